What follows belongs to an exercise in optimizing a design on an open flow for small area, a short achievable clock period and few clock cycles per item; a production flow would make more cautious choices. At most, simulation tests tie the RTL to the original design; equivalence was not proved. Order is by start time. A run may have started before the one above it ended, and the first run may already hold edits. Not every run is shown, and edits may drop behaviour that the tests do not exercise. The RTL of run 2 was laid out without a check of its function.

**run.sh**
```bash
#!/bin/bash
# synth_recipe.tcl (not shown) runs the flow's synth.tcl, then flattens the netlist and writes it again
# the make line also repeats each setting of config.mk as NAME=value (left out here)
make -C /OpenROAD-flow-scripts/flow DESIGN_CONFIG=/design/flow/config.mk WORK_HOME=/design/flow/orfs CLKGATE_MAP_FILE= SYNTH_SCRIPT=/design/flow/synth_recipe.tcl finish
```
**config.mk**
```make
export PLATFORM = sky130hd
export DESIGN_NAME = instr_fetch
export DESIGN_NICKNAME = instr_fetch
export VERILOG_FILES = /design/flow/design.v
export SDC_FILE = /design/flow/constraint.sdc
export NUM_CORES = 4
export LEC_CHECK = 0
export CAP_MARGIN = 20
export CORE_MARGIN = 2
export CORE_UTILIZATION = 40
export SLEW_MARGIN = 20
```
**constraint.sdc**
```tcl
create_clock -name core_clock -period 5.0 [get_ports {clk}]
set_input_delay 1.0000 -clock core_clock [delete_from_list [all_inputs] [get_ports {clk}]]
set_output_delay 1.0000 -clock core_clock [all_outputs]
set_load 0.01 [all_outputs]
```
**design.v**
```verilog
module instr_fetch #(
  parameter int          IMEM_DEPTH = 64,
  parameter logic [31:0] PC_RESET   = 32'h0000_0000,
  parameter logic [31:0] HALT_WORD  = 32'hFFFF_FFFF
) (
  input  logic          clk,
  input  logic          reset,
  input  logic          load_en,
  input  logic [$clog2(IMEM_DEPTH)-1:0] load_addr,
  input  logic [31:0]   load_data,
  input  logic          start,
  input  logic          instr_ready,
  input  logic          PCSrc,
  output logic          instr_valid,
  output logic [31:0]   Instr,
  output logic [31:0]   pc,
  output logic          halted,
  output logic          pc_err
);
  localparam int AW = $clog2(IMEM_DEPTH);
  typedef enum logic [1:0] {
    IDLE  = 2'd0,
    FETCH = 2'd1,
    ISSUE = 2'd2,
    HALT  = 2'd3
  } state_t;
  state_t      r_state;
  state_t      w_state_nxt;
  logic [31:0] r_pc;
  logic [31:0] w_pc_nxt;
  logic [31:0] r_instr;
  logic        r_pc_err;
  logic        w_pc_err_nxt;
  logic        w_fetch;
  logic        w_load_ok;
  logic        w_handshake;
  logic [31:0] w_imm_ext;
  logic [31:0] w_npc;
  logic        w_oor;
  logic [31:0] r_imem [IMEM_DEPTH];
  assign w_load_ok   = (r_state == IDLE) || (r_state == HALT);
  assign w_handshake = (r_state == ISSUE) && instr_ready;
  assign w_imm_ext = {{14{r_instr[15]}}, r_instr[15:0], 2'b00};
  assign w_npc     = r_pc + 32'd4 + (PCSrc ? w_imm_ext : 32'd0);
  assign w_oor     = |w_npc[31:AW+2];
  always_ff @(posedge clk) begin
    if (load_en && w_load_ok) begin
      r_imem[load_addr] <= load_data;
    end
  end
  always_ff @(posedge clk) begin
    if (reset) begin
      r_state  <= IDLE;
      r_pc     <= PC_RESET;
      r_instr  <= 32'd0;
      r_pc_err <= 1'b0;
    end else begin
      r_state  <= w_state_nxt;
      r_pc     <= w_pc_nxt;
      r_pc_err <= w_pc_err_nxt;
      if (w_fetch) begin
        r_instr <= r_imem[r_pc[AW+1:2]];
      end
    end
  end
  always_comb begin
    w_state_nxt  = r_state;
    w_pc_nxt     = r_pc;
    w_pc_err_nxt = r_pc_err;
    w_fetch      = 1'b0;
    unique case (r_state)
      IDLE, HALT: begin
        if (start) begin
          w_state_nxt  = FETCH;
          w_pc_nxt     = PC_RESET;
          w_pc_err_nxt = 1'b0;
        end
      end
      FETCH: begin
        w_fetch     = 1'b1;
        w_state_nxt = ISSUE;
      end
      ISSUE: begin
        if (w_handshake) begin
          if (r_instr == HALT_WORD) begin
            w_state_nxt = HALT;
          end else begin
            w_pc_nxt = w_npc;
            if (w_oor) begin
              w_state_nxt  = HALT;
              w_pc_err_nxt = 1'b1;
            end else begin
              w_state_nxt = FETCH;
            end
          end
        end
      end
      default: w_state_nxt = IDLE;
    endcase
  end
  assign instr_valid = (r_state == ISSUE);
  assign halted      = (r_state == HALT);
  assign Instr       = r_instr;
  assign pc          = r_pc;
  assign pc_err      = r_pc_err;
endmodule
```
==> summary.txt, run 1 <==
The floorplan has 166 rows. In the post-synthesis netlist, the biggest area contributors are edfxtp_1, mux4_2, dfxtp_1. After layout, the minimum clock period comes to 4.16 ns.

The tool flagged a number of max-cap violations equal to 0. Setup violations remaining at the end of the flow were counted as 0. The post-detailed-route DRC marker count was 0; the buffer depth of the longest clock path was 3. The number of cells on the worst reg-to-reg path is 16. The cell count after synthesis came out at 3491. The number of non-filler instances in the completed layout is 6642, and the number of hold-repair buffers added at the cts stage is 0. The run gives 0 as the post-cts repair resize count. The die is 457 microns wide. The tools report the clock latency reported for the late side of the worst-skew pair as 0.83 ns. The final number of max-transition violations is 0, and the upper clock frequency limit is 0.241 GHz. Core area: 204000 sq um.

The first detailed-routing pass took 5 iterations. In the layout the commonest cells are edfxtp_1, mux4_2, clkbuf_16. For the wire length on met3, the log shows 14000 microns. For the yosys synthesis warning count, the log shows 1.

After the last flow step, the layout net total stands at 3885. The worst setup path is captured at a register. The synthesized netlist contains 60 unique library cells. The number of flip-flops and latches in the synthesized netlist was 2113; the worst path arrival time was 4.82 ns. Routed signal wires occupy layers up through met5. Start-to-end type of the worst setup path: input port to register. The tools report the initial antenna violation count as 30. For this design, the slowest cell found on the critical path is clkdlybuf4s50_1. The tree is rooted in a clkbuf_16.

For the setup slack of the worst register-to-register path, the log shows 0.95 ns. The count of nets left with antenna violations once routing finished came out at 0. The worst setup path is launched from an input port. The number of clock buffers inserted by TritonCTS came out at 205. In this run the most critical hold path is launched from r_pc[10].

The flow ran to the end and the layout has no timing, DRC or antenna violations. Clock-pin slew of the registers on the worst-case setup and hold paths: 0.06 ns. The maximum fanout along the worst path is 14, and the buffer count from post-CTS setup fixing is 0. The worst hold path terminates at r_pc[10]. The number of primary I/O pins is 111, and the mean area per synthesized cell is 23.5 sq um. Once detailed placement completed, the half-perimeter wirelength came to 116000 microns. The logs give 298000 microns for the wire length of the first global-routing pass and 0 for the final-report hold violation count.

The tools report the routed length on met1 as 89000 microns. In this run the vertical extent of the chip is 457 microns. The logs give 2113 for the clock sink total and 4 for the maximum level of the CTS H-tree. The run gives 209000 sq um as the die area. Summed over all layers, the global routing overflow is 0.

The synthesized netlist occupies a cell area of 82200 sq um. Highest cell delay on the worst timing path: 0.51 ns. In this run the critical register-to-register path is captured at r_state[1]. TritonCTS built the clock tree. For the worst setup path, the data required time is 5.67 ns. The number of enable-type register cells in the synthesized netlist is 2048.

The min-delay analysis places its worst path in the category register to register. The via count of the first global-routing pass was 39000; the setup clock skew after layout was 0.0186 ns. The total routing usage reported by global routing came out at 0.201. Most common library cell in the layout ignoring fill and taps: edfxtp_1.

The routed layout has 38700 vias. For the pin with the worst max-slew slack, the measured transition is 1.12 ns. For the final routed database, the setup TNS stands at 0 ns. For the placer congestion estimate, the log shows 0.859. Setup repair after global routing left no endpoint under its margin. The first routing iteration left 4482 violations. Summed over all nets, wire length on met2 after detailed routing comes to 103000 microns. Including well taps, the total number of placed cells is 6260.

The share of synthesized flip-flops with an asynchronous set or reset is 0. Walking the worst path, the cells encountered are clkdlybuf4s50_1, buf_4, and2_1, buf_4, ha_1, ha_1, a21oi_1, o21ai_1, a21oi_1, a221oi_1, a211oi_2, xnor2_1, or3b_1, nor4_1, and4_1, a211oi_1. During placement, the flow inserted port buffers numbering 108.

The fraction of final layout cells sized beyond drive strength 1 was 0.313. For the worst max-slew margin expressed relative to the limit, the log shows 0.253. The leading area contributor after synthesis is edfxtp_1. Dividing the detail-routed wire length by the instance count gives 31.6 microns. The number of cells on the worst hold path is 2, and the share of synthesized area occupied by flip-flops and latches is 0.764.

The top cell type's share of synthesized area was 0.748; the area overhead of the layout relative to synthesis was 14.7%. The worst register-to-register path begins at r_pc[2]. The initial core utilization is 0.402, and the via count normalized by instance count is 5.83. The routed design has 210000 microns of wire.

The post-route clock period utilization was 0.831. Entering global routing, the biggest net connects 114 pins. Among all flip-flop cells after synthesis, the most frequent one is edfxtp_1.
## area by class of cell
type,instances,area (sq um)
Tap cell,2688,3360
Sequential cell,2113,62800
Clock buffer,262,5540
Multi-Input combinational cell,1179,19000
Timing Repair Buffer,264,2570
Antenna cell,7,17.5
Fill cell,16800,110000
Inverter,16,60.1
Clock inverter,113,936
## cells in the mapped netlist (5+ instances only)
master and count:
a21o_1 5, a21oi_1 37, a22oi_1 16, and2_1 20, buf_1 21, buf_2 34
buf_4 19, clkbuf_1 106, dfxtp_1 65, edfxtp_1 2048, ha_1 61, inv_1 16
mux2i_1 34, mux4_2 672, nand2_1 39, nand3_1 20, nand4_1 13, nor2_1 139
nor3_1 7, nor4_1 5, o21ai_0 11, o21ai_1 5, xnor2_1 19, xor2_1 12
## sequential cells by signal (all words and copies together), names as in the netlist
signal and count:
r_pc_err 1, r_instr 32, r_pc 30, r_state 2, r_imem 2048
## per-stage QoR
stage          utilization  setup WS (ns)  hold WS, ns  instance area (sq um)
6_report             0.461          0.844        0.497                  94300
5_1_grt              0.461          0.530        0.535                  94300
4_1_cts              0.461          0.881        0.501                  94200
3_5_place_dp         0.429         0.0315        0.492                  87700
3_3_place_gp         0.429         0.0269        0.487                  87700
2_1_floorplan            -          0.877        0.492                  82200
## cell families (layout without fill, tap and decap cells)
kind of cell / after synthesis / in the layout / share of synthesized area
flip-flops: 2113 / 2113 / 0.764
multiplexers: 706 / 706 / 0.188
AND/OR/NAND/NOR: 266 / 266 / 0.0148
buffers and inverters: 200 / 655 / 0.0109
AO/OA/AOI/OAI: 112 / 112 / 0.00909
adder cells (fa/ha/maj): 62 / 62 / 0.00953
XOR/XNOR: 31 / 31 / 0.00330
other: 1 / 9 / 0.0000456
## metal layers
layer | GRT usage | vias up
met5 | 0 | -
met4 | 0.0466 | 8
met3 | 0.0300 | 269
met2 | 0.324 | 1510
met1 | 0.289 | 21400
li1 | - | 15600
## how the worst max path moves through the flow
stage | startpoint | end | slack (ns) | depth (start not counted)
6_report | PCSrc | r_state[1] | 0.84 | 16
5_1_grt | PCSrc | r_state[1] | 0.53 | 16
4_1_cts | r_pc[2] | pc[2] | 0.88 | 2
3_5_place_dp | PCSrc | r_state[1] | 0.03 | 16
3_3_place_gp | PCSrc | r_pc_err | 0.03 | 16
2_1_floorplan | PCSrc | r_pc_err | 0.88 | 16
## worst max-delay path, delay by kind of cell
family | cells | cell delay, ns
AND/OR/NAND/NOR | 4 | 1.21
adder cells (fa/ha/maj) | 2 | 0.56
buffers and inverters | 3 | 0.94
XOR/XNOR | 1 | 0.12
AO/OA/AOI/OAI | 6 | 0.96
Testbench counts, summed over its fixed seeds: cycles 8,574, items 3,967.
Power of run 1 is not shown: the default activity estimate is doubtful for this run.
==> run 2, diff against run 1 <==
==> design.v (replaced) <==
module instr_fetch_dec3 (
  input  logic [2:0] a,
  output logic [7:0] n        
);
  always_comb begin
    for (int k = 0; k < 8; k++) begin
      n[k] = (a != 3'(k));
    end
  end
endmodule
module instr_fetch_incdec (
  input  logic [5:0]  a,
  output logic [63:0] sel
);
  logic [7:0] nl, nh;
  instr_fetch_dec3 u_l (.a(a[2:0]), .n(nl));
  instr_fetch_dec3 u_h (.a(a[5:3]), .n(nh));
  for (genvar i = 0; i < 64; i++) begin : g_sel
    instr_fetch_nor2 u (.a(nl[(i+63)%8]), .b(nh[((i+63)%64)/8]), .y(sel[i]));
  end
endmodule
module instr_fetch_sumterm0 (
  input  logic       a, b,
  output logic [1:0] t         
);
  assign t[0] = a ^ b;
  assign t[1] = ~(a ^ b);
endmodule
module instr_fetch_sumterm (
  input  logic       a1, b1,   
  input  logic       a0, b0,   
  output logic [3:0] t         
);
  logic x, g, p;
  assign x = a1 ^ b1;
  assign g = a0 & b0;
  assign p = a0 | b0;
  assign t[0] = ~(x ^ p);
  assign t[1] = ~(x ^ g);
  assign t[2] =  (x ^ p);
  assign t[3] =  (x ^ g);
endmodule
module instr_fetch_nand3 (
  input  logic a, b, c,
  output logic y
);
  assign y = ~(a & b & c);
endmodule
module instr_fetch_nor2 (
  input  logic a, b,
  output logic y
);
  assign y = ~(a | b);
endmodule
module instr_fetch_sumdec (
  input  logic [5:0]  a,
  input  logic [5:0]  b,
  output logic [63:0] sel
);
  logic [1:0] t0;
  logic [3:0] t [1:5];
  logic [7:0] nl;    
  logic [15:0] nh;   
  instr_fetch_sumterm0 u_t0 (.a(a[0]), .b(b[0]), .t(t0));
  for (genvar j = 1; j < 6; j++) begin : g_t
    instr_fetch_sumterm u (.a1(a[j]), .b1(b[j]), .a0(a[j-1]), .b0(b[j-1]), .t(t[j]));
  end
  for (genvar k = 0; k < 8; k++) begin : g_l
    instr_fetch_nand3 u (.a(t0[k%2]), .b(t[1][(k/2)%2*2 + k%2]), .c(t[2][(k/4)%2*2 + (k/2)%2]),
                         .y(nl[k]));
  end
  for (genvar m = 0; m < 16; m++) begin : g_h
    instr_fetch_nand3 u (.a(t[3][(m/2)%2*2 + m%2]), .b(t[4][(m/4)%2*2 + (m/2)%2]),
                         .c(t[5][(m/8)%2*2 + (m/4)%2]), .y(nh[m]));
  end
  for (genvar i = 0; i < 64; i++) begin : g_sel
    instr_fetch_nor2 u (.a(nl[i%8]), .b(nh[i/4]), .y(sel[i]));
  end
endmodule
module instr_fetch_or8 (
  input  logic [7:0] s,
  input  logic [7:0] w,
  output logic       y
);
  assign y = ~(~((s[0] & w[0]) | (s[1] & w[1])) & ~((s[2] & w[2]) | (s[3] & w[3])) &
               ~((s[4] & w[4]) | (s[5] & w[5])) & ~((s[6] & w[6]) | (s[7] & w[7])));
endmodule
module instr_fetch_nor4 (
  input  logic a, b, c, d,
  output logic y
);
  assign y = ~(a | b | c | d);
endmodule
module instr_fetch_nand2 (
  input  logic a, b,
  output logic y
);
  assign y = ~(a & b);
endmodule
module instr_fetch_rdport #(
  parameter int W = 32
) (
  input  logic [63:0]     sel,
  input  logic [64*W-1:0] words,
  output logic [W-1:0]    q
);
  for (genvar b = 0; b < W; b++) begin : g_bit
    logic [7:0]  l2;
    logic [1:0]  l3;
    for (genvar i = 0; i < 8; i++) begin : g_l2
      logic [7:0] w;
      for (genvar k = 0; k < 8; k++) begin : g_w
        assign w[k] = words[(8*i+k)*W + b];
      end
      instr_fetch_or8 u (.s(sel[8*i +: 8]), .w(w), .y(l2[i]));
    end
    for (genvar i = 0; i < 2; i++) begin : g_l3
      instr_fetch_nor4 u (.a(l2[4*i]), .b(l2[4*i+1]), .c(l2[4*i+2]), .d(l2[4*i+3]), .y(l3[i]));
    end
    instr_fetch_nand2 u_l4 (.a(l3[0]), .b(l3[1]), .y(q[b]));
  end
endmodule
module instr_fetch #(
  parameter int          IMEM_DEPTH = 64,
  parameter logic [31:0] HALT_WORD  = 32'hFFFF_FFFF
) (
  input  logic          clk,
  input  logic          reset,
  input  logic          load_en,
  input  logic [$clog2(IMEM_DEPTH)-1:0] load_addr,
  input  logic [31:0]   load_data,
  input  logic          start,
  input  logic          instr_ready,
  input  logic          PCSrc,
  output logic          instr_valid,
  output logic [31:0]   Instr,
  output logic [31:0]   pc,
  output logic          halted,
  output logic          pc_err
);
  localparam int AW = $clog2(IMEM_DEPTH);
  localparam int HW = 16 - AW + 1;   
  logic                  r_run;
  logic                  r_halt;
  logic                  r_pc_err;
  logic [31:0]           r_instr;
  logic [AW-1:0]         r_pcw;      
  logic [HW-1:0]         r_pchi;     
  logic [31:0]           r_imem [IMEM_DEPTH];
  logic [IMEM_DEPTH*32-1:0] w_words;
  logic                  w_is_halt;
  logic [AW-1:0]         w_imm;
  logic [AW:0]           w_nt;       
  logic [AW:0]           w_tl;       
  logic [HW-1:0]         w_thi;      
  logic                  w_oor_t;
  logic                  w_tk;
  logic                  w_oor;
  logic [IMEM_DEPTH-1:0] w_ntsel;    
  logic [IMEM_DEPTH-1:0] w_tsel;     
  logic [31:0]           w_rd_nt;    
  logic [31:0]           w_rd_t;     
  logic [31:0]           w_rd_0;     
  assign w_is_halt = (r_instr == HALT_WORD);
  assign w_imm     = r_instr[AW-1:0];
  assign w_nt    = {1'b0, r_pcw} + 1'b1;
  assign w_tl    = {1'b0, r_pcw} + {1'b0, w_imm} + 1'b1;
  assign w_thi   = {r_instr[15], r_instr[15:AW]} + {{(HW-1){1'b0}}, w_tl[AW]};
  assign w_oor_t = ~(((r_instr[15:AW] == '0) && !w_tl[AW]) ||
                     ((r_instr[15:AW] == '1) &&  w_tl[AW]));
  assign w_tk    = PCSrc || w_is_halt;
  assign w_oor   = w_tk ? w_oor_t : w_nt[AW];
  always_comb begin
    for (int i = 0; i < IMEM_DEPTH; i++) begin
      w_words[i*32 +: 32] = r_imem[i];
    end
  end
  instr_fetch_incdec u_ntdec (.a(r_pcw), .sel(w_ntsel));
  instr_fetch_sumdec u_tdec  (.a(r_pcw), .b(w_imm), .sel(w_tsel));
  instr_fetch_rdport #(.W(32)) u_rd_nt (.sel(w_ntsel), .words(w_words), .q(w_rd_nt));
  instr_fetch_rdport #(.W(32)) u_rd_t  (.sel(w_tsel),  .words(w_words), .q(w_rd_t));
  assign w_rd_0 = (load_en && load_addr == '0) ? load_data : r_imem[0];
  always_ff @(posedge clk) begin
    if (load_en && !r_run) begin
      r_imem[load_addr] <= load_data;
    end
  end
  always_ff @(posedge clk) begin
    if (reset) begin
      r_run  <= 1'b0;
      r_halt <= 1'b0;
    end else if (!r_run) begin
      if (start) begin
        r_run  <= 1'b1;
        r_halt <= 1'b0;
      end
    end else if (instr_ready) begin
      if (w_is_halt || w_oor) begin
        r_run  <= 1'b0;
        r_halt <= 1'b1;
      end
    end
  end
  always_ff @(posedge clk) begin
    if (!r_run) begin
      if (start) begin
        r_pcw   <= '0;
        r_pchi  <= '0;
        r_instr <= w_rd_0;
      end
    end else if (instr_ready) begin
      r_pcw    <= w_tk ? w_tl[AW-1:0] : w_nt[AW-1:0];
      r_pchi   <= w_tk ? w_thi : {{(HW-1){1'b0}}, w_nt[AW]};
      r_instr  <= w_tk ? w_rd_t : w_rd_nt;
      r_pc_err <= w_oor;
    end
  end
  assign instr_valid = r_run;
  assign halted      = r_halt;
  assign Instr       = r_instr;
  assign pc          = {{(32-AW-2-HW){r_pchi[HW-1]}}, r_pchi, r_pcw, 2'b00};
  assign pc_err      = r_pc_err;
endmodule
--- a/config.mk
+++ b/config.mk
@@ -7,5 +7,7 @@
 export LEC_CHECK = 0
 export CAP_MARGIN = 20
 export CORE_MARGIN = 2
-export CORE_UTILIZATION = 40
+export CORE_UTILIZATION = 45
+export SETUP_SLACK_MARGIN = 2.2
 export SLEW_MARGIN = 20
+export SYNTH_HIERARCHICAL = 1
==> run 2 against run 1 <==
  * Still clean on timing, DRC and antenna
  * Register-to-register slack lost 0.11 ns
  * Hold slack got worse by 0.14 ns
  * Final cell count grew 43%
==> summary.txt, run 2 <==
The synthesized netlist cell count was 5581 (was 3491); the top cell type's share of synthesized area was 0.721 (was 0.748). The height of the chip was 445 microns (was 457 microns); the final wirelength was 419000 microns (was 210000 microns). Number of enable-type register cells in the synthesized netlist: 2098 (was 2048).

For the combined area of all synthesized cells, the log shows 87400 sq um (was 82200 sq um). TritonCTS built the clock tree. The number of cells on the worst hold path is 1 (was 2).

The logs give 0.721 (was 0.764) for the share of synthesized area occupied by flip-flops and latches and 0 (unchanged) for the number of nets with antenna violations after routing. Cell types with the highest counts after synthesis: edfxtp_1, a22oi_1, nand4_1 (was edfxtp_1, mux4_2, nor2_1). The fraction of final layout cells sized beyond drive strength 1 came out at 0.271 (was 0.313). The placer congestion estimate is 1.02 (was 0.859), and the via total after detailed routing is 73400 (was 38700). Most frequent cells in the layout: edfxtp_1, a22oi_1, buf_4 (was edfxtp_1, mux4_2, clkbuf_16). For the initial antenna violation count, the log shows 22 (was 30). In this design, the critical path's most frequently occurring cell is buf_12. Count of final setup violators: 0 (unchanged). The run gives 193000 sq um (was 204000 sq um) as the core area.

Count of buffering cells on the critical path with inverters included: 5 (was 3). Hold path startpoint: load_data[10] (was r_pc[10]). The number of distinct library cells after synthesis is 52 (was 60), and the routed wire length per instance is 44.0 microns (was 31.6 microns). For the first-iteration detailed-routing DRC count, the log shows 14700 (was 4482). Final number of max-transition violations: 0 (unchanged). The buffer depth of the longest clock path was 3 (unchanged). Setup clock skew after layout: 0.0447 ns (was 0.0186 ns).

The fill cell instance count of the final layout was 14500 (was 16800); the upper clock frequency limit was 0.240 GHz (was 0.241 GHz). The cell with the most instances after synthesis was edfxtp_1 (unchanged). Nature of the critical path startpoint: a register (was an input port). The number of nets in the finished design came out at 6862 (was 3885). The reg-to-reg endpoint was r_instr[4] (was r_state[1]). The run gives 0.92 ns (was 0.83 ns) as the clock latency reported for the late side of the worst-skew pair. For the clock sink total, the log shows 2100 (was 2113). The family with the most delay on the worst path is simple AND/OR/NAND/NOR gates (unchanged). The setup total negative slack is 0 ns (unchanged), and the number of flip-flops and latches in the synthesized netlist is 2100 (was 2113). The endpoint type of the worst setup path was a register (unchanged). The most common library cell in the layout ignoring fill and taps is edfxtp_1 (unchanged).

The final critical-path setup slack was 0.839 ns (was 0.844 ns). The share of synthesized flip-flops with an asynchronous set or reset is 0 (unchanged). Maximum fanout along the worst path: 6 (was 14). The start-to-end type of the worst setup path is register to register (was input port to register). The flow ran to the end and the layout has no timing, DRC or antenna violations. The global-route congestion overflow total was 0 (unchanged); the clock period minus worst slack was 4.16 ns (about the same). The die area came out at 198000 sq um (was 209000 sq um).

The total routing usage reported by global routing was 0.410 (was 0.201). Register with the most flip-flops: r_imem (unchanged). The number of clock buffers inserted by TritonCTS was 215 (was 205); the total of buffers placed on input and output ports was 108 (unchanged). The tools report the floorplan row count as 161 (was 166). Setup repair after global routing could not meet its margin everywhere. The highest cell delay on the worst timing path is 0.73 ns (was 0.51 ns). Cell with the largest stage delay on the worst path: nand4_1 (was clkdlybuf4s50_1). The wire length of the first global-routing pass was 557000 microns (was 298000 microns); the largest net degree at the start of global routing was 54 (was 114). The mean area per synthesized cell came out at 15.7 sq um (was 23.5 sq um). The area of the multi-input gates is 28500 sq um (was 19000 sq um).

For the post-place setup slack, the log shows 0.313 ns (was 0.0315 ns). The tools report the buffer type at the clock tree root as clkbuf_16 (unchanged). The transition at the pin with the smallest max-transition slack came out at 1.14 ns (was 1.12 ns). Post-route clock period utilization: 0.832 (was 0.831). The run gives 10 (was 1) as the yosys synthesis warning count. The number of cell instances on the worst register-to-register path is 15 (was 16), and the number of hold-repair buffers added at the cts stage is 0 (unchanged). The logs give 0.84 ns (was 0.95 ns) for the setup slack of the worst register-to-register path and 0.454 (was 0.402) for the initial core utilization.

Largest registers: r_imem x2048, r_instr x32, r_pchi x11 (was r_imem x2048, r_instr x32, r_pc x30). Maximum level of the CTS H-tree: 4 (unchanged). Die boundary width: 445 microns (was 457 microns). Startpoint of the worst-slack reg-to-reg timing path: r_pcw[1] (was r_pc[2]). The worst max-slew margin expressed relative to the limit was 0.239 (was 0.253). Most used flip-flop cell after synthesis: edfxtp_1 (unchanged). The run gives 0 (unchanged) as the post-detailed-route DRC marker count. The type of the tightest min-delay check was input port to register (was register to register). For the max-cap violation count, the log shows 0 (unchanged).

Area contributors post-synth: edfxtp_1, a22oi_1, nand4_1 (was edfxtp_1, mux4_2, dfxtp_1). The data required time at the worst endpoint is 5.63 ns (was 5.67 ns). The flip-flop count of the largest register after layout is 2048 (unchanged), and the worst path arrival time is 4.79 ns (was 4.82 ns).

The via count of the first global-routing pass is 66300 (was 39000). The final-report hold violation count is 0 (unchanged). The number of primary I/O pins is 111 (unchanged), and the via count normalized by instance count is 7.71 (was 5.83). The leading area contributor after synthesis is edfxtp_1 (unchanged). The sequential cell area in the final layout is 63000 sq um (was 62800 sq um).

The area overhead of the layout relative to synthesis is 27.6% (was 14.7%), and the length of the first detailed-routing pass in iterations is 9 (was 5). Cell chain of the critical path: buf_6, xor2_4, buf_12, xnor2_4, nand3_4, buf_6, buf_12, nor2_4, buf_12, a22oi_2, nand4_1, nor4_4, nand2_2, o32ai_2, nor3_1 (was clkdlybuf4s50_1, buf_4, and2_1, buf_4, ha_1, ha_1, a21oi_1, o21ai_1, a21oi_1, a221oi_1, a211oi_2, xnor2_1, or3b_1, nor4_1, and4_1, a211oi_1). The clock-pin slew of the registers on the worst-case setup and hold paths works out to 0.07 ns (was 0.06 ns). The tools report the hold path endpoint as r_imem[50][10] (was r_pc[10]). The detailed-placement wirelength estimate was 241000 microns (was 116000 microns).
[run 2: cell count changes after synthesis, sizes merged, moves of 52 or more]
cell and delta:
a22oi +2032, nand2 +121, clkbuf -74, nand4 +514, mux4 -672, dfxtp -63, nor4 +127, nor2 +82
ha -52
[run 2: repair_timing]
action / 4_1_cts / 5_1_grt
setup buffers: 449 / 69
pin swaps: 347 / 170
gates cloned: 77 / 3
setup endpoints to repair: 963 / 241
resized for setup: 645 / 164
[run 2: modules after synthesis (local to each module, per instance), excerpt]
module | cell area (sq um) | cells inside
instr_fetch_nor2 | 3.75 | 1
instr_fetch_nor4 | 12.5 | 1
instr_fetch_sumterm0 | 17.5 | 2
instr_fetch_sumterm | 60.1 | 8
instr_fetch | 66000 | 2619
instr_fetch_or8 | 36.3 | 5
instr_fetch_nand3 | 5.00 | 1
instr_fetch_dec3 | 60.1 | 8
instr_fetch_nand2 | 3.75 | 1
[run 2: worst max-delay path by stage]
stage	startpoint	endpoint	cells past startpoint
2_1_floorplan	load_addr[4]	r_imem[40][0]	3
5_1_grt	r_pcw[1]	r_instr[28]	17
3_3_place_gp	r_pcw[2]	r_instr[1]	11
4_1_cts	r_pcw[2]	r_instr[1]	14
6_report	r_pcw[1]	r_instr[4]	15
3_5_place_dp	r_pcw[2]	r_instr[1]	11
[run 2: logic make-up after synthesis]
family / share of synthesized area
mux: 0.000243
xor+xnor: 0.00441
compound gates: 0.183
other cells: 0.0000429
buf+inv: 0.00415
fa+ha+maj: 0.00152
flops: 0.721
simple gates: 0.0852
[run 2: worst reg2reg max path, cell delays in order (launching register included)]
cell and delay, ns:
edfxtp_1 0.47, buf_6 0.18, xor2_4 0.16, buf_12 0.13, xnor2_4 0.16, nand3_4 0.26, buf_6 0.16, buf_12 0.09
nor2_4 0.08, buf_12 0.17, a22oi_2 0.14, nand4_1 0.73, nor4_4 0.66, nand2_2 0.12, o32ai_2 0.27, nor3_1 0.09
[run 2: through the flow]
step | hold WS [ns] | instances | utilization | instance area, sq um
2_1_floorplan | 0.504 | 5582 | - | 88400
6_report | 0.358 | 9522 | 0.579 | 112000
4_1_cts | 0.338 | 9433 | 0.571 | 110000
3_3_place_gp | 0.641 | 8519 | 0.495 | 95400
3_5_place_dp | 0.659 | 8519 | 0.495 | 95400
5_1_grt | 0.357 | 9508 | 0.579 | 112000
[run 2: layer usage]
| metal | up-vias | GRT usage | share of wire |
|---|---|---|---|
| li1 | 27500 | - | - |
| met1 | 36900 | 0.523 | 0.33 |
| met2 | 7438 | 0.565 | 0.40 |
| met3 | 1615 | 0.197 | 0.19 |
| met4 | 18 | 0.239 | 0.079 |
| met5 | - | 0.00830 | 0.00068 |
[run 2: layout make-up]
| class | instances | share of cell area |
|---|---|---|
| Sequential cell | 2100 | 0.565 |
| Multi-Input combinational cell | 3483 | 0.256 |
| Timing Repair Buffer | 1001 | 0.0909 |
| Clock buffer | 254 | 0.0495 |
| Tap cell | 2526 | 0.0283 |
| Clock inverter | 134 | 0.00957 |
| Antenna cell | 17 | 0.000381 |
| Inverter | 7 | 0.000258 |
Power of run 2 is not shown: the default activity estimate is doubtful for this run.
==> run 3, diff against run 2 <==
==> design.v (replaced) <==
module instr_fetch_dec3 (
  input  logic [2:0] a,
  output logic [7:0] n
);
  always_comb begin
    for (int k = 0; k < 8; k++) begin
      n[k] = (a != 3'(k));
    end
  end
endmodule
module instr_fetch_nand3 (
  input  logic a, b, c,
  output logic y
);
  assign y = ~(a & b & c);
endmodule
module instr_fetch_sel (
  input  logic t,
  input  logic nlt, nht,    
  input  logic nln, nhn,    
  output logic s
);
  assign s = (t & ~nlt & ~nht) | (~t & ~nln & ~nhn);
endmodule
module instr_fetch_incdec (
  input  logic [5:0] a,
  output logic [7:0] nl,
  output logic [7:0] nh
);
  logic [5:0] a1;
  assign a1 = a + 6'd1;
  instr_fetch_dec3 u_l (.a(a1[2:0]), .n(nl));
  instr_fetch_dec3 u_h (.a(a1[5:3]), .n(nh));
endmodule
module instr_fetch_sumterm0 (
  input  logic       a, b,
  output logic [1:0] t         
);
  assign t[0] = a ^ b;
  assign t[1] = ~(a ^ b);
endmodule
module instr_fetch_sumterm (
  input  logic       a1, b1,   
  input  logic       a0, b0,   
  output logic [3:0] t         
);
  logic x, g, p;
  assign x = a1 ^ b1;
  assign g = a0 & b0;
  assign p = a0 | b0;
  assign t[0] = ~(x ^ p);
  assign t[1] = ~(x ^ g);
  assign t[2] =  (x ^ p);
  assign t[3] =  (x ^ g);
endmodule
module instr_fetch_sumdec (
  input  logic [5:0]  a,
  input  logic [5:0]  b,
  output logic [7:0]  nl,
  output logic [15:0] nh
);
  logic [1:0]  t0;
  logic [3:0]  t [1:5];
  instr_fetch_sumterm0 u_t0 (.a(a[0]), .b(b[0]), .t(t0));
  for (genvar j = 1; j < 6; j++) begin : g_t
    instr_fetch_sumterm u (.a1(a[j]), .b1(b[j]), .a0(a[j-1]), .b0(b[j-1]), .t(t[j]));
  end
  for (genvar k = 0; k < 8; k++) begin : g_l
    instr_fetch_nand3 u (.a(t0[k%2]), .b(t[1][(k/2)%2*2 + k%2]), .c(t[2][(k/4)%2*2 + (k/2)%2]),
                         .y(nl[k]));
  end
  for (genvar m = 0; m < 16; m++) begin : g_h
    instr_fetch_nand3 u (.a(t[3][(m/2)%2*2 + m%2]), .b(t[4][(m/4)%2*2 + (m/2)%2]),
                         .c(t[5][(m/8)%2*2 + (m/4)%2]), .y(nh[m]));
  end
endmodule
module instr_fetch_or8 (
  input  logic [7:0] s,
  input  logic [7:0] w,
  output logic       y
);
  assign y = ~(~((s[0] & w[0]) | (s[1] & w[1])) & ~((s[2] & w[2]) | (s[3] & w[3])) &
               ~((s[4] & w[4]) | (s[5] & w[5])) & ~((s[6] & w[6]) | (s[7] & w[7])));
endmodule
module instr_fetch_nor4 (
  input  logic a, b, c, d,
  output logic y
);
  assign y = ~(a | b | c | d);
endmodule
module instr_fetch_nand2 (
  input  logic a, b,
  output logic y
);
  assign y = ~(a & b);
endmodule
module instr_fetch_rdport #(
  parameter int W = 32
) (
  input  logic [63:0]     s,
  input  logic [64*W-1:0] words,
  output logic [W-1:0]    q
);
  for (genvar b = 0; b < W; b++) begin : g_bit
    logic [7:0] l2;
    logic [1:0] l3;
    for (genvar i = 0; i < 8; i++) begin : g_l2
      logic [7:0] w;
      for (genvar k = 0; k < 8; k++) begin : g_w
        assign w[k] = words[(8*i+k)*W + b];
      end
      instr_fetch_or8 u (.s(s[8*i +: 8]), .w(w), .y(l2[i]));
    end
    instr_fetch_nor4 u0 (.a(l2[0]), .b(l2[1]), .c(l2[2]), .d(l2[3]), .y(l3[0]));
    instr_fetch_nor4 u1 (.a(l2[4]), .b(l2[5]), .c(l2[6]), .d(l2[7]), .y(l3[1]));
    instr_fetch_nand2 uq (.a(l3[0]), .b(l3[1]), .y(q[b]));
  end
endmodule
module instr_fetch #(
  parameter int          IMEM_DEPTH = 64,
  parameter logic [31:0] HALT_WORD  = 32'hFFFF_FFFF
) (
  input  logic          clk,
  input  logic          reset,
  input  logic          load_en,
  input  logic [$clog2(IMEM_DEPTH)-1:0] load_addr,
  input  logic [31:0]   load_data,
  input  logic          start,
  input  logic          instr_ready,
  input  logic          PCSrc,
  output logic          instr_valid,
  output logic [31:0]   Instr,
  output logic [31:0]   pc,
  output logic          halted,
  output logic          pc_err
);
  localparam int AW = 6;             
  localparam int HW = 16 - AW + 1;   
  logic                  r_run;      
  logic                  r_fetch;    
  logic                  r_halt;
  logic                  r_pc_err;
  logic [31:0]           r_instr;
  logic [AW-1:0]         r_pcw;      
  logic [HW-1:0]         r_pchi;     
  logic [31:0]           r_imem [IMEM_DEPTH];
  logic [IMEM_DEPTH*32-1:0] w_words;
  logic                  w_is_halt;
  logic [AW-1:0]         w_imm;
  logic [AW:0]           w_nt;       
  logic [AW:0]           w_tl;       
  logic [HW-1:0]         w_thi;      
  logic                  w_oor_t;
  logic                  w_tk;
  logic                  w_oor;
  logic                  w_rd_t;     
  logic [AW-1:0]         w_ntbase;
  logic [31:0]           w_rd;
  assign w_is_halt = (r_instr == HALT_WORD);
  assign w_imm     = r_instr[AW-1:0];
  assign w_nt    = {1'b0, r_pcw} + 1'b1;
  assign w_tl    = {1'b0, r_pcw} + {1'b0, w_imm} + 1'b1;
  assign w_thi   = {r_instr[15], r_instr[15:AW]} + {{(HW-1){1'b0}}, w_tl[AW]};
  assign w_oor_t = ~(((r_instr[15:AW] == '0) && !w_tl[AW]) ||
                     ((r_instr[15:AW] == '1) &&  w_tl[AW]));
  assign w_tk    = PCSrc || w_is_halt;
  assign w_oor   = w_tk ? w_oor_t : w_nt[AW];
  assign w_rd_t  = r_run && PCSrc;
  always_comb begin
    for (int i = 0; i < IMEM_DEPTH; i++) begin
      w_words[i*32 +: 32] = r_imem[i];
    end
  end
  assign w_ntbase = r_run ? r_pcw : '1;
  logic [7:0]            w_nln, w_nhn;
  logic [7:0]            w_nlt;
  logic [15:0]           w_nht;
  logic [IMEM_DEPTH-1:0] w_sel;
  instr_fetch_incdec u_ntdec (.a(w_ntbase), .nl(w_nln), .nh(w_nhn));
  instr_fetch_sumdec u_tdec  (.a(r_pcw), .b(w_imm), .nl(w_nlt), .nh(w_nht));
  for (genvar i = 0; i < IMEM_DEPTH; i++) begin : g_sel
    instr_fetch_sel u (.t(w_rd_t), .nlt(w_nlt[i%8]), .nht(w_nht[i/4]),
                       .nln(w_nln[i%8]), .nhn(w_nhn[i/8]), .s(w_sel[i]));
  end
  instr_fetch_rdport #(.W(32)) u_rd (.s(w_sel), .words(w_words), .q(w_rd));
  always_ff @(posedge clk) begin
    if (load_en && !r_run && !r_fetch) begin
      r_imem[load_addr] <= load_data;
    end
  end
  always_ff @(posedge clk) begin
    if (reset) begin
      r_run   <= 1'b0;
      r_fetch <= 1'b0;
      r_halt  <= 1'b0;
    end else if (r_fetch) begin
      r_run   <= 1'b1;
      r_fetch <= 1'b0;
    end else if (!r_run) begin
      if (start) begin
        r_run   <= !load_en;
        r_fetch <= load_en;
        r_halt  <= 1'b0;
      end
    end else if (instr_ready) begin
      if (w_is_halt || w_oor) begin
        r_run  <= 1'b0;
        r_halt <= 1'b1;
      end
    end
  end
  always_ff @(posedge clk) begin
    if (!r_run || instr_ready) begin
      r_instr <= w_rd;
    end
  end
  always_ff @(posedge clk) begin
    if (!r_run) begin
      if (start || r_fetch) begin
        r_pcw  <= '0;
        r_pchi <= '0;
      end
    end else if (instr_ready) begin
      r_pcw    <= w_tk ? w_tl[AW-1:0] : w_nt[AW-1:0];
      r_pchi   <= w_tk ? w_thi : {{(HW-1){1'b0}}, w_nt[AW]};
      r_pc_err <= w_oor;
    end
  end
  assign instr_valid = r_run;
  assign halted      = r_halt;
  assign Instr       = r_instr;
  assign pc          = {{(32-AW-2-HW){r_pchi[HW-1]}}, r_pchi, r_pcw, 2'b00};
  assign pc_err      = r_pc_err;
endmodule
==> flow/run.sh (new file) <==
#!/bin/bash
# Layout flow: the standard flow, with the instruction-memory flip-flops placed
# by hand after the floorplan. Each bit of the 64 words gets a tile of its own (a
# 6x6 grid of tiles with the middle 2x2 left for the control logic), so that the
# AND-OR read tree of a bit stays inside its tile. The port buffers are buf_4
# rather than the standard flow's pick. Everything else is the standard flow.
set -euo pipefail
export BUFFER_PORTS_ARGS="-buffer_cell sky130_fd_sc_hd__buf_4"
bash standard.sh synth floorplan > std_synth_floorplan.log 2>&1
openroad -no_init -exit flow/preplace.tcl > preplace.log 2>&1
bash standard.sh > std_finish.log 2>&1
==> flow/preplace.tcl (new file) <==
# Place the r_imem flip-flops in per-bit tiles and mark them FIRM. Reads and writes
# the floorplan result that the standard flow's placement step reads next.
set odb orfs/results/$::env(FLOW_PLATFORM)/instr_fetch/base/2_floorplan.odb
read_db $odb
set block [ord::get_db_block]
set core  [$block getCoreArea]
set cx0 [$core xMin]
set cy0 [$core yMin]
set cw  [expr {[$core xMax] - $cx0}]
set ch  [expr {[$core yMax] - $cy0}]

# Rows by y, and the tap cells in each row.
set rowh 0
foreach row [$block getRows] {
  set y [[$row getBBox] yMin]
  set orient($y) [$row getOrient]
  set rowh [[$row getSite] getHeight]
  set sitew [[$row getSite] getWidth]
  set taps($y) {}
}
set ys [lsort -integer [array names orient]]
foreach inst [$block getInsts] {
  if {[string match "*tapvpwrvgnd*" [[$inst getMaster] getName]]} {
    lassign [$inst getLocation] x y
    lappend taps($y) [list $x [[$inst getMaster] getWidth]]
  }
}

# Memory flip-flops by word and bit.
foreach inst [$block getInsts] {
  if {[regexp {^r_imem\\?\[(\d+)\\?\]\\?\[(\d+)\\?\]} [$inst getName] -> w b]} {
    set ff($w,$b) $inst
  }
}
set ffw [[$ff(0,0) getMaster] getWidth]

# Tile slots: 6x6 grid, the middle 2x2 kept free. Bits 0-5 (the branch offset that
# the next-pc logic reads) next to the middle, then outwards.
set order {
  {1 2} {4 3} {2 4} {3 1} {1 3} {4 2}
  {2 1} {3 4} {1 1} {4 4} {1 4} {4 1}
  {0 2} {5 3} {2 5} {3 0} {0 3} {5 2} {3 5} {2 0}
  {0 1} {5 4} {1 5} {4 0} {0 4} {5 1} {4 5} {1 0}
  {0 0} {5 5} {0 5} {5 0}
}
set slotw [expr {$cw / 6}]
set sloth [expr {$ch / 6}]

# Free spans of a row, right of x0: start of each gap between tap cells that fits two
# flip-flops.
proc pair_starts {y x0 n} {
  global taps ffw cx0 cw sitew
  set edges {}
  foreach t [lsort -integer -index 0 $taps($y)] { lappend edges $t }
  set starts {}
  set prev_end $cx0
  lappend edges [list [expr {$cx0 + $cw}] 0]
  foreach t $edges {
    lassign $t tx tw
    set s [expr {max($prev_end, $x0)}]
    set s [expr {$cx0 + (($s - $cx0 + $sitew - 1) / $sitew) * $sitew}]
    if {$s + 2 * $ffw <= $tx} { lappend starts $s }
    set prev_end [expr {$tx + $tw}]
    if {[llength $starts] >= $n} { break }
  }
  return $starts
}

set placed 0
for {set b 0} {$b < 32} {incr b} {
  lassign [lindex $order $b] sx sy
  set x0 [expr {$cx0 + $sx * $slotw + $sitew * 4}]
  set r0 [expr {($sy * $sloth) / $rowh + 1}]
  for {set k 0} {$k < 24} {incr k} {
    set g   [expr {$k / 3}]
    set sub [expr {$k % 3}]
    if {$sub == 2} { continue }
    set y [lindex $ys [expr {$r0 + $k}]]
    set starts [pair_starts $y $x0 2]
    if {[llength $starts] < 2} { error "no room in row $y for bit $b" }
    set base [expr {8 * $g + 4 * $sub}]
    set xs [list [lindex $starts 0] [expr {[lindex $starts 0] + $ffw}] \
                 [lindex $starts 1] [expr {[lindex $starts 1] + $ffw}]]
    for {set j 0} {$j < 4} {incr j} {
      set inst $ff([expr {$base + $j}],$b)
      $inst setOrient $orient($y)
      $inst setLocation [lindex $xs $j] $y
      $inst setPlacementStatus FIRM
      incr placed
    }
  }
}
puts "placed $placed memory flip-flops"
write_db $odb
==> standard.sh (new file) <==
#!/bin/bash
# synth_recipe.tcl (not shown) runs the flow's synth.tcl, then flattens the netlist and writes it again
# the make line also repeats each setting of config.mk as NAME=value (left out here)
make -C /OpenROAD-flow-scripts/flow DESIGN_CONFIG=/design/flow/config.mk WORK_HOME=/design/flow/orfs CLKGATE_MAP_FILE= SYNTH_SCRIPT=/design/flow/synth_recipe.tcl "${@:-finish}"
--- a/config.mk
+++ b/config.mk
@@ -7,7 +7,9 @@
 export LEC_CHECK = 0
 export CAP_MARGIN = 20
 export CORE_MARGIN = 2
-export CORE_UTILIZATION = 45
-export SETUP_SLACK_MARGIN = 2.2
+export CORE_UTILIZATION = 40
+export CTS_CLUSTER_SIZE = 25
+export SETUP_SLACK_MARGIN = 2.0
 export SLEW_MARGIN = 20
 export SYNTH_HIERARCHICAL = 1
+export TNS_END_PERCENT = 10
removed: run.sh
==> run 3 against run 2 <==
  * Die area fell by 1.2%
  * Final cell count fell by 21%
  * Critical path type unchanged
  * Clock skew rose by 0.0086 ns
  * Design area fell by 13%
  * Global-route usage rose by 4.8 points
==> summary.txt, run 3 <==
The run finished with no timing, DRC or antenna violations. The number of flip-flops and latches in the synthesized netlist was 2101 (was 2100). The length of the first detailed-routing pass in iterations is 7 (was 9). Buffer depth of the longest clock path: 3 (unchanged). The cell with the most instances after synthesis is edfxtp_1 (unchanged). The detailed-placement wirelength estimate was 228000 microns (was 241000 microns); the top cell type's share of synthesized area was 0.820 (was 0.721). The die area is 196000 sq um (was 198000 sq um), and the share of synthesized flip-flops with an asynchronous set or reset is 0 (unchanged).

The minimum hold slack came out at 0.357 ns (was 0.358 ns). The most used flip-flop cell after synthesis is edfxtp_1 (unchanged). Largest family of logic cells by synthesized area: compound AO/OA/AOI/OAI gates (unchanged). The tools report the core area as 190000 sq um (was 193000 sq um). Most common library cell in the layout ignoring fill and taps: edfxtp_1 (unchanged). The mux contribution to synthesized area is 0.000261 (was 0.000243), and the placer congestion estimate is 0.966 (was 1.02). The post-detailed-route DRC marker count came out at 0 (unchanged). The total of buffers placed on input and output ports is 108 (unchanged), and the first-iteration detailed-routing DRC count is 12000 (was 14700).

For the maximum level of the CTS H-tree, the log shows 4 (unchanged). The tools report the post-place setup slack as 0.598 ns (was 0.313 ns). The run gives 544000 microns (was 557000 microns) as the wire length of the first global-routing pass. Most frequent cells in the layout: edfxtp_1, a22oi_1, buf_4 (unchanged).

The via total after detailed routing was 56300 (was 73400). Leading area contributor after synthesis: edfxtp_1 (unchanged). The tools report the clock latency reported for the late side of the worst-skew pair as 0.92 ns (about the same).

The run gives 0 (unchanged) as the global-route congestion overflow total. Initial core utilization: 0.403 (was 0.454). The final critical-path setup slack is 1.50 ns (was 0.839 ns).

The number of nets in the finished design came out at 4813 (was 6862). The number of distinct library cells after synthesis is 45 (was 52), and the die boundary width is 442 microns (was 445 microns). For the data required time at the worst endpoint, the log shows 5.64 ns (was 5.63 ns). The run gives 32 (was 22) as the initial antenna violation count.

Cell chain of the critical path: inv_2, nand2_4, ha_4, nand3_4, xnor2_4, buf_6, or3b_4, buf_12, buf_4, o32ai_4, buf_6, clkbuf_16, a22oi_2, nand4_1, nor4_4, nand2_1 (was buf_6, xor2_4, buf_12, xnor2_4, nand3_4, buf_6, buf_12, nor2_4, buf_12, a22oi_2, nand4_1, nor4_4, nand2_2, o32ai_2, nor3_1). The number of clock buffers inserted by TritonCTS was 208 (was 215). The flip-flop count of the largest register after layout works out to 2048 (unchanged). The routed wire length per instance works out to 62.6 microns (was 44.0 microns). Setup repair after global routing could not meet its margin everywhere.

The tools report the endpoint type of the worst setup path as a register (unchanged). The register with the most flip-flops is r_imem (unchanged). The area fraction in and, or, nand and nor cells after synthesis came out at 0.0522 (was 0.0852).

Type of the tightest min-delay check: input port to register (unchanged). The height of the chip works out to 442 microns (was 445 microns). The count of final setup violators came out at 0 (unchanged). For the final design utilization, the log shows 0.508 (was 0.579). The family with the most delay on the worst path was simple AND/OR/NAND/NOR gates (unchanged).

The buffer type at the clock tree root was clkbuf_16 (unchanged). The fraction of final layout cells sized beyond drive strength 1 is 0.275 (was 0.271). Area contributors post-synth: edfxtp_1, a22oi_1, nand4_1 (unchanged). The logs give 65 (was 54) for the largest net degree at the start of global routing and 0.286 GHz (was 0.240 GHz) for the upper clock frequency limit. The mean area per synthesized cell was 19.4 sq um (was 15.7 sq um). The transition at the pin with the smallest max-transition slack is 1.27 ns (was 1.14 ns). The fraction of the mapped netlist area in adder cells works out to 0.00189 (was 0.00152). The clock sink total is 2101 (was 2100), and the synthesized netlist cell count is 3950 (was 5581). The maximum fanout along the worst path came out at 7 (was 6). The max-cap violation count was 0 (unchanged); the clock period minus worst slack was 3.50 ns (was 4.16 ns). Nature of the critical path startpoint: a register (unchanged). The total routing usage reported by global routing was 0.459 (was 0.410). The share of synthesized area occupied by flip-flops and latches is 0.821 (was 0.721), and the highest cell delay on the worst timing path is 0.44 ns (was 0.73 ns). The run gives 1.50 ns (was 0.84 ns) as the setup slack of the worst register-to-register path.

TritonCTS built the clock tree. Largest registers: r_imem x2048, r_instr x32, r_pchi x11 (unchanged). Floorplan row count: 160 (was 161). The worst path arrival time is 4.13 ns (was 4.79 ns). The number of primary I/O pins was 111 (unchanged). The final-report hold violation count was 0 (unchanged).

The number of enable-type register cells in the synthesized netlist is 2098 (unchanged). The run gives 10 (unchanged) as the yosys synthesis warning count. The setup total negative slack is 0 ns (unchanged).

The count of buffering cells on the critical path with inverters included is 6 (was 5). The compound-gate portion of the synthesized area is 0.116 (was 0.183). The tools report the worst max-slew margin expressed relative to the limit as 0.150 (was 0.239). The logs give 47900 (was 66300) for the via count of the first global-routing pass and 0 (unchanged) for the number of nets with antenna violations after routing.

The area overhead of the layout relative to synthesis was 25.9% (was 27.6%); the post-route clock period utilization was 0.700 (was 0.832). The xor/xnor cell area share of the yosys netlist is 0.00570 (was 0.00441). Cell types with the highest counts after synthesis: edfxtp_1, a22oi_1, nand4_1 (unchanged).

The setup clock skew after layout is 0.0533 ns (was 0.0447 ns). The cell type with the highest occurrence count on the critical path was buf_6 (was buf_12). The final number of max-transition violations is 0 (unchanged), and the combined area of all synthesized cells is 76800 sq um (was 87400 sq um). The final wirelength is 469000 microns (was 419000 microns).

The cell with the largest stage delay on the worst path was nor4_4 (was nand4_1). The start-to-end type of the worst setup path is register to register (unchanged). The via count normalized by instance count came out at 7.52 (was 7.71). The clock-pin slew of the registers on the worst-case setup and hold paths works out to 0.07 ns (about the same).
run 3: cell types whose count changed in the layout (fill, tap and decap cells not counted), sizes merged, moves of 32 or more:
| cell | previous run | this run |
|---|---|---|
| dlygate4sd2 | 42 | 0 |
| nor4 | 132 | 66 |
| nand2 | 160 | 53 |
| a22oi | 2048 | 1024 |
| nand2b | 3 | 75 |
| nor2 | 288 | 93 |
| buf | 934 | 606 |
| or3 | 39 | 3 |
| nand4 | 527 | 265 |
| o32ai | 32 | 64 |
| o22ai | 33 | 1 |
run 3: path summary, 6_finish.rpt:
kind	depth (start not counted)	start	to
setup / recovery	16	r_pcw[0]	r_instr[9]
hold / removal	2	reset	r_fetch
setup reg to reg	16	r_pcw[0]	r_instr[9]
hold reg to reg	1	r_halt	r_halt
run 3: logic make-up after synthesis:
family / count (synthesis)
buffers and inverters: 36
adders and majority gates: 11
AOI/OAI and AO/OA: 1116
other: 1
and+or+nand+nor: 633
xor gates and xnor gates: 50
muxes: 2
DFF: 2101
run 3: layout make-up:
type	instances	area (sq um)
fillers	14400	93700
well taps	2511	3140
multi-input cells	1817	16100
clock buffers	256	5410
flip-flops and latches	2101	63100
clock inverters	126	1140
repair buffers	620	7640
diodes	46	115
inverters	10	37.5
run 3: metal layers:
layer | track usage | part of all wire
met1 | 0.554 | 0.35
met2 | 0.597 | 0.39
met3 | 0.288 | 0.18
met5 | 0.0486 | 0.0015
met4 | 0.298 | 0.085
run 3: modules after synthesis, one instance, submodules excluded, excerpt:
module,times used,area (sq um)
instr_fetch_nand2,32,3.75
instr_fetch_or8,256,36.3
instr_fetch_nand3,24,5.00
instr_fetch_incdec,1,77.6
instr_fetch_dec3,2,60.1
instr_fetch_sumterm0,1,17.5
instr_fetch_sel,64,22.5
instr_fetch_sumterm,5,60.1
instr_fetch_nor4,64,12.5
run 3: per-stage QoR:
step                instances  area, sq um
global placement         6827        84500
floorplan                3951        77000
detailed placement       6835        84600
CTS                      7394        95100
finish                   7487        96700
global route             7451        96600
run 3: timing repair:
item	4_1_cts	5_1_grt
resized for setup	354	184
endpoints found under the setup margin	186	579
cloned	29	9
pin swaps	82	115
setup buffers	148	38
hold buffers	0	0
Testbench counts for the RTL of run 3, summed over its fixed seeds: cycles 4,607, items 3,967.
Power of run 3 is not shown: the default activity estimate is doubtful for this run.
==> run 4, diff against run 3 <==
==> run.sh (new file) <==
#!/bin/bash
# synth_recipe.tcl (not shown) runs the flow's synth.tcl, then flattens the netlist and writes it again
# the make line also repeats each setting of config.mk as NAME=value (left out here)
make -C /OpenROAD-flow-scripts/flow DESIGN_CONFIG=/design/flow/config.mk WORK_HOME=/design/flow/orfs CLKGATE_MAP_FILE= SYNTH_SCRIPT=/design/flow/synth_recipe.tcl finish
--- a/config.mk
+++ b/config.mk
@@ -7,8 +7,7 @@
 export LEC_CHECK = 0
 export CAP_MARGIN = 20
 export CORE_MARGIN = 2
-export CORE_UTILIZATION = 40
-export CTS_CLUSTER_SIZE = 25
+export CORE_UTILIZATION = 45
 export SETUP_SLACK_MARGIN = 2.0
 export SLEW_MARGIN = 20
 export SYNTH_HIERARCHICAL = 1
removed: flow/run.sh
removed: flow/preplace.tcl
removed: standard.sh
==> run 4 against run 3 <==
  * Design area fell by 2.4%
  * Clock-buffer cell count rose by 1
  * Clock skew fell by 0.013 ns
==> summary.txt, run 4 <==
The total of buffers placed on input and output ports came out at 108 (unchanged). Cell types with the highest counts after synthesis: edfxtp_1, a22oi_1, nand4_1 (unchanged). The run gives 46500 (was 56300) as the via total after detailed routing.

The clock-pin slew of the registers on the worst-case setup and hold paths was 0.07 ns (about the same); the instance area at placement was 84200 sq um (was 84600 sq um). Cell with the most instances after synthesis: edfxtp_1 (unchanged). Via count normalized by instance count: 6.49 (was 7.52). The logs give 4 (unchanged) for the maximum level of the CTS H-tree and 45 (unchanged) for the number of distinct library cells after synthesis. The synthesized netlist cell count is 3950 (unchanged). The wire length of the first global-routing pass was 340000 microns (was 544000 microns). The logs give 112000 microns (was 181000 microns) for the met2 routed wirelength and 2101 (unchanged) for the clock sink total.

The fill cell instance count of the final layout was 12700 (was 14400). The topmost layer with routed signal wires was met5 (unchanged). The number of primary I/O pins was 111 (unchanged). The maximum fanout along the worst path came out at 10 (was 7). The type of the tightest min-delay check was register to register (was input port to register).

Number of hold-repair buffers added at the cts stage: 0 (unchanged). The final number of max-transition violations came out at 0 (unchanged). The routed length on met1 is 100000 microns (was 165000 microns). The largest net degree at the start of global routing was 65 (unchanged); the worst path arrival time was 4.41 ns (was 4.13 ns).

Number of nets with antenna violations after routing: 0 (unchanged). Area contributors post-synth: edfxtp_1, a22oi_1, nand4_1 (unchanged). The height of the chip is 417 microns (was 442 microns), and the total routing usage reported by global routing is 0.279 (was 0.459). The first-iteration detailed-routing DRC count is 7408 (was 12000). The wire length on met3 was 29200 microns (was 82100 microns); the transition at the pin with the smallest max-transition slack was 1.17 ns (was 1.27 ns).

The logs give 7170 (was 7487) for the number of non-filler instances in the completed layout and 6563 (was 6835) for the number of instances in the placed design. The start-to-end type of the worst setup path is register to register (unchanged). The flip-flop count of the largest register after layout was 2048 (unchanged). The initial antenna violation count came out at 11 (was 32). The placer congestion estimate is 0.937 (was 0.966), and the area overhead of the layout relative to synthesis is 22.8% (was 25.9%). Most used flip-flop cell after synthesis: edfxtp_1 (unchanged). The leading area contributor after synthesis was edfxtp_1 (unchanged). The data required time at the worst endpoint is 5.59 ns (was 5.64 ns). The floorplan row count came out at 151 (was 160).

The run finished with no timing, DRC or antenna violations. The max-cap violation count is 0 (unchanged), and the die area is 174000 sq um (was 196000 sq um). The buffer depth of the longest clock path is 3 (unchanged), and the setup total negative slack is 0 ns (unchanged). The tools report the buffer type at the clock tree root as clkbuf_16 (unchanged). The detailed-placement wirelength estimate was 149000 microns (was 228000 microns). The most common library cell in the layout ignoring fill and taps was edfxtp_1 (unchanged).

The logs give 76800 sq um (unchanged) for the combined area of all synthesized cells and 0 (unchanged) for the global-route congestion overflow total. The top cell type's share of synthesized area is 0.820 (unchanged), and the worst max-slew margin expressed relative to the limit is 0.221 (was 0.150). The final-report hold violation count is 0 (unchanged). The final design utilization came out at 0.557 (was 0.508).

Nature of the critical path startpoint: a register (unchanged). Setup repair after global routing could not meet its margin everywhere. The number of flip-flops and latches in the synthesized netlist was 2101 (unchanged); the clock period minus worst slack was 3.82 ns (was 3.50 ns).

For the setup clock skew after layout, the log shows 0.0407 ns (was 0.0533 ns). The via count of the first global-routing pass came out at 43100 (was 47900). The mean area per synthesized cell was 19.4 sq um (unchanged); the number of enable-type register cells in the synthesized netlist was 2098 (unchanged).

Yosys synthesis warning count: 10 (unchanged). The register with the most flip-flops was r_imem (unchanged). For the count of final setup violators, the log shows 0 (unchanged).

The post-route cell area was 94300 sq um (was 96700 sq um); the initial core utilization was 0.453 (was 0.403). The tools report the endpoint type of the worst setup path as a register (unchanged). Post-detailed-route DRC marker count: 0 (unchanged). The fraction of final layout cells sized beyond drive strength 1 was 0.239 (was 0.275).

The length of the first detailed-routing pass in iterations was 10 (was 7). The post-route clock period utilization came out at 0.764 (was 0.700). Largest registers: r_imem x2048, r_instr x32, r_pchi x11 (unchanged).

The die boundary width is 417 microns (was 442 microns). The logs give 4837 (was 4813) for the number of nets in the finished design and 251000 microns (was 469000 microns) for the final wirelength. The run gives 169000 sq um (was 190000 sq um) as the core area. For the clock latency reported for the late side of the worst-skew pair, the log shows 0.86 ns (was 0.92 ns). Most frequent cells in the layout: edfxtp_1, a22oi_1, buf_4 (unchanged). The tools report the number of clock buffers inserted by TritonCTS as 204 (was 208). The share of synthesized flip-flops with an asynchronous set or reset was 0 (unchanged). The share of synthesized area occupied by flip-flops and latches is 0.821 (unchanged), and the routed wire length per instance is 35.0 microns (was 62.6 microns). TritonCTS built the clock tree. For the upper clock frequency limit, the log shows 0.262 GHz (was 0.286 GHz).
run 4: cell count changes in the layout (fill, tap and decap cells not counted), moves of 28 or more:
cell / before / now
buf_2: 0 / 31
buf_4: 338 / 405
a22oi_2: 158 / 54
buf_6: 83 / 54
a22oi_1: 866 / 970
clkdlybuf4s50_1: 0 / 71
buf_16: 31 / 3
diode_2: 46 / 7
buf_12: 126 / 60
run 4: Yosys stat by module (local to each module, per instance), excerpt:
module	cells	times used
instr_fetch_sel	2	64
instr_fetch_sumterm0	2	1
instr_fetch_dec3	8	2
instr_fetch_nand2	1	32
instr_fetch_nor4	1	64
instr_fetch_incdec	9	1
instr_fetch_sumterm	8	5
instr_fetch_or8	5	256
instr_fetch_nand3	1	24
instr_fetch	2355	1
run 4: repair_timing:
| action | in CTS | in global routing |
|---|---|---|
| endpoints found under the setup margin | 451 | 491 |
| setup buffers | 128 | 86 |
| gates cloned | 8 | 9 |
| pin swaps | 91 | 137 |
| gates resized for setup | 139 | 151 |
run 4: final timing paths:
kind / startpoint / endpoint / slack [ns] / cells after the start
max: r_pcw[0] / r_instr[6] / 1.18 / 15
min: r_halt / r_halt / 0.58 / 1
max reg2reg: r_pcw[0] / r_instr[6] / 1.18 / 15
min reg2reg: r_halt / r_halt / 0.58 / 1
run 4: final cells by class:
type | instances | area [sq um] | area share
inverters | 10 | 42.5 | 0.000451
flip-flops and latches | 2101 | 63100 | 0.668
diodes | 7 | 17.5 | 0.000186
clock inverters | 112 | 1010 | 0.0108
clock buffers | 257 | 5350 | 0.0567
repair buffers | 647 | 6240 | 0.0661
multi-input cells | 1818 | 15800 | 0.168
well taps | 2218 | 2780 | 0.0294
run 4: layer usage:
metal  up-vias  track usage
li1      18900            -
met1     24400        0.408
met2      2799        0.406
met3       391       0.0649
met4         4        0.109
met5         -            0
run 4: cell families (layout without fill, tap and decap cells):
kind of cell,count (synthesis),after routing,synth area share
buf+inv,36,1026,0.00262
compound gates,1116,1119,0.116
xor+xnor,50,50,0.00570
mux,2,2,0.000261
other cells,1,9,0.0000488
flops,2101,2101,0.821
simple gates,633,634,0.0522
fa+ha+maj,11,11,0.00189
run 4: critical path: stages (launching register included):
cell	delay (ns)
edfxtp_1	0.42
inv_2	0.08
nand2_4	0.08
and3_4	0.22
nand3_4	0.10
xnor2_4	0.15
buf_6	0.14
buf_4	0.13
nand3b_1	0.12
buf_12	0.18
o32ai_4	0.22
buf_4	0.28
a22oi_1	0.20
nand4_1	0.49
nor4_4	0.64
nand2_1	0.08
run 4: stage by stage:
stage          hold WS (ns)  setup slack [ns]
2_1_floorplan         0.550              1.23
3_3_place_gp          0.539            -0.310
3_5_place_dp          0.549            -0.130
4_1_cts               0.567              1.27
5_1_grt               0.602              1.19
6_report              0.575              1.18
Power of run 4 is not shown: the default activity estimate is doubtful for this run.
==> run 5, diff against run 4 <==
==> flow/run.sh (new file) <==
#!/bin/bash
# Layout flow: the standard flow, with the instruction-memory flip-flops placed
# by hand after the floorplan. Each bit of the 64 words gets a tile of its own (a
# 6x6 grid of tiles with the middle 2x2 left for the control logic), so that the
# AND-OR read tree of a bit stays inside its tile. The port buffers are buf_4
# rather than the standard flow's pick. Everything else is the standard flow.
set -euo pipefail
export BUFFER_PORTS_ARGS="-buffer_cell sky130_fd_sc_hd__buf_4"
bash standard.sh synth floorplan > std_synth_floorplan.log 2>&1
openroad -no_init -exit flow/preplace.tcl > preplace.log 2>&1
bash standard.sh > std_finish.log 2>&1
==> flow/preplace.tcl: back to that of run 3 <==
==> standard.sh (new file) <==
#!/bin/bash
# synth_recipe.tcl (not shown) runs the flow's synth.tcl, then flattens the netlist and writes it again
# the make line also repeats each setting of config.mk as NAME=value (left out here)
make -C /OpenROAD-flow-scripts/flow DESIGN_CONFIG=/design/flow/config.mk WORK_HOME=/design/flow/orfs CLKGATE_MAP_FILE= SYNTH_SCRIPT=/design/flow/synth_recipe.tcl "${@:-finish}"
--- a/config.mk
+++ b/config.mk
@@ -7,7 +7,8 @@
 export LEC_CHECK = 0
 export CAP_MARGIN = 20
 export CORE_MARGIN = 2
-export CORE_UTILIZATION = 45
+export CORE_UTILIZATION = 40
+export CTS_BUF_LIST = sky130_fd_sc_hd__clkbuf_8
 export SETUP_SLACK_MARGIN = 2.0
 export SLEW_MARGIN = 20
 export SYNTH_HIERARCHICAL = 1
removed: run.sh
==> run 5 against run 4 <==
  * Still clean on timing, DRC and antenna
  * Via count rose by 24%
  * Sequential share of layout area fell by 0.75 points
  * Clock-buffer cell count rose by 101
  * Hold slack got worse by 0.43 ns
  * Critical path depth fell by 10
  * Final cell count rose by 7.6%
  * Setup slack improved by 0.40 ns
  * Critical path type unchanged
  * Largest cell class unchanged
==> summary.txt, run 5 <==
The placer congestion estimate came out at 0.966 (was 0.937). The via total after detailed routing came out at 57600 (was 46500). The hold path startpoint was reset (was r_halt). The tools report the hold path endpoint as r_fetch (was r_halt). Routed wire length per instance: 60.3 microns (was 35.0 microns). The number of nets in the finished design is 4929 (was 4837).

For the synthesized netlist cell count, the log shows 3950 (unchanged). The logs give 0.145 (was 0.221) for the worst max-slew margin expressed relative to the limit and 111 (unchanged) for the number of primary I/O pins. The die area was 196000 sq um (was 174000 sq um); the number of non-filler instances in the completed layout was 7716 (was 7170). The wire length of the first global-routing pass is 539000 microns (was 340000 microns). The flip-flop count of the largest register after layout came out at 2048 (unchanged). Buffer type at the clock tree root: clkbuf_8 (was clkbuf_16). The via count normalized by instance count was 7.46 (was 6.49).

The most common library cell in the layout ignoring fill and taps is edfxtp_1 (unchanged). The register with the most flip-flops was r_imem (unchanged). The final number of max-transition violations was 0 (unchanged); the number of distinct library cells after synthesis was 45 (unchanged). For the yosys synthesis warning count, the log shows 10 (unchanged). Mean area per synthesized cell: 19.4 sq um (unchanged).

The number of nets with antenna violations after routing came out at 0 (unchanged). TritonCTS built the clock tree. Setup repair after global routing could not meet its margin everywhere. The share of synthesized area occupied by flip-flops and latches was 0.821 (unchanged). Transition at the pin with the smallest max-transition slack: 1.28 ns (was 1.17 ns). The setup clock skew after layout came out at 0.0782 ns (was 0.0407 ns).

The post-place setup slack is 0.598 ns (was -0.130 ns). The max-cap violation count is 0 (unchanged), and the clock period minus worst slack is 3.42 ns (was 3.82 ns). The maximum level of the CTS H-tree came out at 5 (was 4).

Total of buffers placed on input and output ports: 108 (unchanged). The startpoint of the worst-slack reg-to-reg timing path was r_fetch (was r_pcw[0]). The number of flip-flops and latches in the synthesized netlist is 2101 (unchanged), and the area overhead of the layout relative to synthesis is 24.2% (was 22.8%).

For the combined area of all synthesized cells, the log shows 76800 sq um (unchanged). The tools report the final critical-path setup slack as 1.58 ns (was 1.18 ns). Total routing usage reported by global routing: 0.453 (was 0.279). Most frequent cells in the layout: edfxtp_1, a22oi_1, clkbuf_8 (was edfxtp_1, a22oi_1, buf_4). The initial antenna violation count is 33 (was 11), and the upper clock frequency limit is 0.292 GHz (was 0.262 GHz). The core area came out at 190000 sq um (was 169000 sq um). Largest registers: r_imem x2048, r_instr x32, r_pchi x11 (unchanged).

The worst path arrival time was 4.11 ns (was 4.41 ns). The share of synthesized flip-flops with an asynchronous set or reset works out to 0 (unchanged). Leading area contributor after synthesis: edfxtp_1 (unchanged).

The final-report hold violation count was 0 (unchanged); the maximum fanout along the worst path was 20 (was 10). The most used flip-flop cell after synthesis was edfxtp_1 (unchanged). The fraction of final layout cells sized beyond drive strength 1 was 0.268 (was 0.239); the number of cell instances on the worst register-to-register path was 5 (was 15). The number of cells on the worst hold path was 2 (was 1). Type of the tightest min-delay check: input port to register (was register to register). The cell with the most instances after synthesis was edfxtp_1 (unchanged). For the post-detailed-route DRC marker count, the log shows 0 (unchanged).

Detailed-placement wirelength estimate: 228000 microns (was 149000 microns). The run gives 12900 (was 7408) as the first-iteration detailed-routing DRC count. The final wirelength came out at 465000 microns (was 251000 microns). Post-route clock period utilization: 0.684 (was 0.764). The height of the chip works out to 442 microns (was 417 microns). The number of clock buffers inserted by TritonCTS was 353 (was 204). The tools report the initial core utilization as 0.403 (was 0.453). The start point of the critical path was r_fetch (was r_pcw[0]). The global-route congestion overflow total came out at 0 (unchanged).

The buffer depth of the longest clock path came out at 4 (was 3). Cell types with the highest counts after synthesis: edfxtp_1, a22oi_1, nand4_1 (unchanged). For the clock sink total, the log shows 2101 (unchanged). The clock-pin slew of the registers on the worst-case setup and hold paths works out to 0.07 ns (about the same). The setup total negative slack was 0 ns (unchanged).

The die boundary width works out to 442 microns (was 417 microns). Reg-to-reg endpoint: r_imem[62][29] (was r_instr[6]). The logs give 5.69 ns (was 5.59 ns) for the data required time at the worst endpoint and 10 (unchanged) for the length of the first detailed-routing pass in iterations.

The setup slack of the worst register-to-register path is 1.58 ns (was 1.18 ns). The number of enable-type register cells in the synthesized netlist was 2098 (unchanged); the number of instances in the placed design was 6835 (was 6563). Area contributors post-synth: edfxtp_1, a22oi_1, nand4_1 (unchanged). Endpoint type of the worst setup path: a register (unchanged). The run gives 0 (unchanged) as the count of final setup violators.

The top cell type's share of synthesized area was 0.820 (unchanged). The flow ran to the end and the layout has no timing, DRC or antenna violations. The start-to-end type of the worst setup path is register to register (unchanged). The tools report the via count of the first global-routing pass as 48800 (was 43100).

The nature of the critical path startpoint was a register (unchanged). For the floorplan row count, the log shows 160 (was 151). The largest net degree at the start of global routing was 65 (unchanged); the clock latency reported for the late side of the worst-skew pair was 1.15 ns (was 0.86 ns).
run 5: cell counts after synthesis:
No cell type changed its count.
run 5: how the worst max path moves through the flow:
stage / end / cells past startpoint
floorplan: r_instr[10] / 6
global placement: r_instr[29] / 10
detailed placement: r_instr[29] / 10
CTS: r_imem[47][1] / 5
global route: r_instr[28] / 16
finish: r_imem[62][29] / 5
run 5: critical path, cell delays in order (launching register included):
cell,delay [ns]
dfxtp_1,0.39
nand3b_1,0.21
nor3b_1,0.43
nand2b_1,0.62
nor2_4,0.37
buf_4,0.92
run 5: per-layer routing:
layer / GRT usage / up-vias / share of wire
li1: - / 19200 / -
met1: 0.548 / 28200 / 0.36
met2: 0.587 / 8105 / 0.38
met3: 0.288 / 2056 / 0.17
met4: 0.294 / 28 / 0.089
met5: 0.0391 / - / 0.0017
run 5: per-stage QoR:
| step | hold WS, ns | util | instance area (sq um) |
|---|---|---|---|
| finish | 0.142 | 0.501 | 95400 |
| global route | 0.121 | 0.500 | 95300 |
| CTS | 0.0951 | 0.492 | 93700 |
| detailed placement | 0.526 | 0.445 | 84600 |
| global placement | 0.516 | 0.444 | 84500 |
| floorplan | 0.550 | - | 77000 |
run 5: per-module statistics from Yosys (local to each module, per instance), a selection:
| module | cells inside | times used | flops+latches |
|---|---|---|---|
| instr_fetch_nand3 | 1 | 24 | 0 |
| instr_fetch_nand2 | 1 | 32 | 0 |
| instr_fetch_sel | 2 | 64 | 0 |
| instr_fetch_nor4 | 1 | 64 | 0 |
| instr_fetch | 2355 | 1 | 2101 |
| instr_fetch_sumterm0 | 2 | 1 | 0 |
| instr_fetch_sumterm | 8 | 5 | 0 |
| instr_fetch_dec3 | 8 | 2 | 0 |
| instr_fetch_or8 | 5 | 256 | 0 |
run 5: final cells by class:
cell class,instances,area [sq um]
flip-flops and latches,2101,63100
diodes,78,195
clock buffers,358,4930
inverters,10,40.0
repair buffers,592,6880
clock inverters,250,1470
multi-input cells,1816,15700
fillers,14600,95000
well taps,2511,3140
run 5: what timing repair did:
action	in CTS	in global routing
pin swaps	41	63
hold buffers	0	0
setup buffers	119	47
cloned	16	13
setup endpoints to repair	205	529
endpoints found under the hold margin	0	0
gates resized for setup	215	183
run 5: cell families after synthesis:
kind of cell,count (synthesis),share of synthesized area
XOR/XNOR,50,0.00570
flip-flops,2101,0.821
AO/OA/AOI/OAI,1116,0.116
adder cells (fa/ha/maj),11,0.00189
multiplexers,2,0.000261
AND/OR/NAND/NOR,633,0.0522
buffers and inverters,36,0.00262
other,1,0.0000488
Power of run 5 is not shown: the default activity estimate is doubtful for this run.
==> run 6, diff against run 5 <==
==> run.sh (new file) <==
#!/bin/bash
# synth_recipe.tcl (not shown) runs the flow's synth.tcl, then flattens the netlist and writes it again
# the make line also repeats each setting of config.mk as NAME=value (left out here)
make -C /OpenROAD-flow-scripts/flow DESIGN_CONFIG=/design/flow/config.mk WORK_HOME=/design/flow/orfs CLKGATE_MAP_FILE= SYNTH_SCRIPT=/design/flow/synth_recipe.tcl finish
--- a/config.mk
+++ b/config.mk
@@ -7,7 +7,7 @@
 export LEC_CHECK = 0
 export CAP_MARGIN = 20
 export CORE_MARGIN = 2
-export CORE_UTILIZATION = 40
+export CORE_UTILIZATION = 45
 export CTS_BUF_LIST = sky130_fd_sc_hd__clkbuf_8
 export SETUP_SLACK_MARGIN = 2.0
 export SLEW_MARGIN = 20
removed: flow/run.sh
removed: flow/preplace.tcl
removed: standard.sh
==> run 6 against run 5 <==
  * Still clean
  * Sequential share of layout area is 1.6 points higher
  * Register-to-register slack worse by 0.38 ns
  * Setup slack worse by 0.38 ns
  * First-iteration DRC count is 49% lower
  * Sequential cell count stayed put
  * Maximum frequency is 10% lower
  * Via count is 19% lower
  * Final cell count is 5.0% lower
  * Clock-buffer cell count is 9 lower
  * Global-route usage is 17 points lower
==> summary.txt, run 6 <==
For the met1 global-route usage, the log shows 0.410 (was 0.548). The cell with the most instances after synthesis is edfxtp_1 (unchanged). Height of the chip: 417 microns (was 442 microns). The via count of the first global-routing pass was 44200 (was 48800); the via count normalized by instance count was 6.38 (was 7.46).

Largest registers: r_imem x2048, r_instr x32, r_pchi x11 (unchanged). The transition at the pin with the smallest max-transition slack was 1.17 ns (was 1.28 ns). Synthesized netlist cell count: 3950 (unchanged). Wire length of the first global-routing pass: 342000 microns (was 539000 microns). The start-to-end type of the worst setup path was register to register (unchanged). Xor/xnor cell area share of the yosys netlist: 0.00570 (unchanged).

The initial core utilization is 0.453 (was 0.403), and the post-detailed-route DRC marker count is 0 (unchanged). The die boundary width is 417 microns (was 442 microns), and the die area is 174000 sq um (was 196000 sq um). The share of synthesized flip-flops with an asynchronous set or reset is 0 (unchanged). The area fraction in and, or, nand and nor cells after synthesis works out to 0.0522 (unchanged).

Worst path arrival time: 4.56 ns (was 4.11 ns). The run gives 65 (unchanged) as the largest net degree at the start of global routing. Final wirelength: 249000 microns (was 465000 microns).

The top cell type's share of synthesized area is 0.820 (unchanged), and the compound-gate portion of the synthesized area is 0.116 (unchanged). The global-route met3 utilization is 0.0656 (was 0.288). Number of flip-flops and latches in the synthesized netlist: 2101 (unchanged). Type of the tightest min-delay check: input port to register (unchanged). The logs give 346 (was 353) for the number of clock buffers inserted by TritonCTS and 169000 sq um (was 190000 sq um) for the core area.

The clock period minus worst slack is 3.81 ns (was 3.42 ns), and the max-cap violation count is 0 (unchanged). The largest family of logic cells by synthesized area is compound AO/OA/AOI/OAI gates (unchanged). The fraction of final layout cells sized beyond drive strength 1 works out to 0.242 (was 0.268). Most used routing layer: met1 (was met2). The number of primary I/O pins was 111 (unchanged); the mean area per synthesized cell was 19.4 sq um (unchanged). The logs give 14 (was 33) for the initial antenna violation count and 10 (unchanged) for the yosys synthesis warning count.

The combined area of all synthesized cells was 76800 sq um (unchanged). The length of the first detailed-routing pass in iterations was 6 (was 10); the area overhead of the layout relative to synthesis was 21.3% (was 24.2%). The count of final setup violators is 0 (unchanged), and the clock-pin slew of the registers on the worst-case setup and hold paths is 0.06 ns (was 0.07 ns).

The routed wire length per instance works out to 33.9 microns (was 60.3 microns). The buffer depth of the longest clock path is 4 (unchanged). The detailed-placement wirelength estimate is 149000 microns (was 228000 microns). Setup repair after global routing could not meet its margin everywhere. For the number of nets in the finished design, the log shows 4931 (was 4929). The logs give 12900 (was 14600) for the fill cell instance count of the final layout and 45 (unchanged) for the number of distinct library cells after synthesis. The via total after detailed routing is 46800 (was 57600), and the worst max-slew margin expressed relative to the limit is 0.223 (was 0.145). Most frequent cells in the layout: edfxtp_1, a22oi_1, buf_4 (was edfxtp_1, a22oi_1, clkbuf_8). Register with the most flip-flops: r_imem (unchanged). The post-route clock period utilization works out to 0.761 (was 0.684). Mux contribution to synthesized area: 0.000261 (unchanged). The area of the multi-input gates came out at 15600 sq um (was 15700 sq um). Number of hold-repair buffers added at the cts stage: 0 (unchanged).

For the floorplan row count, the log shows 151 (was 160). The cell with the largest stage delay on the worst path is nor4_2 (was buf_4). The tools report the setup clock skew after layout as 0.0787 ns (was 0.0782 ns). The total routing usage reported by global routing came out at 0.281 (was 0.453). The run gives 63100 sq um (unchanged) as the sequential cell area in the final layout. Cell types with the highest counts after synthesis: edfxtp_1, a22oi_1, nand4_1 (unchanged). The number of enable-type register cells in the synthesized netlist is 2098 (unchanged).

The tools report the share of synthesized area occupied by flip-flops and latches as 0.821 (unchanged). The most used flip-flop cell after synthesis is edfxtp_1 (unchanged). The flow ran to the end and the layout has no timing, DRC or antenna violations.

Family with the most delay on the worst path: simple AND/OR/NAND/NOR gates (unchanged). The placer congestion estimate is 0.937 (was 0.966). The nature of the critical path startpoint is a register (unchanged).

The run gives 0 (unchanged) as the final-report hold violation count. The count of buffering cells on the critical path with inverters included works out to 5 (was 1). Cell chain of the critical path: nand2b_4, and3_4, nand3_4, xnor2_4, buf_6, or3b_4, buf_12, buf_12, o32ai_4, buf_12, buf_4, a22oi_1, nand4_1, nor4_2, nand2_1 (was nand3b_1, nor3b_1, nand2b_1, nor2_4, buf_4). The fraction of the mapped netlist area in adder cells works out to 0.00189 (unchanged). The most common library cell in the layout ignoring fill and taps was edfxtp_1 (unchanged).

The leading area contributor after synthesis was edfxtp_1 (unchanged). The clock sink total is 2101 (unchanged), and the upper clock frequency limit is 0.263 GHz (was 0.292 GHz). The number of nets with antenna violations after routing was 0 (unchanged). The final number of max-transition violations came out at 0 (unchanged). Area contributors post-synth: edfxtp_1, a22oi_1, nand4_1 (unchanged). Flip-flop count of the largest register after layout: 2048 (unchanged).

Clock latency reported for the late side of the worst-skew pair: 1.08 ns (was 1.15 ns). Endpoint type of the worst setup path: a register (unchanged). The total of buffers placed on input and output ports works out to 108 (unchanged).

The buffer type at the clock tree root is clkbuf_8 (unchanged). The maximum fanout along the worst path is 6 (was 20), and the final design utilization is 0.550 (was 0.501). Data required time at the worst endpoint: 5.76 ns (was 5.69 ns).

Maximum level of the CTS H-tree: 5 (unchanged). Highest cell delay on the worst timing path: 0.54 ns (was 0.92 ns). The tools report the global-route congestion overflow total as 0 (unchanged).

The cell type with the highest occurrence count on the critical path is buf_12. The run gives 0.407 (was 0.587) as the fraction of met2 tracks used by global routing. TritonCTS built the clock tree.

The first-iteration detailed-routing DRC count is 6609 (was 12900), and the minimum hold slack is 0.500 ns (was 0.142 ns).
==> run 6: cell types whose count changed in the layout (fill, tap and decap cells not counted), moves of 14 or more <==
| cell | previous run | this run |
|---|---|---|
| a22oi_1 | 945 | 982 |
| a22oi_2 | 79 | 42 |
| buf_12 | 105 | 58 |
| buf_2 | 0 | 31 |
| buf_4 | 353 | 368 |
| buf_6 | 77 | 54 |
| buf_8 | 25 | 7 |
| clkdlybuf4s50_1 | 0 | 74 |
| diode_2 | 78 | 7 |
| nor4_2 | 65 | 42 |
| nor4_4 | 1 | 24 |
| xnor2_1 | 14 | 28 |
| xnor2_2 | 20 | 5 |
==> run 6: layout make-up <==
| cell class | count | share of cell area |
|---|---|---|
| Clock buffer | 349 | 0.0516 |
| Clock inverter | 228 | 0.0118 |
| Tap cell | 2218 | 0.0298 |
| Timing Repair Buffer | 601 | 0.0618 |
| Antenna cell | 7 | 0.000188 |
| Inverter | 10 | 0.000430 |
| Multi-Input combinational cell | 1816 | 0.168 |
| Sequential cell | 2101 | 0.677 |
==> run 6: per-module statistics from Yosys (local to each module, per instance), a selection <==
module,flip-flops and latches,cells inside,area [sq um],times used
instr_fetch,2101,2355,64500,1
instr_fetch_incdec,0,9,77.6,1
instr_fetch_dec3,0,8,60.1,2
instr_fetch_sumterm,0,8,60.1,5
instr_fetch_or8,0,5,36.3,256
instr_fetch_sel,0,2,22.5,64
instr_fetch_sumterm0,0,2,17.5,1
instr_fetch_nor4,0,1,12.5,64
instr_fetch_nand3,0,1,5.00,24
instr_fetch_nand2,0,1,3.75,32
==> run 6: worst register-to-register path: stages (launching register included) <==
cell and delay, ns:
edfxtp_1 0.38, nand2b_4 0.16, and3_4 0.21, nand3_4 0.10, xnor2_4 0.17, buf_6 0.14, or3b_4 0.17, buf_12 0.13
buf_12 0.11, o32ai_4 0.13, buf_12 0.20, buf_4 0.14, a22oi_1 0.29, nand4_1 0.51, nor4_2 0.55, nand2_1 0.11
==> run 6: path summary, 6_finish.rpt <==
| check | start | cells past startpoint | slack [ns] | endpoint |
|---|---|---|---|---|
| worst min-delay path | load_data[24] | 1 | 0.50 | r_imem[50][24] |
| worst max register to register | r_pcw[1] | 15 | 1.19 | r_instr[31] |
| worst min register to register | r_halt | 1 | 0.58 | r_halt |
| worst max-delay path | r_pcw[1] | 15 | 1.19 | r_instr[31] |
==> run 6: metal layers <==
metal | routed length, microns | vias to the layer above | part of all wire
met5 | 51 | - | 0.00021
met4 | 9980 | 8 | 0.040
met3 | 28800 | 420 | 0.12
met2 | 110000 | 2872 | 0.44
met1 | 99800 | 24300 | 0.40
li1 | - | 19200 | -
==> run 6: logic make-up after synthesis <==
group	Yosys count
AOI/OAI and AO/OA	1116
and+or+nand+nor	633
muxes	2
buffers and inverters	36
adders and majority gates	11
other	1
xor gates and xnor gates	50
DFF	2101
==> run 6: timing repair <==
action	CTS	global route
cloned	8	1
setup buffers	149	25
endpoints found under the setup margin	285	345
pin swaps	118	65
resized for setup	167	67
==> run 6: per-stage QoR <==
stage	instances	TNS [ns]	setup slack, ns	cell area [sq um]
2_1_floorplan	3951	0	1.23	77000
3_3_place_gp	6561	-0.644	-0.310	84200
3_5_place_dp	6563	-0.131	-0.130	84200
4_1_cts	7297	0	1.29	92600
5_1_grt	7326	0	1.20	93100
6_report	7330	0	1.19	93200
Power of run 6 is not shown: the default activity estimate is doubtful for this run.
==> run 7, diff against run 6 <==
--- a/design.v
+++ b/design.v
@@ -82,17 +82,17 @@
   assign y = ~(~((s[0] & w[0]) | (s[1] & w[1])) & ~((s[2] & w[2]) | (s[3] & w[3])) &
                ~((s[4] & w[4]) | (s[5] & w[5])) & ~((s[6] & w[6]) | (s[7] & w[7])));
 endmodule
-module instr_fetch_nor4 (
+module instr_fetch_nor2 (
+  input  logic a, b,
+  output logic y
+);
+  assign y = ~(a | b);
+endmodule
+module instr_fetch_nand4 (
   input  logic a, b, c, d,
   output logic y
 );
-  assign y = ~(a | b | c | d);
-endmodule
-module instr_fetch_nand2 (
-  input  logic a, b,
-  output logic y
-);
-  assign y = ~(a & b);
+  assign y = ~(a & b & c & d);
 endmodule
 module instr_fetch_rdport #(
   parameter int W = 32
@@ -103,7 +103,7 @@
 );
   for (genvar b = 0; b < W; b++) begin : g_bit
     logic [7:0] l2;
-    logic [1:0] l3;
+    logic [3:0] l3;
     for (genvar i = 0; i < 8; i++) begin : g_l2
       logic [7:0] w;
       for (genvar k = 0; k < 8; k++) begin : g_w
@@ -111,9 +111,10 @@
       end
       instr_fetch_or8 u (.s(s[8*i +: 8]), .w(w), .y(l2[i]));
     end
-    instr_fetch_nor4 u0 (.a(l2[0]), .b(l2[1]), .c(l2[2]), .d(l2[3]), .y(l3[0]));
-    instr_fetch_nor4 u1 (.a(l2[4]), .b(l2[5]), .c(l2[6]), .d(l2[7]), .y(l3[1]));
-    instr_fetch_nand2 uq (.a(l3[0]), .b(l3[1]), .y(q[b]));
+    for (genvar i = 0; i < 4; i++) begin : g_l3
+      instr_fetch_nor2 u (.a(l2[2*i]), .b(l2[2*i+1]), .y(l3[i]));
+    end
+    instr_fetch_nand4 uq (.a(l3[0]), .b(l3[1]), .c(l3[2]), .d(l3[3]), .y(q[b]));
   end
 endmodule
 module instr_fetch #(
==> flow/run.sh (new file) <==
#!/bin/bash
# Layout flow: the standard flow, with the instruction-memory flip-flops placed
# by hand after the floorplan. Each bit of the 64 words gets a tile of its own (a
# 6x6 grid of tiles with the middle 2x2 left for the control logic), so that the
# AND-OR read tree of a bit stays inside its tile. The port buffers are buf_4
# rather than the standard flow's pick. Everything else is the standard flow.
set -euo pipefail
export BUFFER_PORTS_ARGS="-buffer_cell sky130_fd_sc_hd__buf_4"
bash standard.sh synth floorplan > std_synth_floorplan.log 2>&1
openroad -no_init -exit flow/preplace.tcl > preplace.log 2>&1
bash standard.sh > std_finish.log 2>&1
==> flow/preplace.tcl: back to that of run 3 <==
==> standard.sh (new file) <==
#!/bin/bash
# synth_recipe.tcl (not shown) runs the flow's synth.tcl, then flattens the netlist and writes it again
# the make line also repeats each setting of config.mk as NAME=value (left out here)
make -C /OpenROAD-flow-scripts/flow DESIGN_CONFIG=/design/flow/config.mk WORK_HOME=/design/flow/orfs CLKGATE_MAP_FILE= SYNTH_SCRIPT=/design/flow/synth_recipe.tcl "${@:-finish}"
--- a/config.mk
+++ b/config.mk
@@ -7,7 +7,7 @@
 export LEC_CHECK = 0
 export CAP_MARGIN = 20
 export CORE_MARGIN = 2
-export CORE_UTILIZATION = 45
+export CORE_UTILIZATION = 40
 export CTS_BUF_LIST = sky130_fd_sc_hd__clkbuf_8
 export SETUP_SLACK_MARGIN = 2.0
 export SLEW_MARGIN = 20
removed: run.sh
==> run 7 against run 6 <==
  * Design area increased by 4.6%
  * Setup slack gained 0.45 ns
  * Maximum frequency grew 14%
  * Die area grew 12%
  * Synthesized cell count increased by 1.6%
  * Sequential cell count unchanged
  * Global-route usage up 19 points
  * Wire length is 92% higher
  * Largest cell class unchanged
  * Sequential share of layout area shrank 3.0 points
  * Critical path type unchanged
  * Critical path depth decreased by 1
==> summary.txt, run 7 <==
The number of enable-type register cells in the synthesized netlist is 2098 (unchanged). The cell with the largest stage delay on the worst path was edfxtp_1 (was nor4_2). The transition at the pin with the smallest max-transition slack works out to 1.30 ns (was 1.17 ns). The number of instances in the placed design was 6887 (was 6563); the via total after detailed routing was 57700 (was 46800). The number of primary I/O pins was 111 (unchanged). The clock-pin slew of the registers on the worst-case setup and hold paths works out to 0.06 ns (about the same). The area overhead of the layout relative to synthesis was 27.3% (was 21.3%). The via count of the first global-routing pass is 49000 (was 44200), and the die boundary width is 441 microns (was 417 microns). The type of the tightest min-delay check is input port to register (unchanged). The count of buffering cells on the critical path with inverters included works out to 4 (was 5). Initial core utilization: 0.403 (was 0.453). The top cell type's share of synthesized area is 0.823 (was 0.820).

The fraction of final layout cells sized beyond drive strength 1 works out to 0.259 (was 0.242). Area contributors post-synth: edfxtp_1, a22oi_1, nand4_1 (unchanged). The detailed-placement wirelength estimate was 218000 microns (was 149000 microns); the largest net degree at the start of global routing was 65 (unchanged). The number of cell instances on the worst register-to-register path was 14 (was 15); the post-detailed-route DRC marker count was 0 (unchanged).

Setup repair after global routing could not meet its margin everywhere. Cell chain of the critical path: nand2b_4, and3_4, nand3_4, xnor2_4, or3b_4, buf_6, buf_6, o32ai_4, buf_6, buf_12, a22oi_1, nand4_1, nor2_1, nand4_1 (was nand2b_4, and3_4, nand3_4, xnor2_4, buf_6, or3b_4, buf_12, buf_12, o32ai_4, buf_12, buf_4, a22oi_1, nand4_1, nor4_2, nand2_1). The mean area per synthesized cell is 19.1 sq um (was 19.4 sq um), and the flip-flop count of the largest register after layout is 2048 (unchanged). The start-to-end type of the worst setup path was register to register (unchanged). The fill cell instance count of the final layout came out at 14700 (was 12900). The height of the chip was 441 microns (was 417 microns). The run finished with no timing, DRC or antenna violations. The startpoint of the worst-slack reg-to-reg timing path was r_pcw[2] (was r_pcw[1]).

The tools report the worst max-slew margin expressed relative to the limit as 0.134 (was 0.223). The logs give 76600 sq um (was 76800 sq um) for the combined area of all synthesized cells and 1.65 ns (was 1.19 ns) for the setup slack of the worst register-to-register path. The setup clock skew after layout was 0.0870 ns (was 0.0787 ns); the number of non-filler instances in the completed layout was 7869 (was 7330). The worst path arrival time came out at 4.30 ns (was 4.56 ns). The family with the most delay on the worst path was simple AND/OR/NAND/NOR gates (unchanged). Leading area contributor after synthesis: edfxtp_1 (unchanged). Most frequent cells in the layout: edfxtp_1, a22oi_1, clkbuf_8 (was edfxtp_1, a22oi_1, buf_4). The hold path endpoint is r_fetch (was r_imem[50][24]). The first-iteration detailed-routing DRC count is 13800 (was 6609), and the upper clock frequency limit is 0.298 GHz (was 0.263 GHz).

The run gives 160 (was 151) as the floorplan row count. The final-report hold violation count is 0 (unchanged). Routed wire length per instance: 60.7 microns (was 33.9 microns). The maximum fanout along the worst path is 14 (was 6). The share of synthesized area occupied by flip-flops and latches was 0.824 (was 0.821); the length of the first detailed-routing pass in iterations was 9 (was 6). The global-route congestion overflow total was 0 (unchanged). The buffer type at the clock tree root was clkbuf_8 (unchanged). The hold path startpoint is reset (was load_data[24]).

The via count normalized by instance count was 7.34 (was 6.38); the number of clock buffers inserted by TritonCTS was 356 (was 346). The reg-to-reg endpoint was r_instr[31] (unchanged). The total of buffers placed on input and output ports was 108 (unchanged). Cell type with the highest occurrence count on the critical path: buf_6 (was buf_12). The most common library cell in the layout ignoring fill and taps was edfxtp_1 (unchanged).

The tools report the nature of the critical path startpoint as a register (unchanged). Most used flip-flop cell after synthesis: edfxtp_1 (unchanged). The wire length of the first global-routing pass is 556000 microns (was 342000 microns).

TritonCTS built the clock tree. Endpoint type of the worst setup path: a register (unchanged). The tools report the setup total negative slack as 0 ns (unchanged).

The tools report the max-cap violation count as 0 (unchanged). Clock period minus worst slack: 3.35 ns (was 3.81 ns). The number of cells on the worst hold path works out to 2 (was 1).

The tools report the synthesized netlist cell count as 4014 (was 3950). The post-route clock period utilization came out at 0.670 (was 0.761). Largest registers: r_imem x2048, r_instr x32, r_pchi x11 (unchanged).

The total routing usage reported by global routing was 0.475 (was 0.281); the number of nets in the finished design was 5079 (was 4931). The cell with the most instances after synthesis was edfxtp_1 (unchanged). The clock sink total came out at 2101 (unchanged). The yosys synthesis warning count is 10 (unchanged), and the final wirelength is 477000 microns (was 249000 microns). The core area was 190000 sq um (was 169000 sq um); the count of final setup violators was 0 (unchanged). The number of flip-flops and latches in the synthesized netlist was 2101 (unchanged).

The highest cell delay on the worst timing path is 0.48 ns (was 0.54 ns), and the die area is 195000 sq um (was 174000 sq um). The run gives 5.95 ns (was 5.76 ns) as the data required time at the worst endpoint. The logs give 45 (unchanged) for the number of distinct library cells after synthesis and 0 (unchanged) for the final number of max-transition violations.

The register with the most flip-flops was r_imem (unchanged). Maximum level of the CTS H-tree: 5 (unchanged). The share of synthesized flip-flops with an asynchronous set or reset came out at 0 (unchanged). The initial antenna violation count is 40 (was 14). Cell types with the highest counts after synthesis: edfxtp_1, a22oi_1, nand4_1 (unchanged). The tools report the clock latency reported for the late side of the worst-skew pair as 1.14 ns (was 1.08 ns). For the number of nets with antenna violations after routing, the log shows 0 (unchanged). The run gives 0.885 (was 0.937) as the placer congestion estimate. The buffer depth of the longest clock path is 4 (unchanged).
-- run 7: cell types whose count changed after synthesis, sizes merged --
cell and change:
nand2 -32, nand4 +32, nor2 +128, nor4 -64
-- run 7: repair_timing --
| action | CTS | global route |
|---|---|---|
| endpoints found under the setup margin | 180 | 518 |
| hold buffers | 0 | 0 |
| gates cloned | 51 | 8 |
| gates resized for setup | 296 | 103 |
| pin swaps | 82 | 45 |
| setup buffers | 166 | 65 |
-- run 7: Yosys stat by module (local to each module, per instance), excerpt --
module / times used / cell area, sq um / flip-flops and latches
instr_fetch_sel: 64 / 22.5 / 0
instr_fetch_sumterm: 5 / 60.1 / 0
instr_fetch_nand3: 24 / 5.00 / 0
instr_fetch_incdec: 1 / 77.6 / 0
instr_fetch: 1 / 64500 / 2101
instr_fetch_or8: 256 / 36.3 / 0
instr_fetch_dec3: 2 / 60.1 / 0
instr_fetch_sumterm0: 1 / 17.5 / 0
instr_fetch_nand4: 32 / 6.26 / 0
instr_fetch_nor2: 128 / 3.75 / 0
-- run 7: worst max path at each step --
| stage | start | endpoint | slack [ns] | depth (start not counted) |
|---|---|---|---|---|
| after global placement | r_pcw[0] | r_instr[30] | 1.08 | 11 |
| after CTS | r_instr[9] | Instr[9] | 1.67 | 1 |
| final | r_pcw[2] | r_instr[31] | 1.65 | 14 |
| after global routing | r_instr[5] | r_instr[31] | 1.65 | 11 |
| after floorplan | PCSrc | r_instr[0] | 1.33 | 7 |
| after detailed placement | r_pcw[0] | r_instr[29] | 0.98 | 11 |
-- run 7: cells by family after synthesis --
kind of cell               after synthesis  synth area share
DFF                                   2101             0.824
AOI/OAI and AO/OA                     1116             0.117
and+or+nand+nor                        697            0.0492
xor gates and xnor gates                50           0.00572
buffers and inverters                   36           0.00263
adders and majority gates               11           0.00190
muxes                                    2          0.000262
other                                    1         0.0000490
-- run 7: area by class of cell --
| cell class | count | area, sq um | share of cell area |
|---|---|---|---|
| Sequential cell | 2101 | 63100 | 0.647 |
| Timing Repair Buffer | 677 | 9300 | 0.0954 |
| Clock buffer | 361 | 4970 | 0.0510 |
| Clock inverter | 248 | 1390 | 0.0142 |
| Tap cell | 2511 | 3140 | 0.0322 |
| Multi-Input combinational cell | 1878 | 15400 | 0.158 |
| Antenna cell | 83 | 208 | 0.00213 |
| Inverter | 10 | 37.5 | 0.000385 |
-- run 7: metrics by stage --
stage	area [sq um]	util	worst slack, ns	hold slack [ns]
CTS	95800	0.504	1.67	0.135
global placement	84700	0.445	1.08	0.555
floorplan	76800	-	1.33	0.550
detailed placement	84700	0.445	0.980	0.568
finish	97500	0.512	1.65	0.194
global route	97300	0.512	1.65	0.155
-- run 7: routing by layer --
layer | global-route usage | share of wire | wire, microns | vias up
met3 | 0.316 | 0.18 | 86300 | 1976
met1 | 0.566 | 0.35 | 167000 | 28300
met4 | 0.325 | 0.088 | 42000 | 46
met2 | 0.610 | 0.38 | 181000 | 7827
met5 | 0.0313 | 0.0022 | 1060 | -
li1 | - | - | - | 19600
Testbench counts for the RTL of run 7, summed over its fixed seeds: cycles 4,607, items 3,967.
Power of run 7 is not shown: the default activity estimate is doubtful for this run.

## static timing again, ports no longer ideal
Ports are ideal in the flow. The routed layouts listed here were re-timed in OpenROAD.
Step 1, drivers: a clkbuf_16 drives clk and a buf_2 each remaining input, both assumed.
Step 2 also shifts input and output timing later by t, the mid clock arrival at the registers, as if the neighbouring blocks saw the same clock.
Three values: no drivers, after step 1, after step 2; two values: the first two.
| run | t, ns | setup slack, ns | worst setup path after step 2 | slew at the worst register clock pin (ns) | pins driven straight from the clock port |
|---|---|---|---|---|---|
| run 1 | 0.911 | 0.844 / 0.902 / -0.009 | input to register | 0.07 / 0.07 | 1 |
| run 2 | 0.987 | 0.839 / 0.839 / 0.839 | register to register | 0.07 / 0.07 | 1 |
| run 3 | 0.974 | 1.501 / 1.501 / 0.835 | input to register | 0.07 / 0.07 | 1 |
| run 4 | 0.923 | 1.180 / 1.180 / 0.759 | input to register | 0.07 / 0.07 | 1 |
| run 5 | 1.196 | 1.579 / 1.579 / 0.775 | input to register | 0.07 / 0.07 | 1 |
| run 6 | 1.119 | 1.195 / 1.195 / 0.447 | input to register | 0.07 / 0.07 | 1 |
| run 7 | 1.195 | 1.648 / 1.607 / 0.827 | input to register | 0.07 / 0.07 | 1 |
Met with ideal ports but missed after step 2: setup timing in run 1. For run 1, which loses most, drivers alone change the setup slack by +0.058 ns; drivers and shift together by -0.853 ns.
